This is an optimization exercise on Yosys and OpenROAD, whose aim is small area, not a production implementation.
At most, simulation tests tie the RTL to the original design; equivalence was not proved.
Order is by start time. A run may have started before the one above it ended, and the first run may already hold edits.
Some runs may be left out. An edit can pass the tests and still lose a function that they never use.
Function not checked in runs 3 to 7: the RTL went through the layout flow alone.
Power and IR drop assume default switching activity.

## design/flow/config.mk

```make
export PLATFORM = sky130hd
export DESIGN_NAME = executeBranchTop
export DESIGN_NICKNAME = executeBranchTop
export VERILOG_FILES = /design/flow/design.v
export SDC_FILE = /design/flow/constraint.sdc
export NUM_CORES = 4
export LEC_CHECK = 0
export CAP_MARGIN = 20
export CORE_MARGIN = 2
export CORE_UTILIZATION = 40
export SLEW_MARGIN = 20
```

## design/flow/constraint.sdc

```tcl
create_clock -name core_clock -period 6.0 [get_ports {clockSignal}]
set_input_delay 1.2000 -clock core_clock [delete_from_list [all_inputs] [get_ports {clockSignal}]]
set_output_delay 1.2000 -clock core_clock [all_outputs]
set_load 0.01 [all_outputs]
```

## design/flow/design.v

```verilog
package cpuDefsPkg;
    localparam int dataWidth = 32;
    localparam int immWidth = 16;                    
    localparam int fieldWidth = 6;                   
    localparam int opcodeLsb = 26;
    localparam int functLsb = 0;
    localparam int immLsb = 0;
    localparam int historyBits = 7;
    localparam int tableDepth = 1 << historyBits;    
    localparam int counterBits = 2;
    typedef logic [dataWidth-1:0] dataWord;
    typedef logic [historyBits-1:0] historyType;
    typedef logic [counterBits-1:0] counterType;
    typedef logic [fieldWidth-1:0] opcodeType;
    typedef logic [fieldWidth-1:0] functType;
    localparam counterType counterInit = 2'd2;       
    localparam counterType counterMax = 2'd3;
    localparam counterType counterMin = 2'd0;
    localparam counterType takenThreshold = 2'd2;
    localparam opcodeType opcodeRType = 6'd0;
    localparam opcodeType opcodeSlti = 6'd10;
    localparam opcodeType opcodeLw = 6'd35;
    localparam opcodeType opcodeSw = 6'd43;
    localparam opcodeType opcodeBeq = 6'd4;
    localparam functType functAdd = 6'd32;
    localparam functType functSub = 6'd34;
    localparam functType functSlt = 6'd42;
    typedef enum logic [1:0] {
        aluAdd = 2'd0,
        aluSub = 2'd1,
        aluSlt = 2'd2
    } aluOpType;
endpackage
module instructionExecute (
    input  logic               instrValid,
    input  cpuDefsPkg::dataWord instruction,
    input  cpuDefsPkg::dataWord operandA,
    input  cpuDefsPkg::dataWord operandB,
    input  cpuDefsPkg::dataWord pcPlus4,
    output logic               resultValidNext,
    output logic               overflowNext,
    output logic               branchValidNext,
    output logic               branchTakenNext,
    output cpuDefsPkg::dataWord aluResult,
    output cpuDefsPkg::dataWord branchTarget
);
    cpuDefsPkg::opcodeType opcodeField;
    cpuDefsPkg::functType functField;
    logic [cpuDefsPkg::immWidth-1:0] immField;
    cpuDefsPkg::dataWord immExtended;
    cpuDefsPkg::dataWord secondOperand;
    cpuDefsPkg::dataWord sumResult;
    cpuDefsPkg::dataWord diffResult;
    cpuDefsPkg::aluOpType aluOp;
    logic useImmediate;
    logic isSupported;
    logic isBranch;
    logic lessThan;
    logic addOverflow;
    assign opcodeField = instruction[cpuDefsPkg::opcodeLsb +: cpuDefsPkg::fieldWidth];
    assign functField = instruction[cpuDefsPkg::functLsb +: cpuDefsPkg::fieldWidth];
    assign immField = instruction[cpuDefsPkg::immLsb +: cpuDefsPkg::immWidth];
    assign immExtended = {{(cpuDefsPkg::dataWidth-cpuDefsPkg::immWidth){immField[cpuDefsPkg::immWidth-1]}}, immField};
    always_comb begin
        aluOp = cpuDefsPkg::aluAdd;
        useImmediate = 1'b0;
        isSupported = 1'b0;
        isBranch = 1'b0;
        case (opcodeField)
            cpuDefsPkg::opcodeRType: begin
                case (functField)
                    cpuDefsPkg::functAdd: begin
                        aluOp = cpuDefsPkg::aluAdd;
                        isSupported = 1'b1;
                    end
                    cpuDefsPkg::functSub: begin
                        aluOp = cpuDefsPkg::aluSub;
                        isSupported = 1'b1;
                    end
                    cpuDefsPkg::functSlt: begin
                        aluOp = cpuDefsPkg::aluSlt;
                        isSupported = 1'b1;
                    end
                    default: isSupported = 1'b0;     
                endcase
            end
            cpuDefsPkg::opcodeSlti: begin
                aluOp = cpuDefsPkg::aluSlt;
                useImmediate = 1'b1;
                isSupported = 1'b1;
            end
            cpuDefsPkg::opcodeLw, cpuDefsPkg::opcodeSw: begin
                aluOp = cpuDefsPkg::aluAdd;                      
                useImmediate = 1'b1;
                isSupported = 1'b1;
            end
            cpuDefsPkg::opcodeBeq: begin
                isBranch = 1'b1;
                isSupported = 1'b1;
            end
            default: isSupported = 1'b0;
        endcase
    end
    assign secondOperand = useImmediate ? immExtended : operandB;
    assign sumResult = operandA + secondOperand;
    assign diffResult = operandA - secondOperand;
    assign lessThan = $signed(operandA) < $signed(secondOperand);
    assign addOverflow = (operandA[cpuDefsPkg::dataWidth-1] == secondOperand[cpuDefsPkg::dataWidth-1]) &&
                         (sumResult[cpuDefsPkg::dataWidth-1] != operandA[cpuDefsPkg::dataWidth-1]);
    always_comb begin
        case (aluOp)
            cpuDefsPkg::aluSub:  aluResult = diffResult;
            cpuDefsPkg::aluSlt:  aluResult = {{(cpuDefsPkg::dataWidth-1){1'b0}}, lessThan};
            default: aluResult = sumResult;
        endcase
    end
    assign resultValidNext = instrValid && isSupported && !isBranch;
    assign overflowNext = resultValidNext && (aluOp == cpuDefsPkg::aluAdd) && addOverflow;
    assign branchValidNext = instrValid && isBranch;
    assign branchTakenNext = (operandA == operandB);              
    assign branchTarget = pcPlus4 + {immExtended[cpuDefsPkg::dataWidth-3:0], 2'b00};  
endmodule
module globalHistoryPredictor (
    input  logic clockSignal,
    input  logic resetSignal,
    input  logic branchValidNext,
    input  logic branchTakenNext,
    output logic predictedTaken
);
    cpuDefsPkg::historyType historyReg;
    cpuDefsPkg::counterType counterTable [cpuDefsPkg::tableDepth];
    cpuDefsPkg::counterType currentCounter;
    assign currentCounter = counterTable[historyReg];
    assign predictedTaken = (currentCounter >= cpuDefsPkg::takenThreshold);
    always_ff @(posedge clockSignal) begin
        if (resetSignal) begin
            historyReg <= '0;
            for (int idx = 0; idx < cpuDefsPkg::tableDepth; idx++) begin
                counterTable[idx] <= cpuDefsPkg::counterInit;       
            end
        end else if (branchValidNext) begin
            if (branchTakenNext) begin
                if (currentCounter != cpuDefsPkg::counterMax) begin
                    counterTable[historyReg] <= currentCounter + 1'b1;
                end
            end else begin
                if (currentCounter != cpuDefsPkg::counterMin) begin
                    counterTable[historyReg] <= currentCounter - 1'b1;
                end
            end
            historyReg <= {historyReg[cpuDefsPkg::historyBits-2:0], branchTakenNext};  
        end
    end
endmodule
module branchResolver (
    input  logic               clockSignal,
    input  logic               resetSignal,
    input  logic               resultValidNext,
    input  logic               overflowNext,
    input  logic               branchValidNext,
    input  logic               branchTakenNext,
    input  logic               predictedTaken,
    input  cpuDefsPkg::dataWord aluResult,
    input  cpuDefsPkg::dataWord branchTarget,
    input  cpuDefsPkg::dataWord pcPlus4,
    output logic               resultValid,
    output logic               overflowFlag,
    output logic               branchResolved,
    output logic               branchTaken,
    output logic               predictedTakenOut,
    output logic               mispredict,
    output cpuDefsPkg::dataWord resultData,
    output cpuDefsPkg::dataWord redirectPc
);
    logic wrongGuess;
    cpuDefsPkg::dataWord nextPc;
    assign wrongGuess = branchTakenNext != predictedTaken;
    assign nextPc = branchTakenNext ? branchTarget : pcPlus4;    
    always_ff @(posedge clockSignal) begin
        if (resetSignal) begin
            resultValid <= 1'b0;
            overflowFlag <= 1'b0;
            branchResolved <= 1'b0;
            branchTaken <= 1'b0;
            predictedTakenOut <= 1'b0;
            mispredict <= 1'b0;
        end else begin
            resultValid <= resultValidNext;
            overflowFlag <= overflowNext;
            branchResolved <= branchValidNext;
            branchTaken <= branchValidNext && branchTakenNext;
            predictedTakenOut <= branchValidNext && predictedTaken;
            mispredict <= branchValidNext && wrongGuess;
        end
    end
    always_ff @(posedge clockSignal) begin
        if (resultValidNext) begin
            resultData <= aluResult;
        end
        if (branchValidNext) begin
            redirectPc <= nextPc;
        end
    end
endmodule
module executeBranchTop (
    input  logic               clockSignal,
    input  logic               resetSignal,
    input  logic               instrValid,
    input  cpuDefsPkg::dataWord instruction,
    input  cpuDefsPkg::dataWord operandA,
    input  cpuDefsPkg::dataWord operandB,
    input  cpuDefsPkg::dataWord pcPlus4,
    output logic               resultValid,
    output cpuDefsPkg::dataWord resultData,
    output logic               overflowFlag,
    output logic               branchResolved,
    output logic               branchTaken,
    output logic               predictedTakenOut,
    output logic               mispredict,
    output cpuDefsPkg::dataWord redirectPc
);
    logic resultValidNext;
    logic overflowNext;
    logic branchValidNext;
    logic branchTakenNext;
    logic predictedTaken;
    cpuDefsPkg::dataWord aluResult;
    cpuDefsPkg::dataWord branchTarget;
    instructionExecute u_execute (
        .instrValid      (instrValid),
        .instruction     (instruction),
        .operandA        (operandA),
        .operandB        (operandB),
        .pcPlus4         (pcPlus4),
        .resultValidNext (resultValidNext),
        .overflowNext    (overflowNext),
        .branchValidNext (branchValidNext),
        .branchTakenNext (branchTakenNext),
        .aluResult       (aluResult),
        .branchTarget    (branchTarget)
    );
    globalHistoryPredictor u_predictor (
        .clockSignal     (clockSignal),
        .resetSignal     (resetSignal),
        .branchValidNext (branchValidNext),
        .branchTakenNext (branchTakenNext),
        .predictedTaken  (predictedTaken)
    );
    branchResolver u_resolver (
        .clockSignal       (clockSignal),
        .resetSignal       (resetSignal),
        .resultValidNext   (resultValidNext),
        .overflowNext      (overflowNext),
        .branchValidNext   (branchValidNext),
        .branchTakenNext   (branchTakenNext),
        .predictedTaken    (predictedTaken),
        .aluResult         (aluResult),
        .branchTarget      (branchTarget),
        .pcPlus4           (pcPlus4),
        .resultValid       (resultValid),
        .overflowFlag      (overflowFlag),
        .branchResolved    (branchResolved),
        .branchTaken       (branchTaken),
        .predictedTakenOut (predictedTakenOut),
        .mispredict        (mispredict),
        .resultData        (resultData),
        .redirectPc        (redirectPc)
    );
endmodule
```

## design/flow/run.sh

```bash
#!/bin/bash
# synth_recipe.tcl (not shown) runs the flow's synth.tcl, then flattens the netlist and writes it again
# the make line also repeats each setting of config.mk as NAME=value (left out here)
make -C /OpenROAD-flow-scripts/flow DESIGN_CONFIG=/design/flow/config.mk WORK_HOME=/design/flow/orfs CLKGATE_MAP_FILE= SYNTH_SCRIPT=/design/flow/synth_recipe.tcl finish
```

==> flow_metrics.py, run 1 <==
metrics = {
    "cts": {
        "cts_root_buf": "clkbuf_16",
        "clockBufferDepth": 3,
        "ctsHoldBuffers": 0,
        "cts_tree": "built",
        "clkLatencyLatePin_ns": 0.56,
        "cts_setup_buffers": 0,
        "htreeDepth": 2,
        "clock_sinks": 340,
        "path_clk_slew_ns": 0.06,
        "numCtsBuffers": 39,
        "cts_resized": 0,
    },
    "grt": {
        "grt_pass1_wl_mm": 96.2,
        "grt_max_degree": 84,
        "grt.total_usage_pct": 21.8,
        "antenna_found_initial": 2,
        "gr-total-overflow": 0,
        "grt_pass1_vias": 16566,
    },
    "critical_path": {
        "critPathMaxFanout": 22,
        "path_class": "primary input to flip-flop",
        "crit_top_cell": "buf_4",
        "startpoint_type": "primary input",
        "cp-startpoint": "instruction[28]",
        "cp_slowest_cell": "clkdlybuf4s50_1",
        "endpoint_kind": "flip-flop",
        "worstPathRequired_ns": 6.28,
        "r2r_cells": 9,
        "critPathArrivalTime_ns": 5.77,
        "critPathMaxStageDelay_ns": 0.53,
        "r2r_slack_ns": 1.26,
        "timing.critical_path.cells": "clkdlybuf4s50_1 -> nor2b_1 -> and4b_1 -> a31oi_4 -> buf_12 -> buf_4 -> nor2b_1 -> buf_4 -> a21o_1 -> ha_1 -> a21o_1 -> a21oi_1 -> o311ai_0 -> o31a_1 -> o41ai_1 -> buf_4 -> nand4b_1 -> nand3_1 -> xnor2_1 -> o22ai_1",
        "reg2reg_to": "u_predictor.counterTable[81][0]",
    },
    "run": {
        "maxCapViolCount": 0,
    },
    "min_path": {
        "hold_class": "flip-flop to flip-flop",
        "min_from": "u_predictor.historyReg[0]",
        "min_delay_path_depth": 2,
    },
    "power_and_ir_drop": {
        "p_leak_nw": 9.08,
        "ir_drop_v": 0.000179,
        "total_power_mw": 6.04,
        "powerDensity_mw_per_mm2": 234,
    },
    "synthesis": {
        "async_flop_share_pct": 0,
        "synth_ff_type": "edfxtp_1",
        "syn-cell-area_mm2": 0.0218,
        "synth_area_per_cell_um2": 10.6,
        "syn_inst": 2052,
        "synth_warnings": 3,
        "ys_types": 77,
        "synth_seq_cells": 340,
        "yosysSeqAreaShare_pct": 45.9,
        "synth_edf_count": 320,
    },
    "die": {
        "die_w_um": 237,
        "num_rows": 85,
        "dieArea_mm2": 0.0563,
        "ioPinCount": 201,
        "core_area_mm2": 0.0538,
        "die_y_um": 237,
        "start_util_pct": 40.5,
    },
    "sta": {
        "whs_ns": 0.515,
        "period_minus_slack_ns": 5.49,
        "slew_headroom_pct": 25.8,
        "slew_viol_final": 0,
        "final.period_utilization_pct": 91.4,
        "tns_ns": 0,
        "worst-slew-pin-transition_ns": 1.11,
        "hold_viol_final": 0,
        "max_freq_ghz": 0.182,
        "finalSetupViolCount": 0,
        "rsz0062_at_grt": "no",
        "finClkSkew_ns": 0.0168,
    },
    "drt": {
        "drc": 0,
        "drt_iter0_markers": 1475,
        "wirelength_mm": 61.8,
        "vias_per_cell": 5.89,
        "dr_total_vias": 17008,
        "drt_pre_antenna_iters": 5,
        "wire_per_inst_um": 21.4,
        "ant_nets": 0,
    },
    "placement": {
        "dp_hpwl_mm": 42.3,
        "dp.cells": 2816,
        "port_buffers": 190,
        "gp_congestion": 0.920,
    },
    "final_layout": {
        "final_core_utilization_pct": 48.0,
        "nNetsFinal": 2391,
        "area_growth_pct": 18.5,
        "drive_above_1_share_pct": 14.0,
        "n_antenna_cell": 0,
        "stdcell_count": 2886,
    },
    "outcome": {
        "status": "finished clean",
    },
}
-- metrics by stage --
step / instance area [um2] / setup slack [ns]
2_1_floorplan: 21800 / 0.319
3_3_place_gp: 24600 / 0.0898
3_5_place_dp: 24600 / 0.0962
4_1_cts: 25800 / 0.648
5_1_grt: 25800 / 0.265
6_report: 25800 / 0.514
-- sequential cells by signal, indices dropped and copies added, names as in the netlist, 7 cells and up, named ones only --
name / cells
u_resolver.redirectPc: 32
u_resolver.resultData: 32
u_predictor.counterTable: 256
u_predictor.historyReg: 7
-- critical path: cells and delay by family --
kind | cells | cell delay [ns]
fa+ha+maj | 1 | 0.43
compound gates | 8 | 1.98
simple gates | 5 | 0.60
buf+inv | 5 | 1.39
xor+xnor | 1 | 0.16
-- where the power goes --
| part | total (mW) | leakage, nW | switching, mW | internal (mW) |
|---|---|---|---|---|
| sequential | 2.72 | 3.24 | 0.0287 | 2.69 |
| clock | 2.37 | 0.618 | 1.02 | 1.35 |
| combinational | 0.954 | 5.22 | 0.524 | 0.431 |
-- layout by cell type (no fill, tap or decap), types with 8 or more instances in the layout --
cell type	instances
a31oi_1	11
a221oi_1	13
and2_1	9
clkdlybuf4s50_1	189
a31o_2	18
nor2_1	222
mux4_2	84
a211oi_1	9
ha_1	96
nor2b_1	16
buf_12	13
clkinv_2	10
o22ai_1	10
xnor2_1	19
a31o_1	114
nand2b_1	23
clkbuf_16	39
nor3_1	18
nand2_1	176
mux2_2	34
dfxtp_1	18
o211ai_1	9
clkinv_1	8
nor4_1	13
a211o_1	8
o22a_1	11
o21ai_0	44
xor2_1	39
nand3_1	149
o21bai_1	11
inv_1	68
edfxtp_1	320
o21a_1	9
buf_4	64
a21o_1	51
a21oi_1	110
-- per-layer routing --
metal / vias to the layer above / wire [um] / track usage (%)
li1: 7910 / - / -
met1: 8373 / 27300 / 30.8
met2: 624 / 28500 / 34.5
met3: 97 / 4280 / 3.48
met4: 4 / 1670 / 6.58
met5: - / 27 / 0
-- area by class of cell --
class                      instances  area (um2)
clock buffer                      41         993
inverter                          69         259
multi-input combinational       1445       10800
sequential                       340       10000
tap                              696         871
fill                            4817       28000
timing repair buffer             266        2630
clock inverter                    29         254
-- synthesized netlist by cell type, drive strengths merged (10+ instances only) --
master / count / share of area (%)
edfxtp: 320 / 44
nor2: 231 / 4.0
nand2: 176 / 3.0
nand3: 149 / 3.4
clkbuf: 138 / 2.4
a31o: 132 / 5.3
a21oi: 110 / 2.5
ha: 96 / 5.5
mux4: 84 / 8.7
inv: 68 / 1.2
buf: 60 / 1.6
a21o: 51 / 1.8
o21ai: 46 / 1.1
xor2: 39 / 1.6
mux2: 34 / 1.8
nor3: 26 / 0.60
nand2b: 24 / 0.69
dfxtp: 20 / 1.8
xnor2: 19 / 0.76
nor2b: 16 / 0.46
nor4: 14 / 0.40
a221oi: 13 / 0.52
a31oi: 12 / 0.34
o21bai: 11 / 0.38
o22a: 11 / 0.44
o22ai: 10 / 0.29
-- cells by family after synthesis --
kind of cell               count (synthesis)  share of synthesized area [%]
AOI/OAI and AO/OA                        475                           15.7
xor gates and xnor gates                  58                           2.33
adders and majority gates                 99                           5.79
buffers and inverters                    267                           5.17
DFF                                      340                           45.9
muxes                                    125                           10.8
and+or+nand+nor                          688                           14.3
-- how the worst max path moves through the flow --
stage / end
2_1_floorplan: u_resolver.resultData[29]
3_3_place_gp: u_resolver.resultData[26]
3_5_place_dp: u_resolver.resultData[30]
4_1_cts: u_resolver.resultData[30]
5_1_grt: u_resolver.resultData[30]
6_report: u_resolver.resultData[30]
==> inputs of run 2 (changes only) <==
==> design/flow/design.v (replaced) <==
package cpuDefsPkg;
    localparam int dataWidth = 32;
    localparam int immWidth = 16;                    
    localparam int fieldWidth = 6;                   
    localparam int opcodeLsb = 26;
    localparam int functLsb = 0;
    localparam int immLsb = 0;
    localparam int historyBits = 7;
    localparam int tableDepth = 1 << historyBits;    
    localparam int counterBits = 2;
    typedef logic [dataWidth-1:0] dataWord;
    typedef logic [historyBits-1:0] historyType;
    typedef logic [counterBits-1:0] counterType;
    typedef logic [fieldWidth-1:0] opcodeType;
    typedef logic [fieldWidth-1:0] functType;
    localparam counterType counterInit = 2'd2;       
    localparam counterType counterMax = 2'd3;
    localparam counterType counterMin = 2'd0;
    localparam counterType takenThreshold = 2'd2;
    localparam opcodeType opcodeRType = 6'd0;
    localparam opcodeType opcodeSlti = 6'd10;
    localparam opcodeType opcodeLw = 6'd35;
    localparam opcodeType opcodeSw = 6'd43;
    localparam opcodeType opcodeBeq = 6'd4;
    localparam functType functAdd = 6'd32;
    localparam functType functSub = 6'd34;
    localparam functType functSlt = 6'd42;
    typedef enum logic [1:0] {
        aluAdd = 2'd0,
        aluSub = 2'd1,
        aluSlt = 2'd2
    } aluOpType;
endpackage
module instructionExecute (
    input  logic               instrValid,
    input  cpuDefsPkg::dataWord instruction,
    input  cpuDefsPkg::dataWord operandA,
    input  cpuDefsPkg::dataWord operandB,
    input  cpuDefsPkg::dataWord pcPlus4,
    output logic               resultValidNext,
    output logic               overflowNext,
    output logic               branchValidNext,
    output logic               branchTakenNext,
    output cpuDefsPkg::dataWord resultNext
);
    cpuDefsPkg::opcodeType opcodeField;
    cpuDefsPkg::functType functField;
    logic [cpuDefsPkg::immWidth-1:0] immField;
    cpuDefsPkg::dataWord immExtended;
    cpuDefsPkg::dataWord branchOffset;
    cpuDefsPkg::dataWord firstOperand;
    cpuDefsPkg::dataWord secondOperand;
    cpuDefsPkg::dataWord adderB;
    cpuDefsPkg::dataWord sumResult;
    logic isRType;
    logic isSupported;
    logic isBranch;
    logic selBranch;
    logic useImmediate;
    logic subtract;
    logic selLess;
    logic lessThan;
    logic addOverflow;
    assign opcodeField = instruction[cpuDefsPkg::opcodeLsb +: cpuDefsPkg::fieldWidth];
    assign functField = instruction[cpuDefsPkg::functLsb +: cpuDefsPkg::fieldWidth];
    assign immField = instruction[cpuDefsPkg::immLsb +: cpuDefsPkg::immWidth];
    assign immExtended = {{(cpuDefsPkg::dataWidth-cpuDefsPkg::immWidth){immField[cpuDefsPkg::immWidth-1]}}, immField};
    assign branchOffset = {immExtended[cpuDefsPkg::dataWidth-3:0], 2'b00};
    assign isRType = opcodeField == cpuDefsPkg::opcodeRType;
    assign isBranch = opcodeField == cpuDefsPkg::opcodeBeq;
    assign isSupported = (isRType && (functField == cpuDefsPkg::functAdd ||
                                      functField == cpuDefsPkg::functSub ||
                                      functField == cpuDefsPkg::functSlt)) ||
                         opcodeField == cpuDefsPkg::opcodeSlti ||
                         opcodeField == cpuDefsPkg::opcodeLw ||
                         opcodeField == cpuDefsPkg::opcodeSw;
    assign selBranch = opcodeField[2];
    assign useImmediate = opcodeField[1];
    assign subtract = opcodeField[1] ? !opcodeField[0] : (functField[1] && !opcodeField[2]);
    assign selLess = opcodeField[1] ? !opcodeField[0] : (functField[3] && !opcodeField[2]);
    assign branchTakenNext = (operandA == operandB);              
    assign firstOperand = selBranch ? pcPlus4 : operandA;
    assign secondOperand = selBranch ? (branchTakenNext ? branchOffset : '0) :
                           (useImmediate ? immExtended : operandB);
    assign adderB = secondOperand ^ {cpuDefsPkg::dataWidth{subtract}};
    assign sumResult = firstOperand + adderB + {31'd0, subtract};
    assign addOverflow = (operandA[cpuDefsPkg::dataWidth-1] == adderB[cpuDefsPkg::dataWidth-1]) &&
                         (sumResult[cpuDefsPkg::dataWidth-1] != operandA[cpuDefsPkg::dataWidth-1]);
    assign lessThan = sumResult[cpuDefsPkg::dataWidth-1] ^ addOverflow;
    assign resultNext = selLess ? {{(cpuDefsPkg::dataWidth-1){1'b0}}, lessThan} : sumResult;
    assign resultValidNext = instrValid && isSupported;
    assign overflowNext = resultValidNext && !subtract && addOverflow;
    assign branchValidNext = instrValid && isBranch;
endmodule
module globalHistoryPredictor (
    input  logic clockSignal,
    input  logic resetSignal,
    input  logic branchValidNext,
    input  logic branchTakenNext,
    output logic predictedTaken
);
    cpuDefsPkg::historyType historyReg;
    logic [cpuDefsPkg::tableDepth-1:0] counterHi;     
    logic [cpuDefsPkg::tableDepth-1:0] counterLo;     
    logic [7:0]  lowSelN;                             
    logic [15:0] highSelN;                            
    logic [cpuDefsPkg::tableDepth-1:0] entryEnable;   
    logic readHi;
    logic readLo;
    logic nextHi;
    logic nextLo;
    always_comb begin
        for (int j = 0; j < 8; j++) begin
            lowSelN[j] = !((branchValidNext && (historyReg[2:0] == j[2:0])) || resetSignal);
        end
        for (int k = 0; k < 16; k++) begin
            highSelN[k] = !((historyReg[6:3] == k[3:0]) || resetSignal);
        end
        for (int i = 0; i < cpuDefsPkg::tableDepth; i++) begin
            entryEnable[i] = !(lowSelN[i % 8] || highSelN[i / 8]);
        end
    end
    assign readHi = |(entryEnable & counterHi);
    assign readLo = |(entryEnable & counterLo);
    assign predictedTaken = readHi;
    assign nextHi = resetSignal || (readHi & readLo) || (branchTakenNext & (readHi | readLo));
    assign nextLo = !resetSignal && (branchTakenNext ? (readHi | !readLo) : (readHi & !readLo));
    always_ff @(posedge clockSignal) begin
        for (int i = 0; i < cpuDefsPkg::tableDepth; i++) begin
            if (entryEnable[i]) begin
                counterHi[i] <= nextHi;
                counterLo[i] <= nextLo;
            end
        end
    end
    always_ff @(posedge clockSignal) begin
        if (resetSignal) begin
            historyReg <= '0;
        end else if (branchValidNext) begin
            historyReg <= {historyReg[cpuDefsPkg::historyBits-2:0], branchTakenNext};  
        end
    end
endmodule
module branchResolver (
    input  logic               clockSignal,
    input  logic               resetSignal,
    input  logic               resultValidNext,
    input  logic               overflowNext,
    input  logic               branchValidNext,
    input  logic               branchTakenNext,
    input  logic               predictedTaken,
    input  cpuDefsPkg::dataWord resultNext,
    output logic               resultValid,
    output logic               overflowFlag,
    output logic               branchResolved,
    output logic               branchTaken,
    output logic               predictedTakenOut,
    output logic               mispredict,
    output cpuDefsPkg::dataWord resultData,
    output cpuDefsPkg::dataWord redirectPc
);
    cpuDefsPkg::dataWord resultReg;
    always_ff @(posedge clockSignal) begin
        if (resetSignal) begin
            resultValid <= 1'b0;
            overflowFlag <= 1'b0;
            branchResolved <= 1'b0;
            branchTaken <= 1'b0;
            predictedTakenOut <= 1'b0;
            mispredict <= 1'b0;
        end else begin
            resultValid <= resultValidNext;
            overflowFlag <= overflowNext;
            branchResolved <= branchValidNext;
            branchTaken <= branchValidNext && branchTakenNext;
            predictedTakenOut <= branchValidNext && predictedTaken;
            mispredict <= branchValidNext && (branchTakenNext != predictedTaken);
        end
    end
    always_ff @(posedge clockSignal) begin
        resultReg <= resultNext;
    end
    assign resultData = resultReg;
    assign redirectPc = resultReg;
endmodule
module executeBranchTop (
    input  logic               clockSignal,
    input  logic               resetSignal,
    input  logic               instrValid,
    input  cpuDefsPkg::dataWord instruction,
    input  cpuDefsPkg::dataWord operandA,
    input  cpuDefsPkg::dataWord operandB,
    input  cpuDefsPkg::dataWord pcPlus4,
    output logic               resultValid,
    output cpuDefsPkg::dataWord resultData,
    output logic               overflowFlag,
    output logic               branchResolved,
    output logic               branchTaken,
    output logic               predictedTakenOut,
    output logic               mispredict,
    output cpuDefsPkg::dataWord redirectPc
);
    logic resultValidNext;
    logic overflowNext;
    logic branchValidNext;
    logic branchTakenNext;
    logic predictedTaken;
    cpuDefsPkg::dataWord resultNext;
    instructionExecute u_execute (
        .instrValid      (instrValid),
        .instruction     (instruction),
        .operandA        (operandA),
        .operandB        (operandB),
        .pcPlus4         (pcPlus4),
        .resultValidNext (resultValidNext),
        .overflowNext    (overflowNext),
        .branchValidNext (branchValidNext),
        .branchTakenNext (branchTakenNext),
        .resultNext      (resultNext)
    );
    globalHistoryPredictor u_predictor (
        .clockSignal     (clockSignal),
        .resetSignal     (resetSignal),
        .branchValidNext (branchValidNext),
        .branchTakenNext (branchTakenNext),
        .predictedTaken  (predictedTaken)
    );
    branchResolver u_resolver (
        .clockSignal       (clockSignal),
        .resetSignal       (resetSignal),
        .resultValidNext   (resultValidNext),
        .overflowNext      (overflowNext),
        .branchValidNext   (branchValidNext),
        .branchTakenNext   (branchTakenNext),
        .predictedTaken    (predictedTaken),
        .resultNext        (resultNext),
        .resultValid       (resultValid),
        .overflowFlag      (overflowFlag),
        .branchResolved    (branchResolved),
        .branchTaken       (branchTaken),
        .predictedTakenOut (predictedTakenOut),
        .mispredict        (mispredict),
        .resultData        (resultData),
        .redirectPc        (redirectPc)
    );
endmodule
==> flow_metrics.py, run 2 <==
metrics = {
    "outcome": {
        "status": "finished clean",
    },
    "synthesis": {
        "yosysTopAreaCell": "edfxtp_1",
        "syn_inst": 1458,
        "synth.most_common_cell": "edfxtp_1",
        "synth_seq_cells": 301,
        "synth.top_cell.area_share_pct": 48.0,
        "synth_edf_count": 256,
        "ys_top_cells_by_count": "edfxtp_1 (256), nor2_1 (192), nand2_1 (84)",
        "synth_ff_type": "edfxtp_1",
        "async_flop_share_pct": 0,
        "synth.area.top_cells": "edfxtp_1 (48%), dfxtp_1 (5.6%), nor2_1 (4.5%), xor2_1 (3.6%), mux2_2 (2.4%)",
        "yosysSeqAreaShare_pct": 53.7,
        "synth_warnings": 2,
        "synth_area_per_cell_um2": 11.0,
        "ys_types": 91,
        "syn-cell-area_mm2": 0.0160,
    },
    "final_layout": {
        "layout.cells.most_common": "edfxtp_1",
        "nNetsFinal": 1838,
        "drive_above_1_share_pct": 13.8,
        "final_core_utilization_pct": 50.4,
        "area_growth_pct": 24.8,
        "final_cell_mix": "edfxtp_1 (256), nor2_1 (192), clkdlybuf4s50_1 (188)",
        "top_regs": "u_predictor.counterHi: 128 flops, u_predictor.counterLo: 128 flops, u_resolver.resultReg: 32 flops",
        "fin_area_mm2": 0.0200,
    },
    "critical_path": {
        "reg2reg_to": "u_predictor.counterHi[104]",
        "critPathMaxFanout": 19,
        "startpoint_type": "primary input",
        "r2r_cells": 13,
        "r2r_slack_ns": 1.12,
        "crit-reg2reg-launch": "u_predictor.historyReg[5]",
        "endpoint_kind": "flip-flop",
        "critPathArrivalTime_ns": 5.98,
        "path_class": "primary input to flip-flop",
        "worstPathRequired_ns": 6.43,
    },
    "drt": {
        "wire_per_inst_um": 30.5,
        "dr_total_vias": 13583,
        "drt_iter0_markers": 1536,
        "ant_nets": 0,
        "wirelength_mm": 67.8,
        "drt_pre_antenna_iters": 7,
        "vias_per_cell": 6.10,
        "drc": 0,
    },
    "sta": {
        "hold_viol_final": 0,
        "finClkSkew_ns": 0.0140,
        "slew_headroom_pct": 34.2,
        "period_minus_slack_ns": 5.55,
        "tns_ns": 0,
        "fin_ws_ns": 0.448,
        "finalSetupViolCount": 0,
        "slew_viol_final": 0,
        "worst-slew-pin-transition_ns": 0.987,
        "max_freq_ghz": 0.180,
        "final.period_utilization_pct": 92.5,
        "rsz0062_at_grt": "no",
    },
    "cts": {
        "numCtsBuffers": 35,
        "ctsHoldBuffers": 0,
        "clockBufferDepth": 3,
        "cts_tree": "built",
        "cts_setup_buffers": 0,
        "clkLatencyLatePin_ns": 0.55,
        "cts_resized": 0,
        "cts_root_buf": "clkbuf_16",
        "clock_sinks": 301,
        "path_clk_slew_ns": 0.06,
        "htreeDepth": 2,
    },
    "min_path": {
        "min_from": "u_predictor.historyReg[0]",
        "hold_path_end": "u_predictor.historyReg[0]",
        "min_delay_path_depth": 2,
        "hold_class": "flip-flop to flip-flop",
    },
    "grt": {
        "gr-total-overflow": 0,
        "grt.total_usage_pct": 32.4,
        "antenna_found_initial": 1,
        "grt_pass1_wl_mm": 95.8,
        "grt_max_degree": 68,
        "grt_pass1_vias": 13376,
    },
    "placement": {
        "dp_hpwl_mm": 52.1,
        "gp_congestion": 1.04,
        "port_buffers": 190,
        "place_ws_ns": -0.124,
        "placed_cell_area_mm2": 0.0188,
    },
    "die": {
        "core_area_mm2": 0.0396,
        "start_util_pct": 40.4,
        "ioPinCount": 201,
        "num_rows": 73,
        "die_y_um": 204,
        "dieArea_mm2": 0.0416,
        "die_w_um": 204,
    },
    "run": {
        "maxCapViolCount": 0,
    },
    "power_and_ir_drop": {
        "ir_drop_v": 0.000217,
        "p_leak_nw": 6.78,
        "powerDensity_mw_per_mm2": 296,
        "total_power_mw": 5.92,
    },
}
==> run 2: changes by cell type after synthesis, moves of 47 or more <==
cell	delta
ha_1	-66
clkbuf_1	-88
a31o_1	-113
nand3_1	-111
mux4_2	-84
nand2_1	-92
inv_1	-52
edfxtp_1	-64
a21oi_1	-47
==> run 2: how the worst max path moves through the flow <==
stage                                    end  slack (ns)       startpoint
global placement    u_resolver.resultReg[26]       -0.08     operandA[31]
detailed placement  u_resolver.resultReg[26]       -0.12     operandA[31]
floorplan           u_predictor.counterLo[0]        0.45  instruction[28]
global route         u_resolver.resultReg[0]        0.12     operandA[31]
CTS                 u_resolver.resultReg[26]        0.41     operandA[31]
finish              u_resolver.resultReg[26]        0.45     operandA[31]
==> run 2: cell type report <==
cell class,instances,area [um2]
clock inverter,15,201
fill,3604,19700
timing repair buffer,296,2750
sequential,301,8590
multi-input combinational,1026,6750
clock buffer,46,960
tap,525,657
inverter,16,60.1
antenna,1,2.50
==> run 2: cells by family (layout without fill, tap and decap cells) <==
| logic type | after synthesis | in the layout | synth area share [%] |
|---|---|---|---|
| AOI/OAI and AO/OA | 333 | 333 | 14.3 |
| and+or+nand+nor | 517 | 517 | 16.4 |
| other | 0 | 1 | 0 |
| adders and majority gates | 31 | 31 | 2.47 |
| muxes | 58 | 58 | 3.90 |
| DFF | 301 | 301 | 53.7 |
| buffers and inverters | 131 | 373 | 4.54 |
| xor gates and xnor gates | 87 | 87 | 4.76 |
==> run 2: power by group <==
| part | total (mW) | switching, mW | internal [mW] |
|---|---|---|---|
| registers | 2.43 | 0.0721 | 2.36 |
| logic | 1.26 | 0.644 | 0.614 |
| clock network | 2.23 | 0.885 | 1.34 |
==> run 2: per-layer routing <==
metal	up-vias	track usage [%]	wire length, um
met3	182	7.73	6750
met5	-	0	13
li1	5938	-	-
met2	837	52.5	30900
met1	6624	40.6	26300
met4	2	16.3	3860
==> run 2: critical path: stages <==
cell             delay (ns)
clkdlybuf4s50_1        0.61
xor2_1                 0.19
nor4_1                 0.32
buf_4                  0.17
nand4_1                0.11
nor2_1                 0.20
buf_4                  0.29
nand3_1                0.10
o21ai_0                0.13
xnor2_1                0.10
ha_1                   0.32
buf_4                  0.15
nor2b_1                0.12
o21ai_0                0.31
a31o_1                 0.26
a21oi_1                0.13
a2111oi_1              0.53
buf_4                  0.23
nor3_1                 0.06
o21a_1                 0.19
nor3_1                 0.24
==> run 2: through the flow <==
| step | hold WS [ns] | cells |
|---|---|---|
| after global placement | 0.598 | 2164 |
| after floorplan | 0.531 | 1458 |
| final | 0.610 | 2226 |
| after global routing | 0.622 | 2225 |
| after CTS | 0.602 | 2225 |
| after detailed placement | 0.595 | 2164 |
==> inputs of run 3 (changes only) <==
--- a/design/flow/design.v
+++ b/design/flow/design.v
@@ -93,4 +93,53 @@
     assign branchValidNext = instrValid && isBranch;
 endmodule
+module entrySelect (
+    input  logic lowSelN,
+    input  logic highSelN,
+    output logic entryEnable
+);
+    assign entryEnable = !(lowSelN || highSelN);
+endmodule
+module predictorEntry (
+    input  logic clockSignal,
+    input  logic entryEnable,
+    input  logic nextHi,
+    input  logic nextLo,
+    output logic counterHi,
+    output logic counterLo
+);
+    always_ff @(posedge clockSignal) begin
+        if (entryEnable) begin
+            counterHi <= nextHi;
+            counterLo <= nextLo;
+        end
+    end
+endmodule
+module readSelect3 (
+    input  logic [2:0] entryEnable,
+    input  logic [2:0] counterBit,
+    output logic readN
+);
+    assign readN = !(|(entryEnable & counterBit));
+endmodule
+module predictorRead (
+    input  logic [cpuDefsPkg::tableDepth-1:0] entryEnable,
+    input  logic [cpuDefsPkg::tableDepth-1:0] counterBit,
+    output logic readBit
+);
+    localparam int groups = (cpuDefsPkg::tableDepth + 2) / 3;
+    logic [3*groups-1:0] paddedEnable;
+    logic [3*groups-1:0] paddedBit;
+    logic [groups-1:0] groupN;
+    assign paddedEnable = {{(3*groups-cpuDefsPkg::tableDepth){1'b0}}, entryEnable};
+    assign paddedBit = {{(3*groups-cpuDefsPkg::tableDepth){1'b0}}, counterBit};
+    for (genvar g = 0; g < groups; g++) begin : g_group
+        readSelect3 u_select (
+            .entryEnable (paddedEnable[3*g +: 3]),
+            .counterBit  (paddedBit[3*g +: 3]),
+            .readN       (groupN[g])
+        );
+    end
+    assign readBit = !(&groupN);
+endmodule
 module globalHistoryPredictor (
     input  logic clockSignal,
@@ -117,21 +166,25 @@
             highSelN[k] = !((historyReg[6:3] == k[3:0]) || resetSignal);
         end
-        for (int i = 0; i < cpuDefsPkg::tableDepth; i++) begin
-            entryEnable[i] = !(lowSelN[i % 8] || highSelN[i / 8]);
-        end
-    end
-    assign readHi = |(entryEnable & counterHi);
-    assign readLo = |(entryEnable & counterLo);
+    end
+    for (genvar i = 0; i < cpuDefsPkg::tableDepth; i++) begin : g_entry
+        entrySelect u_select (
+            .lowSelN     (lowSelN[i % 8]),
+            .highSelN    (highSelN[i / 8]),
+            .entryEnable (entryEnable[i])
+        );
+        predictorEntry u_entry (
+            .clockSignal (clockSignal),
+            .entryEnable (entryEnable[i]),
+            .nextHi      (nextHi),
+            .nextLo      (nextLo),
+            .counterHi   (counterHi[i]),
+            .counterLo   (counterLo[i])
+        );
+    end
+    predictorRead u_readHi (.entryEnable(entryEnable), .counterBit(counterHi), .readBit(readHi));
+    predictorRead u_readLo (.entryEnable(entryEnable), .counterBit(counterLo), .readBit(readLo));
     assign predictedTaken = readHi;
     assign nextHi = resetSignal || (readHi & readLo) || (branchTakenNext & (readHi | readLo));
     assign nextLo = !resetSignal && (branchTakenNext ? (readHi | !readLo) : (readHi & !readLo));
-    always_ff @(posedge clockSignal) begin
-        for (int i = 0; i < cpuDefsPkg::tableDepth; i++) begin
-            if (entryEnable[i]) begin
-                counterHi[i] <= nextHi;
-                counterLo[i] <= nextLo;
-            end
-        end
-    end
     always_ff @(posedge clockSignal) begin
         if (resetSignal) begin
--- a/design/flow/config.mk
+++ b/design/flow/config.mk
@@ -6,6 +6,8 @@
 export NUM_CORES = 4
 export LEC_CHECK = 0
-export CAP_MARGIN = 20
+export CAP_MARGIN = 0
 export CORE_MARGIN = 2
-export CORE_UTILIZATION = 40
-export SLEW_MARGIN = 20
+export CORE_UTILIZATION = 60
+export CTS_BUF_LIST = sky130_fd_sc_hd__clkbuf_4 sky130_fd_sc_hd__clkbuf_8
+export SLEW_MARGIN = 0
+export SYNTH_HIERARCHICAL = 1
==> flow_metrics.py, run 3 <==
metrics = {
    "critical_path": {
        "startpoint_type": "primary input",
        "critPathMaxFanout": 22,
        "critPathMaxStageDelay_ns": 0.49,
        "cp_slowest_cell": "and3_1",
        "timing.critical_path.cells": "clkdlybuf4s50_1 -> xor2_1 -> nor4_1 -> nand4_1 -> nor2_1 -> buf_4 -> and3_1 -> nor2_1 -> xor2_1 -> ha_1 -> nand3_1 -> nor3_1 -> nand2_1 -> a2bb2oi_1 -> o311a_1 -> o22ai_2 -> nand3_1 -> nor2_1 -> nor2b_1",
        "crit-reg2reg-launch": "u_predictor.historyReg[4]",
        "r2r_slack_ns": 1.79,
        "path_class": "primary input to flip-flop",
        "worstPathRequired_ns": 6.47,
        "crit_top_cell": "nor2_1",
        "cp-startpoint": "operandA[22]",
        "endpoint_kind": "flip-flop",
        "critPathArrivalTime_ns": 5.67,
    },
    "final_layout": {
        "final_core_utilization_pct": 74.9,
        "top_regs": "u_predictor.g_entry.u_entry.counterHi: 128 flops, u_predictor.g_entry.u_entry.counterLo: 128 flops, u_resolver.resultReg: 32 flops",
        "drive_above_1_share_pct": 11.6,
        "final_cell_mix": "edfxtp_1 (256), nor2_1 (193), clkdlybuf4s50_1 (189)",
        "nNetsFinal": 1550,
        "area_growth_pct": 22.3,
        "layout.cells.most_common": "edfxtp_1",
    },
    "outcome": {
        "status": "finished clean",
    },
    "cts": {
        "ctsHoldBuffers": 0,
        "clkLatencyLatePin_ns": 0.54,
        "cts_root_buf": "clkbuf_8",
        "clock_sinks": 301,
        "cts_tree": "built",
        "cts_resized": 0,
        "path_clk_slew_ns": 0.06,
        "clockBufferDepth": 3,
        "cts_setup_buffers": 0,
        "numCtsBuffers": 46,
        "htreeDepth": 2,
    },
    "die": {
        "core_area_mm2": 0.0235,
        "num_rows": 56,
        "start_util_pct": 61.3,
        "die_y_um": 159,
        "ioPinCount": 201,
        "dieArea_mm2": 0.0252,
        "die_w_um": 159,
    },
    "min_path": {
        "hold_class": "flip-flop to flip-flop",
        "min_from": "u_predictor.historyReg[1]",
    },
    "synthesis": {
        "ys_top_cells_by_count": "edfxtp_1 (256), nor2_1 (193), a222oi_1 (86)",
        "syn-cell-area_mm2": 0.0144,
        "synth_warnings": 9,
        "async_flop_share_pct": 0,
        "synth.most_common_cell": "edfxtp_1",
        "synth.top_cell.area_share_pct": 53.5,
        "ys_types": 65,
        "yosysSeqAreaShare_pct": 59.7,
        "synth_ff_type": "edfxtp_1",
        "synth_seq_cells": 301,
        "synth_edf_count": 256,
        "synth.area.top_cells": "edfxtp_1 (53%), dfxtp_1 (6.3%), a222oi_1 (6.0%), nor2_1 (5.0%), xor2_1 (3.5%)",
        "syn_inst": 1175,
        "synth_area_per_cell_um2": 12.2,
        "yosysTopAreaCell": "edfxtp_1",
    },
    "drt": {
        "dr_total_vias": 10726,
        "drt_pre_antenna_iters": 7,
        "vias_per_cell": 6.15,
        "wire_per_inst_um": 20.6,
        "ant_nets": 0,
        "wirelength_mm": 36.0,
        "drt_iter0_markers": 1211,
        "drc": 0,
    },
    "power_and_ir_drop": {
        "ir_drop_v": 0.000179,
        "p_leak_nw": 5.91,
        "powerDensity_mw_per_mm2": 298,
    },
    "grt": {
        "grt_pass1_vias": 10528,
        "gr-total-overflow": 0,
        "antenna_found_initial": 1,
        "grt_pass1_wl_mm": 55.4,
        "grt_max_degree": 83,
        "grt.total_usage_pct": 27.9,
    },
    "sta": {
        "worst-slew-pin-transition_ns": 0.750,
        "hold_viol_final": 0,
        "slew_viol_final": 0,
        "max_freq_ghz": 0.192,
        "finClkSkew_ns": 0.0144,
        "slew_headroom_pct": 49.3,
        "period_minus_slack_ns": 5.20,
        "rsz0062_at_grt": "no",
        "final.period_utilization_pct": 86.7,
        "tns_ns": 0,
        "finalSetupViolCount": 0,
    },
    "placement": {
        "gp_congestion": 0.922,
        "port_buffers": 190,
        "dp_hpwl_mm": 25.6,
    },
    "run": {
        "maxCapViolCount": 0,
    },
}
-- run 3: logic make-up after synthesis --
family                   share of synthesized area, %
adder cells (fa/ha/maj)                          2.75
AND/OR/NAND/NOR                                  11.9
flip-flops                                       59.7
XOR/XNOR                                         5.06
buffers and inverters                            2.96
multiplexers                                     3.95
AO/OA/AOI/OAI                                    13.6
other                                          0.0522
-- run 3: final cells by class --
cell class / instances / area [um2]
clock inverter: 28 / 210
tap: 319 / 399
sequential: 301 / 8590
multi-input combinational: 799 / 5410
fill: 1640 / 5880
clock buffer: 55 / 707
timing repair buffer: 233 / 2240
antenna: 1 / 2.50
inverter: 7 / 26.3
-- run 3: Yosys stat by module (local to each module, per instance), a selection --
module / cell area, um2 / copies in the design / cells inside
readSelect3: 10.0 / 86 / 1
predictorEntry: 60.1 / 128 / 2
instructionExecute: 3580 / 1 / 526
branchResolver: 1050 / 1 / 77
globalHistoryPredictor: 529 / 1 / 70
entrySelect: 3.75 / 128 / 1
predictorRead: 93.8 / 2 / 16
-- run 3: critical path, delay by kind of cell --
kind | cells | cell delay (ns)
and+or+nand+nor | 11 | 2.35
buffers and inverters | 2 | 0.76
AOI/OAI and AO/OA | 3 | 0.54
adders and majority gates | 1 | 0.43
xor gates and xnor gates | 2 | 0.38
-- run 3: metrics by stage --
step / cell area, um2 / cells / hold slack, ns / power, mW / setup WS [ns]
after detailed placement: 16700 / 1659 / 0.583 / 3.61 / 0.380
after CTS: 17600 / 1742 / 0.588 / 5.27 / 0.939
after global routing: 17600 / 1743 / 0.631 / 5.45 / 0.508
final: 17600 / 1743 / 0.585 / 5.24 / 0.798
after floorplan: 14400 / 1177 / 0.542 / 3.15 / 0.241
after global placement: 16700 / 1659 / 0.574 / 3.59 / 0.364
-- run 3: layer usage --
metal  wire length [um]  GRT usage, %  up-vias
met5                  0             0        -
met4               1220          11.0        0
met3               2650          4.52       76
met2              17900          48.0      471
met1              14200          35.5     5166
li1                   -             -     5013
-- run 3: final timing paths --
| kind | endpoint | depth (start not counted) |
|---|---|---|
| worst max-delay path | u_resolver.overflowFlag | 19 |
| worst min-delay path | u_predictor.historyReg[1] | 2 |
| worst max register to register | u_predictor.g_entry[97].u_entry.counterHi | 10 |
| worst min register to register | u_predictor.historyReg[1] | 2 |
-- run 3: power by group --
part	switching [mW]	leakage, nW	internal (mW)
combinational	0.595	3.02	0.573
sequential	0.0504	2.42	2.36
clock	0.750	0.480	0.916
==> inputs of run 4 (changes only) <==
--- a/design/flow/config.mk
+++ b/design/flow/config.mk
@@ -6,8 +6,8 @@
 export NUM_CORES = 4
 export LEC_CHECK = 0
-export CAP_MARGIN = 0
+export CAP_MARGIN = 20
 export CORE_MARGIN = 2
-export CORE_UTILIZATION = 60
+export CORE_UTILIZATION = 40
 export CTS_BUF_LIST = sky130_fd_sc_hd__clkbuf_4 sky130_fd_sc_hd__clkbuf_8
-export SLEW_MARGIN = 0
+export SLEW_MARGIN = 20
 export SYNTH_HIERARCHICAL = 1
==> flow_metrics.py, run 4 <==
metrics = {
    "final_layout": {
        "final_core_utilization_pct": 50.6,
        "final_cell_mix": "edfxtp_1 (256), nor2_1 (192), clkdlybuf4s50_1 (189)",
        "layout.cells.most_common": "edfxtp_1",
        "multiInputGateArea_mm2": 0.00544,
        "regArea_mm2": 0.00859,
        "top_regs": "u_predictor.g_entry.u_entry.counterHi: 128 flops, u_predictor.g_entry.u_entry.counterLo: 128 flops, u_resolver.resultReg: 32 flops",
        "nNetsFinal": 1555,
        "drive_above_1_share_pct": 12.6,
        "n_fill_cell": 3152,
        "area_growth_pct": 24.9,
        "n_antenna_cell": 0,
    },
    "synthesis": {
        "yosysTopAreaCell": "edfxtp_1",
        "syn-cell-area_mm2": 0.0144,
        "ys_types": 65,
        "synth.most_common_cell": "edfxtp_1",
        "synth.top_cell.area_share_pct": 53.5,
        "synth.area.top_cells": "edfxtp_1 (53%), dfxtp_1 (6.3%), a222oi_1 (6.0%), nor2_1 (5.0%), xor2_1 (3.5%)",
        "ys_top_cells_by_count": "edfxtp_1 (256), nor2_1 (193), a222oi_1 (86)",
        "synth_area_per_cell_um2": 12.2,
        "synth_warnings": 9,
        "syn_inst": 1175,
        "async_flop_share_pct": 0,
        "synth_edf_count": 256,
        "synth_seq_cells": 301,
        "yosysSeqAreaShare_pct": 59.7,
        "synth_ff_type": "edfxtp_1",
    },
    "drt": {
        "drt_pre_antenna_iters": 6,
        "vias_per_cell": 5.54,
        "drt_iter0_markers": 892,
        "wirelength_mm": 38.4,
        "dr_total_vias": 10490,
        "ant_nets": 0,
        "drc": 0,
        "wire_per_inst_um": 20.3,
    },
    "critical_path": {
        "endpoint_kind": "flip-flop",
        "critPathArrivalTime_ns": 5.37,
        "r2r_slack_ns": 1.86,
        "path_delay_family": "simple AND/OR/NAND/NOR gates",
        "crit_path_end": "u_predictor.g_entry[24].u_entry.counterHi",
        "reg2reg_to": "u_predictor.g_entry[24].u_entry.counterHi",
        "cp_slowest_cell": "clkdlybuf4s50_1",
        "critPathMaxStageDelay_ns": 0.63,
        "r2r_cells": 11,
        "cp_num_buf_inv": 3,
        "timing.critical_path.cells": "clkdlybuf4s50_1 -> nor2_1 -> nand3_1 -> nor3_2 -> nor2b_1 -> a31oi_2 -> buf_12 -> nor2_1 -> a222oi_1 -> nand4_1 -> nor4_1 -> nand3_1 -> a21oi_1 -> o21bai_4 -> buf_4",
        "critPathMaxFanout": 74,
        "worstPathRequired_ns": 6.23,
        "cp-startpoint": "instruction[26]",
        "startpoint_type": "primary input",
        "cp.depth": 15,
        "path_class": "primary input to flip-flop",
        "crit-reg2reg-launch": "u_predictor.historyReg[2]",
    },
    "placement": {
        "dp_hpwl_mm": 27.8,
        "port_buffers": 190,
        "gp_congestion": 0.834,
        "place_ws_ns": 0.352,
    },
    "sta": {
        "slew_viol_final": 0,
        "finClkSkew_ns": 0.0187,
        "max_freq_ghz": 0.195,
        "finalSetupViolCount": 0,
        "whs_ns": 0.624,
        "slew_headroom_pct": 43.3,
        "tns_ns": 0,
        "hold_viol_final": 0,
        "period_minus_slack_ns": 5.14,
        "rsz0062_at_grt": "no",
        "worst-slew-pin-transition_ns": 0.846,
        "final.period_utilization_pct": 85.7,
        "fin_ws_ns": 0.859,
    },
    "grt": {
        "grt_max_degree": 85,
        "antenna_found_initial": 0,
        "grt_pass1_wl_mm": 59.1,
        "grt_pass1_vias": 10846,
        "grt.total_usage_pct": 20.0,
        "gr-total-overflow": 0,
    },
    "power_and_ir_drop": {
        "total_power_mw": 5.45,
        "p_leak_nw": 5.99,
        "ir_drop_v": 0.000138,
        "powerDensity_mw_per_mm2": 303,
    },
    "cts": {
        "cts_setup_buffers": 0,
        "ctsHoldBuffers": 0,
        "cts_resized": 0,
        "path_clk_slew_ns": 0.07,
        "numCtsBuffers": 49,
        "clockBufferDepth": 3,
        "htreeDepth": 2,
        "clkLatencyLatePin_ns": 0.59,
        "cts_tree": "built",
        "clock_sinks": 301,
        "cts_root_buf": "clkbuf_8",
    },
    "die": {
        "die_y_um": 194,
        "num_rows": 69,
        "dieArea_mm2": 0.0375,
        "ioPinCount": 201,
        "core_area_mm2": 0.0355,
        "start_util_pct": 40.5,
        "die_w_um": 194,
    },
    "min_path": {
        "min_delay_path_depth": 2,
        "min_from": "u_predictor.historyReg[2]",
        "hold_class": "flip-flop to flip-flop",
    },
    "run": {
        "maxCapViolCount": 0,
    },
    "outcome": {
        "status": "finished clean",
    },
}
==> run 4: logic make-up after synthesis <==
logic type / share of synthesized area (%)
buf+inv: 2.96
mux: 3.95
flops: 59.7
fa+ha+maj: 2.75
other cells: 0.0522
simple gates: 11.9
compound gates: 13.6
xor+xnor: 5.06
==> run 4: power by group <==
group | leakage, nW | total, mW | internal [mW] | switching, mW
Clock | 0.539 | 1.85 | 1.02 | 0.826
Sequential | 2.42 | 2.41 | 2.36 | 0.0549
Combinational | 3.04 | 1.18 | 0.579 | 0.605
==> run 4: cell type report <==
cell class	instances	share of cell area (%)
sequential	301	47.8
multi-input combinational	799	30.3
timing repair buffer	235	12.7
clock buffer	63	4.52
tap	461	3.21
clock inverter	29	1.24
inverter	7	0.146
==> run 4: layer usage <==
layer	vias up	wire length [um]	GRT usage, %
met5	-	0	0
met4	0	745	5.32
met3	49	2160	3.82
met2	361	19000	34.7
met1	5048	16500	25.6
li1	5032	-	-
==> run 4: worst min path at each step <==
stage / endpoint / slack [ns]
2_1_floorplan: u_predictor.historyReg[1] / 0.54
3_3_place_gp: u_predictor.historyReg[6] / 0.60
3_5_place_dp: u_predictor.historyReg[3] / 0.61
4_1_cts: u_predictor.historyReg[1] / 0.63
5_1_grt: u_predictor.historyReg[1] / 0.66
6_report: u_predictor.historyReg[2] / 0.62
==> run 4: worst min-delay path, cell delays in order (launching register included) <==
cell     delay (ns)
dfxtp_1        0.38
mux2i_1        0.15
nor2_1         0.05
==> run 4: through the flow <==
stage	cells	cell area [um2]
2_1_floorplan	1177	14400
3_3_place_gp	1803	16900
3_5_place_dp	1803	16900
4_1_cts	1895	18000
5_1_grt	1895	18000
6_report	1895	18000
==> run 4: per-module statistics from Yosys (local to each module, per instance), excerpt <==
module,copies in the design,cells,cell area (um2),flops+latches
predictorEntry,128,2,60.1,2
instructionExecute,1,526,3580,0
predictorRead,2,16,93.8,0
entrySelect,128,1,3.75,0
branchResolver,1,77,1050,38
globalHistoryPredictor,1,70,529,7
readSelect3,86,1,10.0,0
==> inputs of run 5 (changes only) <==
==> design/flow/flow/run.sh (new file) <==
#!/bin/bash
# The standard layout (standard.sh, unchanged synthesis), with the port
# buffers made from the smallest buffer cell instead of the default delay buffer.
set -euo pipefail
bash standard.sh \
  "BUFFER_PORTS_ARGS=-buffer_cell sky130_fd_sc_hd__buf_1" \
  finish > standard_flow.log 2>&1
==> design/flow/standard.sh (new file) <==
#!/bin/bash
# synth_recipe.tcl (not shown) runs the flow's synth.tcl, then flattens the netlist and writes it again
# the make line also repeats each setting of config.mk as NAME=value (left out here)
make -C /OpenROAD-flow-scripts/flow DESIGN_CONFIG=/design/flow/config.mk WORK_HOME=/design/flow/orfs CLKGATE_MAP_FILE= SYNTH_SCRIPT=/design/flow/synth_recipe.tcl "${@:-finish}"
removed: design/flow/run.sh
==> flow_metrics.py, run 5 <==
metrics = {
    "cts": {
        "cts_root_buf": "clkbuf_8",
        "cts_setup_buffers": 0,
        "numCtsBuffers": 50,
        "clockBufferDepth": 3,
        "clkLatencyLatePin_ns": 0.61,
        "cts_resized": 0,
        "clock_sinks": 301,
        "htreeDepth": 2,
        "cts_tree": "built",
        "path_clk_slew_ns": 0.06,
        "ctsHoldBuffers": 0,
    },
    "sta": {
        "worst-slew-pin-transition_ns": 0.907,
        "rsz0062_at_grt": "no",
        "finalSetupViolCount": 0,
        "max_freq_ghz": 0.203,
        "slew_viol_final": 0,
        "final.period_utilization_pct": 82.0,
        "tns_ns": 0,
        "slew_headroom_pct": 39.6,
        "finClkSkew_ns": 0.0493,
        "hold_viol_final": 0,
        "period_minus_slack_ns": 4.92,
    },
    "grt": {
        "grt.total_usage_pct": 19.5,
        "gr-total-overflow": 0,
        "grt_pass1_vias": 10528,
        "antenna_found_initial": 0,
        "grt_max_degree": 108,
        "grt_pass1_wl_mm": 58.2,
    },
    "synthesis": {
        "synth_xor_area_share_pct": 5.06,
        "muxShareOfSynthArea_pct": 3.95,
        "synth_warnings": 9,
        "yosysSeqAreaShare_pct": 59.7,
        "synth_compound_area_share_pct": 13.6,
        "synth.area.top_cells": "edfxtp_1 (53%), dfxtp_1 (6.3%), a222oi_1 (6.0%), nor2_1 (5.0%), xor2_1 (3.5%)",
        "synth_area_per_cell_um2": 12.2,
        "async_flop_share_pct": 0,
        "yosys.area_share.simple_pct": 11.9,
        "synth.top_cell.area_share_pct": 53.5,
        "syn_inst": 1175,
        "synth_fa_ha_area_share_pct": 2.75,
        "ys_top_cells_by_count": "edfxtp_1 (256), nor2_1 (193), a222oi_1 (86)",
        "synth_edf_count": 256,
        "synth_ff_type": "edfxtp_1",
        "yosysTopAreaCell": "edfxtp_1",
        "ys_types": 65,
        "synth.most_common_cell": "edfxtp_1",
        "synth_seq_cells": 301,
        "syn-cell-area_mm2": 0.0144,
        "synth_comb_area_leader": "compound AO/OA/AOI/OAI gates",
    },
    "final_layout": {
        "n_antenna_cell": 0,
        "drive_above_1_share_pct": 12.5,
        "layout.cells.most_common": "edfxtp_1",
        "top_regs": "u_predictor.g_entry.u_entry.counterHi: 128 flops, u_predictor.g_entry.u_entry.counterLo: 128 flops, u_resolver.resultReg: 32 flops",
        "nNetsFinal": 1552,
        "area_growth_pct": 16.1,
        "n_fill_cell": 3193,
        "final_cell_mix": "edfxtp_1 (256), nor2_1 (192), buf_1 (188)",
    },
    "critical_path": {
        "critPathMaxStageDelay_ns": 0.45,
        "critPathMaxFanout": 10,
        "timing.critical_path.cells": "buf_1 -> xor2_1 -> nor4_1 -> nand4_1 -> nor2_2 -> buf_4 -> nand3_1 -> o21ai_1 -> xnor2_1 -> ha_1 -> a21oi_1 -> o21ai_1 -> or3_1 -> o221a_2 -> o2111ai_2 -> a31oi_1 -> o21a_1 -> nor3_1",
        "startpoint_type": "primary input",
        "crit_top_cell": "o21ai_1",
        "path_class": "primary input to flip-flop",
        "r2r_cells": 11,
        "critPathArrivalTime_ns": 5.40,
        "endpoint_kind": "flip-flop",
        "crit-reg2reg-launch": "u_predictor.historyReg[2]",
        "r2r_slack_ns": 1.60,
        "worstPathRequired_ns": 6.48,
        "cp_slowest_cell": "nor4_1",
        "reg2reg_to": "u_predictor.g_entry[27].u_entry.counterHi",
    },
    "min_path": {
        "min_from": "u_predictor.historyReg[2]",
        "min_delay_path_depth": 2,
        "hold_path_end": "u_predictor.historyReg[2]",
        "hold_class": "flip-flop to flip-flop",
    },
    "placement": {
        "dp_hpwl_mm": 26.5,
        "port_buffers": 190,
        "gp_congestion": 0.929,
    },
    "outcome": {
        "status": "finished clean",
    },
    "die": {
        "core_area_mm2": 0.0355,
        "dieArea_mm2": 0.0375,
        "start_util_pct": 40.5,
        "num_rows": 69,
        "die_w_um": 194,
        "die_y_um": 194,
        "ioPinCount": 201,
    },
    "power_and_ir_drop": {
        "total_power_mw": 5.20,
        "ir_drop_v": 0.000145,
        "p_leak_nw": 5.46,
        "powerDensity_mw_per_mm2": 311,
    },
    "drt": {
        "dr_total_vias": 10510,
        "ant_nets": 0,
        "wirelength_mm": 37.3,
        "drt_pre_antenna_iters": 6,
        "drc": 0,
        "vias_per_cell": 5.57,
        "drt_iter0_markers": 1025,
        "wire_per_inst_um": 19.8,
    },
    "run": {
        "maxCapViolCount": 0,
    },
}
run 5: cell counts after synthesis:
No cell type changed its count.
run 5: per-stage QoR:
step           std cells  setup WS [ns]  hold WS (ns)  util [%]  instance area (um2)
2_1_floorplan       1177          0.241         0.542         -                14400
3_3_place_gp        1799          0.578         0.598      44.2                15700
3_5_place_dp        1799          0.527         0.604      44.2                15700
4_1_cts             1887           1.12         0.615      47.0                16700
5_1_grt             1887          0.762         0.645      47.0                16700
6_report            1887           1.08         0.620      47.0                16700
run 5: worst max path at each step:
stage | endpoint | from | depth (start not counted)
floorplan | u_predictor.g_entry[0].u_entry.counterLo | instruction[28] | 14
global placement | u_predictor.g_entry[46].u_entry.counterHi | instruction[26] | 15
detailed placement | u_predictor.g_entry[36].u_entry.counterHi | instruction[26] | 15
CTS | u_predictor.g_entry[40].u_entry.counterHi | instruction[26] | 15
global route | u_resolver.resultReg[26] | operandA[31] | 18
finish | u_resolver.resultReg[26] | operandA[31] | 18
run 5: kinds of logic after synthesis:
group | after synthesis
AOI/OAI and AO/OA | 260
xor gates and xnor gates | 83
adders and majority gates | 31
buffers and inverters | 77
DFF | 301
muxes | 53
other | 2
and+or+nand+nor | 368
run 5: per-module statistics from Yosys (local to each module, per instance), a selection:
| module | area (um2) | copies in the design | cells inside |
|---|---|---|---|
| predictorRead | 93.8 | 2 | 16 |
| predictorEntry | 60.1 | 128 | 2 |
| globalHistoryPredictor | 529 | 1 | 70 |
| readSelect3 | 10.0 | 86 | 1 |
| instructionExecute | 3580 | 1 | 526 |
| branchResolver | 1050 | 1 | 77 |
| entrySelect | 3.75 | 128 | 1 |
run 5: metal layers:
layer  GRT usage [%]  share of wire (%)  up-vias
met2            32.6                 48      390
met3            3.03                5.5       64
li1                -                  -     5018
met5               0                  0        -
met1            25.7                 44     5038
met4            7.44                3.1        0
run 5: power breakdown:
part | internal (mW) | switching [mW]
Clock | 1.01 | 0.816
Sequential | 2.36 | 0.0518
Combinational | 0.357 | 0.602
Total | 3.73 | 1.47
run 5: cell type report:
class / count / area [um2] / share of cell area [%]
Timing Repair Buffer: 231 / 1040 / 6.21
Sequential cell: 301 / 8590 / 51.5
Clock buffer: 70 / 857 / 5.14
Clock inverter: 18 / 155 / 0.930
Tap cell: 461 / 577 / 3.46
Inverter: 7 / 26.3 / 0.157
Multi-Input combinational cell: 799 / 5450 / 32.6
run 5: critical path: cells and delay by family:
family,cells,cell delay [ns]
AO/OA/AOI/OAI,7,1.58
buffers and inverters,2,0.47
XOR/XNOR,2,0.24
AND/OR/NAND/NOR,6,1.57
adder cells (fa/ha/maj),1,0.34
==> inputs of run 6 (changes only) <==
==> design/flow/flow/run.sh (replaced) <==
#!/bin/bash
# The standard layout (standard.sh, unchanged synthesis), with the port
# buffers made from the smallest buffer cell instead of the default delay buffer,
# and a clock tree with larger sink clusters and no dummy loads.
set -euo pipefail
bash standard.sh \
  "BUFFER_PORTS_ARGS=-buffer_cell sky130_fd_sc_hd__buf_1" \
  "CTS_ARGS=-sink_clustering_enable -repair_clock_nets -buf_list {sky130_fd_sc_hd__clkbuf_4 sky130_fd_sc_hd__clkbuf_8} -sink_clustering_size 18 -sink_clustering_max_diameter 80 -dont_use_dummy_load" \
  finish > standard_flow.log 2>&1
==> flow_metrics.py, run 6 <==
metrics = {
    "die": {
        "ioPinCount": 201,
        "core_area_mm2": 0.0355,
        "dieArea_mm2": 0.0375,
        "num_rows": 69,
        "die_y_um": 194,
        "die_w_um": 194,
        "start_util_pct": 40.5,
    },
    "sta": {
        "final.period_utilization_pct": 83.7,
        "worst-slew-pin-transition_ns": 0.917,
        "finClkSkew_ns": 0.0982,
        "hold_viol_final": 0,
        "max_freq_ghz": 0.199,
        "slew_headroom_pct": 38.9,
        "period_minus_slack_ns": 5.02,
        "fin_ws_ns": 0.979,
        "tns_ns": 0,
        "rsz0062_at_grt": "no",
        "finalSetupViolCount": 0,
        "whs_ns": 0.627,
        "slew_viol_final": 0,
    },
    "final_layout": {
        "top_regs": "u_predictor.g_entry.u_entry.counterHi: 128 flops, u_predictor.g_entry.u_entry.counterLo: 128 flops, u_resolver.resultReg: 32 flops",
        "area_growth_pct": 11.1,
        "n_fill_cell": 3254,
        "final_cell_mix": "edfxtp_1 (256), nor2_1 (192), buf_1 (188)",
        "layout.cells.most_common": "edfxtp_1",
        "stdcell_count": 1821,
        "drive_above_1_share_pct": 8.90,
        "multiInputGateArea_mm2": 0.00545,
        "n_antenna_cell": 0,
        "nNetsFinal": 1524,
        "regArea_mm2": 0.00859,
        "final_core_utilization_pct": 45.0,
        "fin_area_mm2": 0.0160,
    },
    "synthesis": {
        "synth_comb_area_leader": "compound AO/OA/AOI/OAI gates",
        "async_flop_share_pct": 0,
        "synth_fa_ha_area_share_pct": 2.75,
        "yosys.area_share.simple_pct": 11.9,
        "synth.area.top_cells": "edfxtp_1 (53%), dfxtp_1 (6.3%), a222oi_1 (6.0%), nor2_1 (5.0%), xor2_1 (3.5%)",
        "synth_edf_count": 256,
        "ys_types": 65,
        "syn_inst": 1175,
        "synth_xor_area_share_pct": 5.06,
        "muxShareOfSynthArea_pct": 3.95,
        "yosysSeqAreaShare_pct": 59.7,
        "synth_warnings": 9,
        "yosysTopAreaCell": "edfxtp_1",
        "synth_ff_type": "edfxtp_1",
        "syn-cell-area_mm2": 0.0144,
        "synth_area_per_cell_um2": 12.2,
        "synth_seq_cells": 301,
        "synth.top_cell.area_share_pct": 53.5,
        "ys_top_cells_by_count": "edfxtp_1 (256), nor2_1 (193), a222oi_1 (86)",
        "synth.most_common_cell": "edfxtp_1",
        "synth_compound_area_share_pct": 13.6,
    },
    "cts": {
        "cts_resized": 0,
        "clockBufferDepth": 3,
        "numCtsBuffers": 22,
        "htreeDepth": 1,
        "clock_sinks": 301,
        "ctsHoldBuffers": 0,
        "path_clk_slew_ns": 0.10,
        "cts_tree": "built",
        "cts_setup_buffers": 0,
        "cts_root_buf": "clkbuf_8",
        "clkLatencyLatePin_ns": 0.60,
    },
    "critical_path": {
        "endpoint_kind": "flip-flop",
        "startpoint_type": "primary input",
        "critPathMaxFanout": 10,
        "worstPathRequired_ns": 6.40,
        "path_class": "primary input to flip-flop",
        "critPathArrivalTime_ns": 5.42,
        "r2r_cells": 10,
    },
    "grt": {
        "gr-total-overflow": 0,
        "antenna_found_initial": 0,
        "grt_pass1_wl_mm": 57.0,
        "grt_max_degree": 108,
        "grt_pass1_vias": 10204,
        "grt.total_usage_pct": 19.1,
    },
    "drt": {
        "drt_pre_antenna_iters": 6,
        "drt_iter0_markers": 1009,
        "wirelength_mm": 36.8,
        "top_layer": "met4",
        "wire_per_inst_um": 20.2,
        "ant_nets": 0,
        "vias_per_cell": 5.64,
        "drc": 0,
        "dr_wl_met3_mm": 2.00,
        "wl_met1_mm": 16.2,
        "wl_met2_mm": 17.4,
        "dr_total_vias": 10279,
    },
    "power_and_ir_drop": {
        "p_leak_nw": 5.08,
        "total_power_mw": 4.31,
        "powerDensity_mw_per_mm2": 270,
        "ir_drop_v": 0.000131,
    },
    "placement": {
        "gp_congestion": 0.929,
        "port_buffers": 190,
        "dp.cells": 1799,
        "place_ws_ns": 0.527,
        "placed_cell_area_mm2": 0.0157,
        "dp_hpwl_mm": 26.5,
    },
    "min_path": {
        "hold_class": "flip-flop to flip-flop",
        "min_delay_path_depth": 2,
    },
    "run": {
        "maxCapViolCount": 0,
    },
    "outcome": {
        "status": "finished clean",
    },
}
run 6: metal layers:
layer,vias to the layer above,global-route usage (%)
li1,4917,-
met1,4920,25.5
met2,375,32.1
met3,67,2.49
met4,0,6.87
met5,-,0
run 6: per-module statistics from Yosys (local to each module, per instance), a selection:
module | times used | area [um2]
instructionExecute | 1 | 3580
branchResolver | 1 | 1050
readSelect3 | 86 | 10.0
entrySelect | 128 | 3.75
predictorRead | 2 | 93.8
predictorEntry | 128 | 60.1
globalHistoryPredictor | 1 | 529
run 6: cell families (layout without fill, tap and decap cells):
kind of cell,count (synthesis),count (layout)
buf+inv,77,260
flops,301,301
simple gates,368,368
compound gates,260,260
mux,53,53
xor+xnor,83,83
fa+ha+maj,31,31
other cells,2,4
run 6: worst paths after layout:
| path | start | endpoint | slack [ns] |
|---|---|---|---|
| setup / recovery | operandA[31] | u_resolver.resultReg[26] | 0.98 |
| setup reg to reg | u_predictor.historyReg[3] | u_predictor.g_entry[125].u_entry.counterHi | 1.51 |
| hold reg to reg | u_predictor.historyReg[1] | u_predictor.historyReg[1] | 0.63 |
| hold / removal | u_predictor.historyReg[1] | u_predictor.historyReg[1] | 0.63 |
run 6: area by class of cell:
cell class              instances  area share [%]
flip-flops and latches        301            53.8
well taps                     461            3.61
multi-input cells             799            34.1
inverters                       7           0.164
repair buffers                231            6.48
clock buffers                  22            1.90
run 6: report_power, final:
part | total [mW] | leakage [nW] | switching [mW] | internal (mW)
Clock | 0.947 | 0.158 | 0.617 | 0.330
Combinational | 0.958 | 2.50 | 0.601 | 0.357
Sequential | 2.40 | 2.42 | 0.0523 | 2.35
run 6: critical path, stage by stage:
cell	delay, ns
buf_1	0.23
xor2_1	0.15
nor4_1	0.45
nand4_1	0.16
nor2_2	0.34
buf_4	0.25
nand3_1	0.09
o21ai_1	0.14
xnor2_1	0.14
ha_1	0.29
a21oi_1	0.21
o21ai_1	0.18
or3_1	0.40
o221a_2	0.30
o2111ai_2	0.34
a31oi_1	0.20
o21a_1	0.21
nor3_1	0.13
==> inputs of run 7 (changes only) <==
==> design/flow/flow/run.sh (replaced) <==
#!/bin/bash
# The standard layout (standard.sh, unchanged synthesis), with the port
# buffers made from the smallest buffer cell instead of the default delay buffer,
# and a clock tree with larger sink clusters and no dummy loads.
set -euo pipefail
bash standard.sh \
  "BUFFER_PORTS_ARGS=-buffer_cell sky130_fd_sc_hd__buf_1" \
  "CTS_ARGS=-sink_clustering_enable -repair_clock_nets -buf_list {sky130_fd_sc_hd__clkbuf_8 sky130_fd_sc_hd__clkbuf_16} -sink_clustering_size 30 -sink_clustering_max_diameter 100 -dont_use_dummy_load" \
  finish > standard_flow.log 2>&1
==> flow_metrics.py, run 7 <==
metrics = {
    "outcome": {
        "status": "finished clean",
    },
    "sta": {
        "whs_ns": 0.619,
        "finClkSkew_ns": 0.0676,
        "slew_headroom_pct": 38.9,
        "final.period_utilization_pct": 84.0,
        "finalSetupViolCount": 0,
        "period_minus_slack_ns": 5.04,
        "rsz0062_at_grt": "no",
        "worst-slew-pin-transition_ns": 0.917,
        "tns_ns": 0,
        "hold_viol_final": 0,
        "slew_viol_final": 0,
        "max_freq_ghz": 0.198,
    },
    "synthesis": {
        "synth.most_common_cell": "edfxtp_1",
        "yosysSeqAreaShare_pct": 59.7,
        "yosysTopAreaCell": "edfxtp_1",
        "muxShareOfSynthArea_pct": 3.95,
        "synth.area.top_cells": "edfxtp_1 (53%), dfxtp_1 (6.3%), a222oi_1 (6.0%), nor2_1 (5.0%), xor2_1 (3.5%)",
        "synth_ff_type": "edfxtp_1",
        "synth_fa_ha_area_share_pct": 2.75,
        "ys_types": 65,
        "async_flop_share_pct": 0,
        "yosys.area_share.simple_pct": 11.9,
        "synth_seq_cells": 301,
        "synth_xor_area_share_pct": 5.06,
        "syn_inst": 1175,
        "synth_edf_count": 256,
        "synth_area_per_cell_um2": 12.2,
        "ys_top_cells_by_count": "edfxtp_1 (256), nor2_1 (193), a222oi_1 (86)",
        "synth.top_cell.area_share_pct": 53.5,
        "synth_warnings": 9,
        "synth_comb_area_leader": "compound AO/OA/AOI/OAI gates",
        "synth_compound_area_share_pct": 13.6,
        "syn-cell-area_mm2": 0.0144,
    },
    "final_layout": {
        "n_fill_cell": 3241,
        "drive_above_1_share_pct": 8.43,
        "n_antenna_cell": 0,
        "final_cell_mix": "edfxtp_1 (256), nor2_1 (192), buf_1 (188)",
        "final_core_utilization_pct": 45.2,
        "top_regs": "u_predictor.g_entry.u_entry.counterHi: 128 flops, u_predictor.g_entry.u_entry.counterLo: 128 flops, u_resolver.resultReg: 32 flops",
        "area_growth_pct": 11.6,
        "fin_area_mm2": 0.0161,
        "nNetsFinal": 1517,
        "layout.cells.most_common": "edfxtp_1",
    },
    "critical_path": {
        "critPathArrivalTime_ns": 5.41,
        "startpoint_type": "primary input",
        "critPathMaxFanout": 10,
        "path_class": "primary input to flip-flop",
        "r2r_cells": 10,
        "worstPathRequired_ns": 6.36,
        "endpoint_kind": "flip-flop",
    },
    "placement": {
        "placed_cell_area_mm2": 0.0157,
        "port_buffers": 190,
        "dp_hpwl_mm": 26.5,
        "gp_congestion": 0.929,
    },
    "drt": {
        "drt_iter0_markers": 1070,
        "drt_pre_antenna_iters": 6,
        "dr_total_vias": 10243,
        "wirelength_mm": 36.7,
        "drc": 0,
        "ant_nets": 0,
        "wire_per_inst_um": 20.2,
        "vias_per_cell": 5.65,
    },
    "power_and_ir_drop": {
        "total_power_mw": 4.43,
        "ir_drop_v": 0.000171,
        "p_leak_nw": 5.11,
        "powerDensity_mw_per_mm2": 276,
    },
    "cts": {
        "cts_resized": 0,
        "cts_root_buf": "clkbuf_16",
        "htreeDepth": 1,
        "clockBufferDepth": 3,
        "clock_sinks": 301,
        "clkLatencyLatePin_ns": 0.52,
        "path_clk_slew_ns": 0.09,
        "cts_setup_buffers": 0,
        "numCtsBuffers": 15,
        "cts_tree": "built",
        "ctsHoldBuffers": 0,
    },
    "grt": {
        "grt_pass1_wl_mm": 56.7,
        "grt_max_degree": 108,
        "gr-total-overflow": 0,
        "antenna_found_initial": 0,
        "grt.total_usage_pct": 19.0,
        "grt_pass1_vias": 10148,
    },
    "min_path": {
        "min_delay_path_depth": 2,
        "hold_class": "flip-flop to flip-flop",
    },
    "die": {
        "core_area_mm2": 0.0355,
        "die_w_um": 194,
        "ioPinCount": 201,
        "num_rows": 69,
        "start_util_pct": 40.5,
        "die_y_um": 194,
        "dieArea_mm2": 0.0375,
    },
    "run": {
        "maxCapViolCount": 0,
    },
}
## run 7: worst paths after layout
check	from	endpoint	slack [ns]
setup / recovery	operandA[31]	u_resolver.resultReg[26]	0.96
hold / removal	u_predictor.historyReg[1]	u_predictor.historyReg[2]	0.62
setup reg to reg	u_predictor.historyReg[3]	u_predictor.g_entry[24].u_entry.counterHi	1.51
hold reg to reg	u_predictor.historyReg[1]	u_predictor.historyReg[2]	0.62
## run 7: metal layers
layer  GRT usage (%)  share of wire, %
met5               0                 0
met4            6.53               3.3
met3            2.23               4.5
met2            32.0                48
met1            25.4                44
## run 7: power by group
| group | switching [mW] | internal (mW) | total [mW] |
|---|---|---|---|
| Clock | 0.612 | 0.452 | 1.06 |
| Sequential | 0.0515 | 2.35 | 2.40 |
| Combinational | 0.602 | 0.357 | 0.959 |
| Total | 1.27 | 3.16 | 4.43 |
## run 7: cell families (layout without fill, tap and decap cells)
kind of cell | after synthesis | count (layout)
flip-flops | 301 | 301
buffers and inverters | 77 | 253
AO/OA/AOI/OAI | 260 | 260
adder cells (fa/ha/maj) | 31 | 31
XOR/XNOR | 83 | 83
AND/OR/NAND/NOR | 368 | 368
other | 2 | 4
multiplexers | 53 | 53
## run 7: layout make-up
type / instances / area (um2) / area share, %
flip-flops and latches: 301 / 8590 / 53.5
multi-input cells: 799 / 5450 / 33.9
repair buffers: 231 / 1040 / 6.45
well taps: 461 / 577 / 3.59
clock buffers: 15 / 375 / 2.34
inverters: 7 / 26.3 / 0.164
## run 7: worst max-delay path, cell delays in order
cell	delay (ns)
buf_1	0.22
xor2_1	0.15
nor4_1	0.45
nand4_1	0.16
nor2_2	0.34
buf_4	0.25
nand3_1	0.09
o21ai_1	0.14
xnor2_1	0.14
ha_1	0.29
a21oi_1	0.21
o21ai_1	0.18
or3_1	0.40
o221a_2	0.30
o2111ai_2	0.34
a31oi_1	0.19
o21a_1	0.21
nor3_1	0.13
## run 7: Yosys stat by module, one instance, submodules excluded, excerpt
module / cells / flops+latches / area [um2]
readSelect3: 1 / 0 / 10.0
globalHistoryPredictor: 70 / 7 / 529
predictorRead: 16 / 0 / 93.8
instructionExecute: 526 / 0 / 3580
branchResolver: 77 / 38 / 1050
entrySelect: 1 / 0 / 3.75
predictorEntry: 2 / 2 / 60.1
## run 7: stage by stage
stage	cells	setup slack [ns]
final	1814	0.958
after global routing	1814	0.627
after CTS	1814	0.975
after detailed placement	1799	0.527
after global placement	1799	0.578
after floorplan	1177	0.241
==> inputs of run 8 (changes only) <==
--- a/design/flow/design.v
+++ b/design/flow/design.v
@@ -52,5 +52,6 @@
     cpuDefsPkg::dataWord secondOperand;
     cpuDefsPkg::dataWord adderB;
-    cpuDefsPkg::dataWord sumResult;
+    cpuDefsPkg::dataWord sumResult;                  
+    logic sumSign;
     logic isRType;
     logic isSupported;
@@ -84,13 +85,274 @@
                            (useImmediate ? immExtended : operandB);
     assign adderB = secondOperand ^ {cpuDefsPkg::dataWidth{subtract}};
-    assign sumResult = firstOperand + adderB + {31'd0, subtract};
+    adderBrentKung u_adder (
+        .a        (firstOperand),
+        .b        (adderB),
+        .carryIn  (subtract),
+        .zeroHigh (selLess),
+        .signRaw  (sumSign),
+        .sum      (sumResult)
+    );
     assign addOverflow = (operandA[cpuDefsPkg::dataWidth-1] == adderB[cpuDefsPkg::dataWidth-1]) &&
-                         (sumResult[cpuDefsPkg::dataWidth-1] != operandA[cpuDefsPkg::dataWidth-1]);
-    assign lessThan = sumResult[cpuDefsPkg::dataWidth-1] ^ addOverflow;
-    assign resultNext = selLess ? {{(cpuDefsPkg::dataWidth-1){1'b0}}, lessThan} : sumResult;
+                         (sumSign != operandA[cpuDefsPkg::dataWidth-1]);
+    assign lessThan = sumSign ^ addOverflow;
+    assign resultNext = {sumResult[cpuDefsPkg::dataWidth-1:1], selLess ? lessThan : sumResult[0]};
     assign resultValidNext = instrValid && isSupported;
     assign overflowNext = resultValidNext && !subtract && addOverflow;
     assign branchValidNext = instrValid && isBranch;
 endmodule
+module prefixAoi (
+    input  logic gHigh,
+    input  logic pHigh,
+    input  logic gLow,
+    input  logic pLow,
+    output logic gOutN,
+    output logic pOutN
+);
+    assign gOutN = !(gHigh | (pHigh & gLow));
+    assign pOutN = !(pHigh & pLow);
+endmodule
+module prefixOai (
+    input  logic gHighN,
+    input  logic pHighN,
+    input  logic gLowN,
+    input  logic pLowN,
+    output logic gOut,
+    output logic pOut
+);
+    assign gOut = !(gHighN & (pHighN | gLowN));
+    assign pOut = !(pHighN | pLowN);
+endmodule
+module prefixAoiG (
+    input  logic gHigh,
+    input  logic pHigh,
+    input  logic gLow,
+    output logic gOutN
+);
+    assign gOutN = !(gHigh | (pHigh & gLow));
+endmodule
+module prefixOaiG (
+    input  logic gHighN,
+    input  logic pHighN,
+    input  logic gLowN,
+    output logic gOut
+);
+    assign gOut = !(gHighN & (pHighN | gLowN));
+endmodule
+module prefixInv (
+    input  logic in,
+    output logic out
+);
+    assign out = !in;
+endmodule
+module adderBrentKung (
+    input  logic [31:0] a,
+    input  logic [31:0] b,
+    input  logic        carryIn,
+    input  logic        zeroHigh,        
+    output logic        signRaw,         
+    output logic [31:0] sum
+);
+    logic [31:0] p;
+    logic [31:0] g;
+    logic n1;
+    logic n2;
+    logic n3;
+    logic n4;
+    logic n5;
+    logic n6;
+    logic n7;
+    logic n8;
+    logic n9;
+    logic n10;
+    logic n11;
+    logic n12;
+    logic n13;
+    logic n14;
+    logic n15;
+    logic n16;
+    logic n17;
+    logic n18;
+    logic n19;
+    logic n20;
+    logic n21;
+    logic n22;
+    logic n23;
+    logic n24;
+    logic n25;
+    logic n26;
+    logic n27;
+    logic n28;
+    logic n29;
+    logic n30;
+    logic n31;
+    logic n32;
+    logic n33;
+    logic n34;
+    logic n35;
+    logic n36;
+    logic n37;
+    logic n38;
+    logic n39;
+    logic n40;
+    logic n41;
+    logic n42;
+    logic n43;
+    logic n44;
+    logic n45;
+    logic n46;
+    logic n47;
+    logic n48;
+    logic n49;
+    logic n50;
+    logic n51;
+    logic n52;
+    logic n53;
+    logic n54;
+    logic n55;
+    logic n56;
+    logic n57;
+    logic n58;
+    logic n59;
+    logic n60;
+    logic n61;
+    logic n62;
+    logic n63;
+    logic n64;
+    logic n65;
+    logic n66;
+    logic n67;
+    logic n68;
+    logic n69;
+    logic n70;
+    logic n71;
+    logic n72;
+    logic n73;
+    logic n74;
+    logic n75;
+    logic n76;
+    logic n77;
+    logic n78;
+    logic n79;
+    logic n80;
+    logic n81;
+    logic n82;
+    logic n83;
+    logic n84;
+    logic n85;
+    logic n86;
+    logic n87;
+    logic n88;
+    logic n89;
+    logic n90;
+    logic n91;
+    logic n92;
+    logic n93;
+    logic n94;
+    logic n95;
+    assign p = a ^ b;
+    assign g = a & b;
+    prefixAoiG u_n1 (.gHigh(g[0]), .pHigh(p[0]), .gLow(carryIn), .gOutN(n1));
+    prefixInv u_n2 (.in(n1), .out(n2));
+    prefixAoiG u_n3 (.gHigh(g[1]), .pHigh(p[1]), .gLow(n2), .gOutN(n3));
+    prefixAoi u_n4 (.gHigh(g[3]), .pHigh(p[3]), .gLow(g[2]), .pLow(p[2]), .gOutN(n4), .pOutN(n5));
+    prefixAoi u_n6 (.gHigh(g[5]), .pHigh(p[5]), .gLow(g[4]), .pLow(p[4]), .gOutN(n6), .pOutN(n7));
+    prefixAoi u_n8 (.gHigh(g[7]), .pHigh(p[7]), .gLow(g[6]), .pLow(p[6]), .gOutN(n8), .pOutN(n9));
+    prefixAoi u_n10 (.gHigh(g[9]), .pHigh(p[9]), .gLow(g[8]), .pLow(p[8]), .gOutN(n10), .pOutN(n11));
+    prefixAoi u_n12 (.gHigh(g[11]), .pHigh(p[11]), .gLow(g[10]), .pLow(p[10]), .gOutN(n12), .pOutN(n13));
+    prefixAoi u_n14 (.gHigh(g[13]), .pHigh(p[13]), .gLow(g[12]), .pLow(p[12]), .gOutN(n14), .pOutN(n15));
+    prefixAoi u_n16 (.gHigh(g[15]), .pHigh(p[15]), .gLow(g[14]), .pLow(p[14]), .gOutN(n16), .pOutN(n17));
+    prefixAoi u_n18 (.gHigh(g[17]), .pHigh(p[17]), .gLow(g[16]), .pLow(p[16]), .gOutN(n18), .pOutN(n19));
+    prefixAoi u_n20 (.gHigh(g[19]), .pHigh(p[19]), .gLow(g[18]), .pLow(p[18]), .gOutN(n20), .pOutN(n21));
+    prefixAoi u_n22 (.gHigh(g[21]), .pHigh(p[21]), .gLow(g[20]), .pLow(p[20]), .gOutN(n22), .pOutN(n23));
+    prefixAoi u_n24 (.gHigh(g[23]), .pHigh(p[23]), .gLow(g[22]), .pLow(p[22]), .gOutN(n24), .pOutN(n25));
+    prefixAoi u_n26 (.gHigh(g[25]), .pHigh(p[25]), .gLow(g[24]), .pLow(p[24]), .gOutN(n26), .pOutN(n27));
+    prefixAoi u_n28 (.gHigh(g[27]), .pHigh(p[27]), .gLow(g[26]), .pLow(p[26]), .gOutN(n28), .pOutN(n29));
+    prefixAoi u_n30 (.gHigh(g[29]), .pHigh(p[29]), .gLow(g[28]), .pLow(p[28]), .gOutN(n30), .pOutN(n31));
+    prefixAoi u_n32 (.gHigh(g[31]), .pHigh(p[31]), .gLow(g[30]), .pLow(p[30]), .gOutN(n32), .pOutN(n33));
+    prefixOaiG u_n34 (.gHighN(n4), .pHighN(n5), .gLowN(n3), .gOut(n34));
+    prefixOai u_n35 (.gHighN(n8), .pHighN(n9), .gLowN(n6), .pLowN(n7), .gOut(n35), .pOut(n36));
+    prefixOai u_n37 (.gHighN(n12), .pHighN(n13), .gLowN(n10), .pLowN(n11), .gOut(n37), .pOut(n38));
+    prefixOai u_n39 (.gHighN(n16), .pHighN(n17), .gLowN(n14), .pLowN(n15), .gOut(n39), .pOut(n40));
+    prefixOai u_n41 (.gHighN(n20), .pHighN(n21), .gLowN(n18), .pLowN(n19), .gOut(n41), .pOut(n42));
+    prefixOai u_n43 (.gHighN(n24), .pHighN(n25), .gLowN(n22), .pLowN(n23), .gOut(n43), .pOut(n44));
+    prefixOai u_n45 (.gHighN(n28), .pHighN(n29), .gLowN(n26), .pLowN(n27), .gOut(n45), .pOut(n46));
+    prefixOai u_n47 (.gHighN(n32), .pHighN(n33), .gLowN(n30), .pLowN(n31), .gOut(n47), .pOut(n48));
+    prefixAoiG u_n49 (.gHigh(n35), .pHigh(n36), .gLow(n34), .gOutN(n49));
+    prefixAoi u_n50 (.gHigh(n39), .pHigh(n40), .gLow(n37), .pLow(n38), .gOutN(n50), .pOutN(n51));
+    prefixAoi u_n52 (.gHigh(n43), .pHigh(n44), .gLow(n41), .pLow(n42), .gOutN(n52), .pOutN(n53));
+    prefixAoi u_n54 (.gHigh(n47), .pHigh(n48), .gLow(n45), .pLow(n46), .gOutN(n54), .pOutN(n55));
+    prefixOaiG u_n56 (.gHighN(n50), .pHighN(n51), .gLowN(n49), .gOut(n56));
+    prefixOai u_n57 (.gHighN(n54), .pHighN(n55), .gLowN(n52), .pLowN(n53), .gOut(n57), .pOut(n58));
+    prefixAoiG u_n59 (.gHigh(n57), .pHigh(n58), .gLow(n56), .gOutN(n59));
+    prefixInv u_n60 (.in(n56), .out(n60));
+    prefixOaiG u_n61 (.gHighN(n52), .pHighN(n53), .gLowN(n60), .gOut(n61));
+    prefixInv u_n62 (.in(n49), .out(n62));
+    prefixAoiG u_n63 (.gHigh(n37), .pHigh(n38), .gLow(n62), .gOutN(n63));
+    prefixAoiG u_n64 (.gHigh(n41), .pHigh(n42), .gLow(n56), .gOutN(n64));
+    prefixAoiG u_n65 (.gHigh(n45), .pHigh(n46), .gLow(n61), .gOutN(n65));
+    prefixInv u_n66 (.in(n34), .out(n66));
+    prefixOaiG u_n67 (.gHighN(n6), .pHighN(n7), .gLowN(n66), .gOut(n67));
+    prefixOaiG u_n68 (.gHighN(n10), .pHighN(n11), .gLowN(n49), .gOut(n68));
+    prefixOaiG u_n69 (.gHighN(n14), .pHighN(n15), .gLowN(n63), .gOut(n69));
+    prefixInv u_n70 (.in(n56), .out(n70));
+    prefixOaiG u_n71 (.gHighN(n18), .pHighN(n19), .gLowN(n70), .gOut(n71));
+    prefixOaiG u_n72 (.gHighN(n22), .pHighN(n23), .gLowN(n64), .gOut(n72));
+    prefixInv u_n73 (.in(n61), .out(n73));
+    prefixOaiG u_n74 (.gHighN(n26), .pHighN(n27), .gLowN(n73), .gOut(n74));
+    prefixOaiG u_n75 (.gHighN(n30), .pHighN(n31), .gLowN(n65), .gOut(n75));
+    prefixInv u_n76 (.in(n3), .out(n76));
+    prefixAoiG u_n77 (.gHigh(g[2]), .pHigh(p[2]), .gLow(n76), .gOutN(n77));
+    prefixAoiG u_n78 (.gHigh(g[4]), .pHigh(p[4]), .gLow(n34), .gOutN(n78));
+    prefixAoiG u_n79 (.gHigh(g[6]), .pHigh(p[6]), .gLow(n67), .gOutN(n79));
+    prefixInv u_n80 (.in(n49), .out(n80));
+    prefixAoiG u_n81 (.gHigh(g[8]), .pHigh(p[8]), .gLow(n80), .gOutN(n81));
+    prefixAoiG u_n82 (.gHigh(g[10]), .pHigh(p[10]), .gLow(n68), .gOutN(n82));
+    prefixInv u_n83 (.in(n63), .out(n83));
+    prefixAoiG u_n84 (.gHigh(g[12]), .pHigh(p[12]), .gLow(n83), .gOutN(n84));
+    prefixAoiG u_n85 (.gHigh(g[14]), .pHigh(p[14]), .gLow(n69), .gOutN(n85));
+    prefixAoiG u_n86 (.gHigh(g[16]), .pHigh(p[16]), .gLow(n56), .gOutN(n86));
+    prefixAoiG u_n87 (.gHigh(g[18]), .pHigh(p[18]), .gLow(n71), .gOutN(n87));
+    prefixInv u_n88 (.in(n64), .out(n88));
+    prefixAoiG u_n89 (.gHigh(g[20]), .pHigh(p[20]), .gLow(n88), .gOutN(n89));
+    prefixAoiG u_n90 (.gHigh(g[22]), .pHigh(p[22]), .gLow(n72), .gOutN(n90));
+    prefixAoiG u_n91 (.gHigh(g[24]), .pHigh(p[24]), .gLow(n61), .gOutN(n91));
+    prefixAoiG u_n92 (.gHigh(g[26]), .pHigh(p[26]), .gLow(n74), .gOutN(n92));
+    prefixInv u_n93 (.in(n65), .out(n93));
+    prefixAoiG u_n94 (.gHigh(g[28]), .pHigh(p[28]), .gLow(n93), .gOutN(n94));
+    prefixAoiG u_n95 (.gHigh(g[30]), .pHigh(p[30]), .gLow(n75), .gOutN(n95));
+    assign sum[0] = p[0] ^ carryIn;
+    assign sum[1] = (p[1] ^ !n1) & !zeroHigh;
+    assign sum[2] = (p[2] ^ !n3) & !zeroHigh;
+    assign sum[3] = (p[3] ^ !n77) & !zeroHigh;
+    assign sum[4] = (p[4] ^ n34) & !zeroHigh;
+    assign sum[5] = (p[5] ^ !n78) & !zeroHigh;
+    assign sum[6] = (p[6] ^ n67) & !zeroHigh;
+    assign sum[7] = (p[7] ^ !n79) & !zeroHigh;
+    assign sum[8] = (p[8] ^ !n49) & !zeroHigh;
+    assign sum[9] = (p[9] ^ !n81) & !zeroHigh;
+    assign sum[10] = (p[10] ^ n68) & !zeroHigh;
+    assign sum[11] = (p[11] ^ !n82) & !zeroHigh;
+    assign sum[12] = (p[12] ^ !n63) & !zeroHigh;
+    assign sum[13] = (p[13] ^ !n84) & !zeroHigh;
+    assign sum[14] = (p[14] ^ n69) & !zeroHigh;
+    assign sum[15] = (p[15] ^ !n85) & !zeroHigh;
+    assign sum[16] = (p[16] ^ n56) & !zeroHigh;
+    assign sum[17] = (p[17] ^ !n86) & !zeroHigh;
+    assign sum[18] = (p[18] ^ n71) & !zeroHigh;
+    assign sum[19] = (p[19] ^ !n87) & !zeroHigh;
+    assign sum[20] = (p[20] ^ !n64) & !zeroHigh;
+    assign sum[21] = (p[21] ^ !n89) & !zeroHigh;
+    assign sum[22] = (p[22] ^ n72) & !zeroHigh;
+    assign sum[23] = (p[23] ^ !n90) & !zeroHigh;
+    assign sum[24] = (p[24] ^ n61) & !zeroHigh;
+    assign sum[25] = (p[25] ^ !n91) & !zeroHigh;
+    assign sum[26] = (p[26] ^ n74) & !zeroHigh;
+    assign sum[27] = (p[27] ^ !n92) & !zeroHigh;
+    assign sum[28] = (p[28] ^ !n65) & !zeroHigh;
+    assign sum[29] = (p[29] ^ !n94) & !zeroHigh;
+    assign sum[30] = (p[30] ^ n75) & !zeroHigh;
+    assign sum[31] = (p[31] ^ !n95) & !zeroHigh;
+    assign signRaw = p[31] ^ !n95;
+endmodule
 module entrySelect (
     input  logic lowSelN,
==> design/flow/flow/run.sh (replaced) <==
#!/bin/bash
# The standard layout (standard.sh, unchanged synthesis), with the port
# buffers made from the smallest buffer cell instead of the default delay buffer,
# and a clock tree with larger sink clusters and no dummy loads.
set -euo pipefail
bash standard.sh \
  "BUFFER_PORTS_ARGS=-buffer_cell sky130_fd_sc_hd__buf_1" \
  "CTS_ARGS=-sink_clustering_enable -repair_clock_nets -buf_list {sky130_fd_sc_hd__clkbuf_4 sky130_fd_sc_hd__clkbuf_8} -sink_clustering_size 18 -sink_clustering_max_diameter 80 -dont_use_dummy_load" \
  finish > standard_flow.log 2>&1
==> flow_metrics.py, run 8 <==
metrics = {
    "outcome": {
        "status": "finished clean",
    },
    "drt": {
        "wire_per_inst_um": 19.3,
        "drc": 0,
        "vias_per_cell": 5.45,
        "dr_total_vias": 9464,
        "drt_iter0_markers": 1005,
        "drt_pre_antenna_iters": 8,
        "ant_nets": 0,
        "wirelength_mm": 33.6,
    },
    "final_layout": {
        "nNetsFinal": 1446,
        "n_fill_cell": 3159,
        "drive_above_1_share_pct": 13.0,
        "stdcell_count": 1737,
        "area_growth_pct": 12.3,
        "fin_area_mm2": 0.0157,
        "layout.cells.most_common": "edfxtp_1",
        "top_regs": "u_predictor.g_entry.u_entry.counterHi: 128 flops, u_predictor.g_entry.u_entry.counterLo: 128 flops, u_resolver.resultReg: 32 flops",
        "final_core_utilization_pct": 45.5,
        "multiInputGateArea_mm2": 0.00502,
        "regArea_mm2": 0.00859,
        "final_cell_mix": "edfxtp_1 (256), nor2_1 (197), buf_1 (188)",
        "n_antenna_cell": 0,
    },
    "critical_path": {
        "worstPathRequired_ns": 6.47,
        "reg2reg_to": "u_predictor.g_entry[119].u_entry.counterHi",
        "critPathMaxFanout": 15,
        "crit-reg2reg-launch": "u_predictor.historyReg[1]",
        "crit_top_cell": "o21ai_1",
        "startpoint_type": "primary input",
        "endpoint_kind": "flip-flop",
        "r2r_slack_ns": 1.86,
        "cp.depth": 22,
        "critPathArrivalTime_ns": 5.68,
        "r2r_cells": 11,
        "crit_path_end": "u_resolver.overflowFlag",
        "path_delay_family": "simple AND/OR/NAND/NOR gates",
        "critPathMaxStageDelay_ns": 0.51,
        "cp_slowest_cell": "or4_1",
        "path_class": "primary input to flip-flop",
        "cp-startpoint": "operandB[1]",
        "timing.critical_path.cells": "buf_1 -> xor2_1 -> nor4_1 -> nand4_2 -> nor3_2 -> buf_4 -> a21oi_1 -> xnor2_1 -> ha_1 -> nand2_1 -> o21ai_1 -> a21oi_2 -> o21ai_1 -> inv_1 -> o21ai_1 -> a21oi_2 -> o21ai_1 -> a21oi_2 -> xnor2_1 -> or4_1 -> a21oi_1 -> nor2b_1",
        "cp_num_buf_inv": 3,
    },
    "cts": {
        "cts_tree": "built",
        "path_clk_slew_ns": 0.11,
        "clock_sinks": 301,
        "htreeDepth": 1,
        "numCtsBuffers": 21,
        "ctsHoldBuffers": 0,
        "clkLatencyLatePin_ns": 0.57,
        "cts_resized": 0,
        "clockBufferDepth": 3,
        "cts_setup_buffers": 0,
        "cts_root_buf": "clkbuf_8",
    },
    "sta": {
        "max_freq_ghz": 0.192,
        "finalSetupViolCount": 0,
        "period_minus_slack_ns": 5.22,
        "slew_viol_final": 0,
        "fin_ws_ns": 0.784,
        "final.period_utilization_pct": 86.9,
        "finClkSkew_ns": 0.0507,
        "slew_headroom_pct": 30.9,
        "rsz0062_at_grt": "no",
        "hold_viol_final": 0,
        "tns_ns": 0,
        "worst-slew-pin-transition_ns": 1.03,
    },
    "grt": {
        "grt.total_usage_pct": 18.2,
        "use_met3_pct": 3.08,
        "grt_pass1_vias": 9304,
        "gr-total-overflow": 0,
        "top_usage_layer": "met2",
        "met1_usage_pct": 24.9,
        "antenna_found_initial": 0,
        "grt_pass1_wl_mm": 51.9,
        "grt_max_degree": 50,
        "use_met2_pct": 30.1,
    },
    "die": {
        "num_rows": 68,
        "dieArea_mm2": 0.0365,
        "core_area_mm2": 0.0345,
        "die_w_um": 191,
        "start_util_pct": 40.6,
        "ioPinCount": 201,
        "die_y_um": 191,
    },
    "synthesis": {
        "async_flop_share_pct": 0,
        "synth.top_cell.area_share_pct": 55.0,
        "yosysTopAreaCell": "edfxtp_1",
        "synth.most_common_cell": "edfxtp_1",
        "synth_ff_type": "edfxtp_1",
        "synth_edf_count": 256,
        "synth_seq_cells": 301,
        "synth_area_per_cell_um2": 12.9,
        "synth.area.top_cells": "edfxtp_1 (55%), dfxtp_1 (6.4%), a222oi_1 (6.2%), nor2_1 (5.3%), xor2_1 (3.6%)",
        "ys_types": 52,
        "synth_warnings": 9,
        "ys_top_cells_by_count": "edfxtp_1 (256), nor2_1 (197), a222oi_1 (86)",
        "syn_inst": 1081,
        "syn-cell-area_mm2": 0.0140,
        "yosysSeqAreaShare_pct": 61.4,
    },
    "placement": {
        "dp.cells": 1715,
        "dp_hpwl_mm": 23.3,
        "gp_congestion": 0.836,
        "port_buffers": 190,
        "placed_cell_area_mm2": 0.0154,
        "place_ws_ns": 0.270,
    },
    "power_and_ir_drop": {
        "p_leak_nw": 5.00,
        "ir_drop_v": 0.000168,
        "p_seq_share_pct": 57.0,
        "powerDensity_mw_per_mm2": 270,
        "p_int_mw": 3.02,
        "comb_power_share_pct": 21.2,
        "clockPowerShare_pct": 21.8,
        "switching_share_pct": 28.7,
        "power.switching_mw": 1.22,
    },
    "run": {
        "maxCapViolCount": 0,
    },
    "min_path": {
        "hold_class": "flip-flop to flip-flop",
    },
}
## run 8: changes by cell type in the layout (fill, tap and decap cells not counted), moves of 16 or more
cell	delta
clkbuf_8	+21
nor3_1	-17
xnor2_1	+16
a21oi_2	+37
a21oi_1	-21
nand3_1	-24
## run 8: kinds of logic (layout without fill, tap and decap cells)
logic type / Yosys count / in the layout / synth area share [%]
fa+ha+maj: 31 / 31 / 2.78
compound gates: 214 / 214 / 12.6
other cells: 2 / 4 / 0.0537
buf+inv: 78 / 277 / 3.12
xor+xnor: 100 / 100 / 6.27
mux: 53 / 53 / 4.08
flops: 301 / 301 / 61.4
simple gates: 302 / 302 / 9.65
## run 8: per-module statistics from Yosys (local to each module, per instance), a selection
module	copies in the design	cells inside	area (um2)	flops+latches
instructionExecute	1	246	1800	0
entrySelect	128	1	3.75	0
branchResolver	1	77	1050	38
prefixOai	6	2	12.5	0
adderBrentKung	1	100	826	0
prefixOaiG	10	1	5.00	0
prefixAoiG	21	1	8.76	0
predictorRead	2	16	93.8	0
prefixInv	11	1	3.75	0
## run 8: worst min-delay path by stage
| stage | start | to | slack (ns) | cells after the start |
|---|---|---|---|---|
| floorplan | u_predictor.historyReg[1] | u_predictor.historyReg[1] | 0.54 | 2 |
| finish | u_predictor.historyReg[1] | u_predictor.historyReg[2] | 0.60 | 2 |
| global placement | u_predictor.historyReg[6] | u_predictor.historyReg[6] | 0.60 | 2 |
| global route | u_predictor.historyReg[1] | u_predictor.historyReg[2] | 0.65 | 2 |
| CTS | u_predictor.historyReg[1] | u_predictor.historyReg[2] | 0.59 | 2 |
| detailed placement | u_predictor.historyReg[6] | u_predictor.historyReg[6] | 0.61 | 2 |
## run 8: power by group through the flow
stage                     clock [mW]  combinational (mW)  sequential, mW
final                          0.924               0.901            2.41
after floorplan                    0               0.663            2.48
after global routing            1.02               0.985            2.42
after CTS                      0.967               0.906            2.42
after detailed placement           0               0.899            2.46
after global placement             0               0.899            2.46
## run 8: metal layers
metal  part of all wire, %  vias up
li1                      -     4525
met3                   5.8       39
met4                   1.9        0
met5                     0        -
met2                    47      290
met1                    45     4610
## run 8: area by class of cell
class,count,share of cell area [%]
Sequential cell,301,54.7
Multi-Input combinational cell,704,32.0
Timing Repair Buffer,239,7.43
Tap cell,455,3.63
Clock buffer,21,1.84
Inverter,17,0.407
## run 8: per-stage QoR
stage / total power [mW] / hold slack, ns
after floorplan: 3.15 / 0.542
after global placement: 3.36 / 0.602
after detailed placement: 3.36 / 0.607
after CTS: 4.29 / 0.592
after global routing: 4.43 / 0.652
final: 4.24 / 0.596
## run 8: worst min-delay path, cell delays in order (launching register included)
cell,delay [ns]
dfxtp_1,0.39
mux2i_1,0.15
nor2_1,0.05
==> inputs of run 9 (changes only) <==
==> design/flow/flow/run.sh (replaced) <==
#!/bin/bash
# The standard layout (standard.sh, unchanged synthesis), with the port
# buffers made from the smallest buffer cell instead of the default delay buffer,
# a clock tree with larger sink clusters and no dummy loads, and gates on paths
# with slack sized down after global routing (RECOVER_POWER).
set -euo pipefail
bash standard.sh \
  "BUFFER_PORTS_ARGS=-buffer_cell sky130_fd_sc_hd__buf_1" \
  "CTS_ARGS=-sink_clustering_enable -repair_clock_nets -buf_list {sky130_fd_sc_hd__clkbuf_4 sky130_fd_sc_hd__clkbuf_8} -sink_clustering_size 18 -sink_clustering_max_diameter 80 -dont_use_dummy_load" \
  RECOVER_POWER=100 \
  finish > standard_flow.log 2>&1
==> flow_metrics.py, run 9 <==
metrics = {
    "outcome": {
        "status": "finished clean",
    },
    "cts": {
        "clkLatencyLatePin_ns": 0.57,
        "clockBufferDepth": 3,
        "htreeDepth": 1,
        "cts_setup_buffers": 0,
        "cts_tree": "built",
        "path_clk_slew_ns": 0.11,
        "numCtsBuffers": 21,
        "clock_sinks": 301,
        "cts_resized": 0,
        "ctsHoldBuffers": 0,
        "cts_root_buf": "clkbuf_8",
    },
    "drt": {
        "wirelength_mm": 33.6,
        "ant_nets": 0,
        "wire_per_inst_um": 19.4,
        "vias_per_cell": 5.46,
        "drt_iter0_markers": 932,
        "drc": 0,
        "dr_total_vias": 9481,
        "drt_pre_antenna_iters": 5,
    },
    "synthesis": {
        "async_flop_share_pct": 0,
        "synth_edf_count": 256,
        "synth_ff_type": "edfxtp_1",
        "synth.top_cell.area_share_pct": 55.0,
        "synth_warnings": 9,
        "synth_comb_area_leader": "compound AO/OA/AOI/OAI gates",
        "yosys.area_share.simple_pct": 9.65,
        "syn-cell-area_mm2": 0.0140,
        "synth_area_per_cell_um2": 12.9,
        "synth.most_common_cell": "edfxtp_1",
        "synth_fa_ha_area_share_pct": 2.78,
        "synth_xor_area_share_pct": 6.27,
        "synth_compound_area_share_pct": 12.6,
        "ys_types": 52,
        "muxShareOfSynthArea_pct": 4.08,
        "yosysSeqAreaShare_pct": 61.4,
        "ys_top_cells_by_count": "edfxtp_1 (256), nor2_1 (197), a222oi_1 (86)",
        "synth_seq_cells": 301,
        "synth.area.top_cells": "edfxtp_1 (55%), dfxtp_1 (6.4%), a222oi_1 (6.2%), nor2_1 (5.3%), xor2_1 (3.6%)",
        "yosysTopAreaCell": "edfxtp_1",
        "syn_inst": 1081,
    },
    "grt": {
        "grt.total_usage_pct": 18.2,
        "antenna_found_initial": 0,
        "grt_pass1_vias": 9304,
        "grt_max_degree": 50,
        "grt_pass1_wl_mm": 51.9,
        "gr-total-overflow": 0,
    },
    "critical_path": {
        "critPathMaxStageDelay_ns": 0.51,
        "path_class": "primary input to flip-flop",
        "critPathArrivalTime_ns": 5.90,
        "cp_num_buf_inv": 3,
        "worstPathRequired_ns": 6.46,
        "timing.critical_path.cells": "buf_1 -> xor2_1 -> nor4_1 -> nand4_1 -> nor3_1 -> buf_4 -> a21oi_1 -> xnor2_1 -> ha_1 -> a21oi_2 -> o21ai_0 -> a21oi_1 -> o21ai_1 -> inv_1 -> o21ai_1 -> a21oi_2 -> o21ai_1 -> a21oi_2 -> xnor2_1 -> or4_1 -> a21oi_1 -> nor2b_1",
        "endpoint_kind": "flip-flop",
        "critPathMaxFanout": 15,
        "path_delay_family": "compound AO/OA/AOI/OAI gates",
        "startpoint_type": "primary input",
        "cp_slowest_cell": "or4_1",
    },
    "sta": {
        "fin_ws_ns": 0.568,
        "slew_viol_final": 0,
        "final.period_utilization_pct": 90.5,
        "period_minus_slack_ns": 5.43,
        "slew_headroom_pct": 31.1,
        "tns_ns": 0,
        "rsz0062_at_grt": "no",
        "finClkSkew_ns": 0.0514,
        "worst-slew-pin-transition_ns": 1.03,
        "max_freq_ghz": 0.184,
        "finalSetupViolCount": 0,
        "hold_viol_final": 0,
    },
    "die": {
        "start_util_pct": 40.6,
        "dieArea_mm2": 0.0365,
        "die_y_um": 191,
        "num_rows": 68,
        "die_w_um": 191,
        "core_area_mm2": 0.0345,
        "ioPinCount": 201,
    },
    "final_layout": {
        "nNetsFinal": 1446,
        "area_growth_pct": 11.5,
        "n_antenna_cell": 0,
        "top_regs": "u_predictor.g_entry.u_entry.counterHi: 128 flops, u_predictor.g_entry.u_entry.counterLo: 128 flops, u_resolver.resultReg: 32 flops",
        "drive_above_1_share_pct": 11.2,
        "fin_area_mm2": 0.0156,
        "layout.cells.most_common": "edfxtp_1",
        "final_cell_mix": "edfxtp_1 (256), nor2_1 (197), buf_1 (186)",
    },
    "power_and_ir_drop": {
        "power.switching_mw": 1.21,
        "p_leak_nw": 4.95,
        "clockPowerShare_pct": 21.9,
        "switching_share_pct": 28.6,
        "p_int_mw": 3.01,
        "ir_drop_v": 0.000168,
        "comb_power_share_pct": 20.9,
        "powerDensity_mw_per_mm2": 271,
        "p_seq_share_pct": 57.2,
    },
    "min_path": {
        "hold_class": "flip-flop to flip-flop",
    },
    "placement": {
        "place_ws_ns": 0.270,
        "gp_congestion": 0.836,
        "dp_hpwl_mm": 23.3,
        "placed_cell_area_mm2": 0.0154,
        "port_buffers": 190,
    },
    "run": {
        "maxCapViolCount": 0,
    },
}
[run 9: cells by family (layout without fill, tap and decap cells)]
group / after synthesis / count (layout)
compound gates: 214 / 214
xor+xnor: 100 / 100
fa+ha+maj: 31 / 31
buf+inv: 78 / 277
flops: 301 / 301
mux: 53 / 53
other cells: 2 / 4
simple gates: 302 / 302
[run 9: per-module statistics from Yosys (local to each module, per instance), a selection]
module | copies in the design | flops+latches | cell area, um2
instructionExecute | 1 | 0 | 1800
entrySelect | 128 | 0 | 3.75
prefixOai | 6 | 0 | 12.5
globalHistoryPredictor | 1 | 7 | 529
prefixOaiG | 10 | 0 | 5.00
prefixInv | 11 | 0 | 3.75
predictorEntry | 128 | 2 | 60.1
adderBrentKung | 1 | 0 | 826
predictorRead | 2 | 0 | 93.8
readSelect3 | 86 | 0 | 10.0
prefixAoiG | 21 | 0 | 8.76
[run 9: metal layers]
layer  wire length, um  share of wire [%]  GRT usage (%)  up-vias
li1                  -                  -              -     4535
met1             15300                 46           24.9     4639
met2             15900                 47           30.1      272
met3              1800                5.4           3.08       35
met4               612                1.8           4.71        0
met5                 0                  0              0        -
[run 9: worst register-to-register path, stage by stage (launching register included)]
cell	delay, ns
dfxtp_1	0.45
and2b_2	0.26
a21oi_1	0.24
clkbuf_1	0.67
nor2_1	0.21
a222oi_1	0.48
nand4_1	0.24
nor4_1	0.42
nand3_1	0.21
nand2b_1	0.20
o22ai_2	0.66
buf_16	0.24
buf_12	0.22
[run 9: per-stage QoR]
| stage | util, % | hold WS [ns] | total power [mW] | std cells |
|---|---|---|---|---|
| 4_1_cts | 45.5 | 0.592 | 4.29 | 1736 |
| 5_1_grt | 45.2 | 0.644 | 4.42 | 1737 |
| 3_5_place_dp | 44.6 | 0.607 | 3.36 | 1715 |
| 3_3_place_gp | 44.6 | 0.602 | 3.36 | 1715 |
| 2_1_floorplan | - | 0.542 | 3.15 | 1083 |
| 6_report | 45.2 | 0.580 | 4.22 | 1737 |
[run 9: worst paths after layout]
path | depth (start not counted) | startpoint | slack [ns] | endpoint
worst max-delay path | 22 | operandB[1] | 0.57 | u_resolver.overflowFlag
worst min-delay path | 2 | u_predictor.historyReg[1] | 0.58 | u_predictor.historyReg[2]
worst max register to register | 12 | u_predictor.historyReg[1] | 1.36 | u_predictor.g_entry[10].u_entry.counterLo
worst min register to register | 2 | u_predictor.historyReg[1] | 0.58 | u_predictor.historyReg[2]
[run 9: area by class of cell]
class / count / area (um2)
Tap cell: 455 / 569
Clock buffer: 21 / 289
Multi-Input combinational cell: 704 / 4950
Fill cell: 3186 / 18900
Sequential cell: 301 / 8590
Timing Repair Buffer: 239 / 1120
Inverter: 17 / 63.8
[run 9: power by group through the flow]
stage | Clock, mW | Sequential [mW] | Combinational, mW
floorplan | 0 | 2.48 | 0.663
global placement | 0 | 2.46 | 0.899
CTS | 0.967 | 2.42 | 0.906
finish | 0.924 | 2.41 | 0.883
global route | 1.02 | 2.42 | 0.968
detailed placement | 0 | 2.46 | 0.899
==> inputs of run 10 (changes only) <==
--- a/design/flow/config.mk
+++ b/design/flow/config.mk
@@ -8,5 +8,5 @@
 export CAP_MARGIN = 20
 export CORE_MARGIN = 2
-export CORE_UTILIZATION = 40
+export CORE_UTILIZATION = 65
 export CTS_BUF_LIST = sky130_fd_sc_hd__clkbuf_4 sky130_fd_sc_hd__clkbuf_8
 export SLEW_MARGIN = 20
==> flow_metrics.py, run 10 <==
metrics = {
    "synthesis": {
        "syn_inst": 1081,
        "syn-cell-area_mm2": 0.0140,
        "synth.area.top_cells": "edfxtp_1 (55%), dfxtp_1 (6.4%), a222oi_1 (6.2%), nor2_1 (5.3%), xor2_1 (3.6%)",
        "synth_seq_cells": 301,
        "ys_top_cells_by_count": "edfxtp_1 (256), nor2_1 (197), a222oi_1 (86)",
        "async_flop_share_pct": 0,
        "synth.top_cell.area_share_pct": 55.0,
        "synth_warnings": 9,
        "synth_edf_count": 256,
        "synth_ff_type": "edfxtp_1",
        "ys_types": 52,
        "synth.most_common_cell": "edfxtp_1",
        "yosysSeqAreaShare_pct": 61.4,
        "yosysTopAreaCell": "edfxtp_1",
        "synth_area_per_cell_um2": 12.9,
    },
    "critical_path": {
        "critPathMaxFanout": 87,
        "crit-reg2reg-launch": "u_predictor.historyReg[1]",
        "startpoint_type": "primary input",
        "worstPathRequired_ns": 6.17,
        "critPathArrivalTime_ns": 5.73,
        "r2r_slack_ns": 1.15,
        "endpoint_kind": "flip-flop",
        "reg2reg_to": "u_predictor.g_entry[78].u_entry.counterHi",
        "path_class": "primary input to flip-flop",
        "r2r_cells": 11,
    },
    "final_layout": {
        "nNetsFinal": 1438,
        "area_growth_pct": 8.85,
        "n_fill_cell": 1515,
        "final_cell_mix": "edfxtp_1 (256), nor2_1 (197), buf_1 (187)",
        "top_regs": "u_predictor.g_entry.u_entry.counterHi: 128 flops, u_predictor.g_entry.u_entry.counterLo: 128 flops, u_resolver.resultReg: 32 flops",
        "layout.cells.most_common": "edfxtp_1",
        "n_antenna_cell": 0,
        "drive_above_1_share_pct": 10.4,
    },
    "power_and_ir_drop": {
        "ir_drop_v": 0.000242,
        "p_leak_nw": 4.88,
        "powerDensity_mw_per_mm2": 276,
    },
    "cts": {
        "cts_resized": 0,
        "cts_setup_buffers": 0,
        "clockBufferDepth": 3,
        "cts_root_buf": "clkbuf_8",
        "cts_tree": "built",
        "ctsHoldBuffers": 0,
        "path_clk_slew_ns": 0.10,
        "htreeDepth": 1,
        "numCtsBuffers": 21,
        "clkLatencyLatePin_ns": 0.56,
        "clock_sinks": 301,
    },
    "sta": {
        "period_minus_slack_ns": 5.56,
        "rsz0062_at_grt": "no",
        "max_freq_ghz": 0.180,
        "finClkSkew_ns": 0.0455,
        "hold_viol_final": 0,
        "finalSetupViolCount": 0,
        "final.period_utilization_pct": 92.7,
        "worst-slew-pin-transition_ns": 1.31,
        "whs_ns": 0.571,
        "slew_headroom_pct": 12.2,
        "tns_ns": 0,
        "slew_viol_final": 0,
    },
    "run": {
        "maxCapViolCount": 0,
    },
    "placement": {
        "gp_congestion": 0.890,
        "dp_hpwl_mm": 23.4,
        "port_buffers": 190,
    },
    "drt": {
        "vias_per_cell": 6.25,
        "drt_pre_antenna_iters": 6,
        "ant_nets": 0,
        "drc": 0,
        "dr_total_vias": 9681,
        "wire_per_inst_um": 20.9,
        "wirelength_mm": 32.4,
        "drt_iter0_markers": 1033,
    },
    "grt": {
        "grt_max_degree": 88,
        "grt_pass1_wl_mm": 50.3,
        "gr-total-overflow": 0,
        "grt.total_usage_pct": 28.7,
        "grt_pass1_vias": 9413,
        "antenna_found_initial": 2,
    },
    "min_path": {
        "min_delay_path_depth": 2,
        "hold_path_end": "u_predictor.historyReg[3]",
        "min_from": "u_predictor.historyReg[2]",
        "hold_class": "flip-flop to flip-flop",
    },
    "die": {
        "num_rows": 53,
        "dieArea_mm2": 0.0227,
        "ioPinCount": 201,
        "die_w_um": 151,
        "core_area_mm2": 0.0211,
        "start_util_pct": 66.3,
        "die_y_um": 151,
    },
    "outcome": {
        "status": "finished clean",
    },
}
run 10: cell counts after synthesis:
No cell type changed its count.
run 10: area by class of cell:
cell class / count / area [um2] / share of cell area [%]
inverter: 17 / 63.8 / 0.419
clock buffer: 21 / 289 / 1.90
timing repair buffer: 231 / 967 / 6.36
multi-input combinational: 704 / 4960 / 32.6
tap: 275 / 344 / 2.26
sequential: 301 / 8590 / 56.4
run 10: critical path: stages:
cell,delay (ns)
clkbuf_1,0.29
or3_1,0.18
nor4_1,0.07
buf_4,0.21
a31oi_1,0.93
buf_4,0.35
nor2_1,0.12
a222oi_1,0.39
nand4_1,0.22
nor4_1,0.53
nand3_1,0.40
a21oi_1,0.35
o21bai_4,0.08
buf_4,0.35
run 10: power by group:
group	leakage, nW	internal, mW	switching (mW)	total, mW
Combinational	2.31	0.332	0.552	0.883
Sequential	2.42	2.36	0.0576	2.42
Clock	0.151	0.316	0.589	0.906
Total	4.88	3.01	1.20	4.21
run 10: worst max-delay path by stage:
stage                     from                                         to  slack [ns]  depth (start not counted)
2_1_floorplan  instruction[27]   u_predictor.g_entry[0].u_entry.counterLo        0.06                         14
3_3_place_gp       operandB[1]                    u_resolver.overflowFlag        0.33                         22
3_5_place_dp       operandB[1]                    u_resolver.overflowFlag        0.30                         22
4_1_cts            operandB[1]                    u_resolver.overflowFlag        0.86                         22
5_1_grt        instruction[26]  u_predictor.g_entry[74].u_entry.counterLo        0.28                         14
6_report       instruction[26]  u_predictor.g_entry[78].u_entry.counterHi        0.44                         14
run 10: layer usage:
| layer | vias up | track usage, % | wire, um |
|---|---|---|---|
| met5 | - | 0 | 28 |
| met4 | 4 | 7.10 | 700 |
| met3 | 60 | 4.79 | 2230 |
| met2 | 410 | 47.5 | 15500 |
| met1 | 4702 | 40.2 | 14000 |
| li1 | 4505 | - | - |
run 10: per-module statistics from Yosys (local to each module, per instance), excerpt:
module | cells inside | cell area [um2]
adderBrentKung | 100 | 826
prefixOai | 2 | 12.5
predictorEntry | 2 | 60.1
entrySelect | 1 | 3.75
prefixAoi | 2 | 12.5
predictorRead | 16 | 93.8
branchResolver | 77 | 1050
globalHistoryPredictor | 70 | 529
readSelect3 | 1 | 10.0
prefixInv | 1 | 3.75
instructionExecute | 246 | 1800
prefixOaiG | 1 | 5.00
prefixAoiG | 1 | 8.76
run 10: stage by stage:
step,setup slack (ns),area (um2),util [%],instances,total power [mW]
3_5_place_dp,0.304,15000,71.2,1528,3.35
4_1_cts,0.864,15300,72.6,1549,4.23
6_report,0.440,15200,72.1,1549,4.21
3_3_place_gp,0.330,15000,71.2,1528,3.34
2_1_floorplan,0.0556,14000,-,1083,3.15
5_1_grt,0.281,15200,72.1,1549,4.38
run 10: cells by family after synthesis:
| family | share of synthesized area (%) |
|---|---|
| adders and majority gates | 2.78 |
| xor gates and xnor gates | 6.27 |
| muxes | 4.08 |
| AOI/OAI and AO/OA | 12.6 |
| and+or+nand+nor | 9.65 |
| other | 0.0537 |
| buffers and inverters | 3.12 |
| DFF | 61.4 |

## afterwards: timing with drivers on the ports
In the flow no input, the clock included, has a driving cell. The finished layouts below were timed again as built, in two steps.
Step 1: set_driving_cell puts a clkbuf_16 on clockSignal and a buf_2 on each other input, an assumption about the parent block.
Step 2 adds t to the input delays and takes it off the output delays; t is the mean of the earliest and latest rising clock arrival at the registers after step 1. Input paths then give back, and output paths get back, about the clock's delay inside the block.
Three values: ideal ports, drivers, drivers and shift; two values: the first two.
| run | t (ns) | setup slack, ns | worst data-port slew with drivers (ns) | cell pins on the clock port's net |
|---|---|---|---|---|
| run 1 | 0.611 | 0.514 / 0.544 / -0.067 | 0.07 | 1 |
| run 2 | 0.597 | 0.448 / 0.468 / -0.129 | 0.07 | 1 |
| run 3 | 0.576 | 0.798 / 0.823 / 0.247 | 0.08 | 1 |
| run 4 | 0.627 | 0.859 / 0.878 / 0.251 | 0.06 | 1 |
| run 5 | 0.631 | 1.083 / 1.103 / 0.473 | 0.08 | 1 |
| run 6 | 0.594 | 0.979 / 1.002 / 0.408 | 0.08 | 1 |
| run 7 | 0.527 | 0.958 / 0.976 / 0.449 | 0.08 | 1 |
| run 8 | 0.595 | 0.784 / 0.805 / 0.209 | 0.09 | 1 |
| run 9 | 0.595 | 0.568 / 0.590 / -0.005 | 0.08 | 1 |
| run 10 | 0.572 | 0.440 / 0.443 / -0.128 | 0.07 | 1 |
Met with ideal ports but missed after step 2: setup timing in run 1, run 2, run 9 and run 10. The setup slack of run 5, which loses most, moves by +0.020 ns with the drivers and by -0.610 ns with both steps.
